This is an optimization exercise on Yosys and OpenROAD, whose aim is small area, a short achievable clock period and few clock cycles, not a production implementation.
RTL that was checked went through simulation tests only; none was proved equivalent to the original.
Runs are listed by start time; runs that overlapped did not see each other's results, and the first one shown may already differ from the original design.
Not every run is shown, and edits may drop behaviour that the tests do not exercise.
Function not checked in run 1: the RTL went through the layout flow alone.

**design/flow/design.v**
```verilog
`default_nettype none
package lpm_pkg;
    localparam int LOOP_COUNT = 16;
    localparam int IDX_W      = (LOOP_COUNT > 1) ? $clog2(LOOP_COUNT) : 1;
    localparam int DATA_W = 32;           
    localparam int PROD_W = 2 * DATA_W;   
    localparam int ACC_W  = 48;           
    localparam int OVS_W  = 31;           
    localparam int SQ_W   = 47;           
    localparam int SQ_HI_W = SQ_W - DATA_W;
    localparam int DIVIDEND_W = 55;
    localparam int DIV_STEPS  = OVS_W;
    localparam int CNT_W      = $clog2(DIV_STEPS);
    localparam logic [DATA_W-1:0] SP_MIN    = 32'd7;
    localparam logic [DATA_W-1:0] OVS_SCALE = 32'd6553600;
    typedef enum logic [1:0] {
        CMD_UPDATE = 2'd0,
        CMD_CLEAR  = 2'd1,
        CMD_READ   = 2'd2
    } cmd_t;
    typedef enum logic [3:0] {
        ST_IDLE,
        ST_LOAD,
        ST_MUL_A,
        ST_MUL_B,
        ST_MUL_C,
        ST_MUL_D,
        ST_MUL_E,
        ST_MUL_F,
        ST_SQ_ADD,
        ST_DIV,
        ST_OVS,
        ST_WRITE
    } state_t;
    typedef enum logic [2:0] {
        MUL_ABS,
        MUL_SQUARE,
        MUL_SQ_LO,
        MUL_SQ_HI,
        MUL_OVS
    } mul_op_t;
    typedef struct packed {
        logic [ACC_W-1:0] abs_sum;
        logic [ACC_W-1:0] sq_sum;
        logic [OVS_W-1:0] ovs;
    } metrics_t;
    typedef struct packed {
        logic    accept;
        logic    load;
        logic    acc_abs;
        logic    latch_sq;
        logic    latch_lo;
        logic    form_term;
        logic    acc_sq;
        logic    div_init;
        logic    div_step;
        logic    ovs_upd;
        logic    write;
        mul_op_t mul_op;
    } ctl_t;
    typedef struct packed {
        logic upd;
        logic ovs_ok;
        logic ovs_sat;
    } stat_t;
endpackage
`default_nettype wire
`default_nettype none
module lpm_mult (
    input  wire logic                       clk,
    input  wire logic [lpm_pkg::DATA_W-1:0] a,
    input  wire logic [lpm_pkg::DATA_W-1:0] b,
    output logic      [lpm_pkg::PROD_W-1:0] p
);
    logic [lpm_pkg::PROD_W-1:0] p_reg;
    always_ff @(posedge clk)
    begin
        p_reg <= lpm_pkg::PROD_W'(a) * lpm_pkg::PROD_W'(b);
    end
    assign p = p_reg;
endmodule
`default_nettype wire
`default_nettype none
module lpm_store (
    input  wire logic                      clk,
    input  wire logic                      rst_n,
    input  wire logic                      rd_en,
    input  wire logic [lpm_pkg::IDX_W-1:0] rd_addr,
    output lpm_pkg::metrics_t              rd_data,
    input  wire logic                      wr_en,
    input  wire logic [lpm_pkg::IDX_W-1:0] wr_addr,
    input  wire lpm_pkg::metrics_t         wr_data
);
    logic [2*lpm_pkg::ACC_W+lpm_pkg::OVS_W-1:0] mem [0:lpm_pkg::LOOP_COUNT-1];
    logic [lpm_pkg::LOOP_COUNT-1:0]   valid_reg;
    lpm_pkg::metrics_t                rd_data_reg;
    always_ff @(posedge clk or negedge rst_n)
    begin
        if (!rst_n)
        begin
            valid_reg <= '0;
        end
        else if (wr_en)
        begin
            valid_reg[wr_addr] <= 1'b1;
        end
    end
    always_ff @(posedge clk)
    begin
        if (wr_en)
        begin
            mem[wr_addr] <= wr_data;
        end
    end
    always_ff @(posedge clk)
    begin
        if (rd_en)
        begin
            rd_data_reg <= valid_reg[rd_addr] ? mem[rd_addr] : '0;
        end
    end
    assign rd_data = rd_data_reg;
endmodule
`default_nettype wire
`default_nettype none
module lpm_ctrl (
    input  wire logic           clk,
    input  wire logic           rst_n,
    input  wire logic           start,
    output logic                busy,
    input  wire lpm_pkg::stat_t stat,
    output lpm_pkg::ctl_t       ctl
);
    lpm_pkg::state_t             state_reg;
    lpm_pkg::state_t             state_next;
    logic [lpm_pkg::CNT_W-1:0]   cnt_reg;
    logic [lpm_pkg::CNT_W-1:0]   cnt_next;
    logic               div_last;
    assign div_last = (cnt_reg == lpm_pkg::CNT_W'(lpm_pkg::DIV_STEPS - 1));
    always_ff @(posedge clk or negedge rst_n)
    begin
        if (!rst_n)
        begin
            state_reg <= lpm_pkg::ST_IDLE;
            cnt_reg   <= '0;
        end
        else
        begin
            state_reg <= state_next;
            cnt_reg   <= cnt_next;
        end
    end
    always_comb
    begin
        state_next = state_reg;
        unique case (state_reg)
            lpm_pkg::ST_IDLE:   if (start) state_next = lpm_pkg::ST_LOAD;
            lpm_pkg::ST_LOAD:   state_next = stat.upd ? lpm_pkg::ST_MUL_A : lpm_pkg::ST_WRITE;
            lpm_pkg::ST_MUL_A:  state_next = lpm_pkg::ST_MUL_B;
            lpm_pkg::ST_MUL_B:  state_next = lpm_pkg::ST_MUL_C;
            lpm_pkg::ST_MUL_C:  state_next = lpm_pkg::ST_MUL_D;
            lpm_pkg::ST_MUL_D:  state_next = lpm_pkg::ST_MUL_E;
            lpm_pkg::ST_MUL_E:  state_next = lpm_pkg::ST_MUL_F;
            lpm_pkg::ST_MUL_F:  state_next = lpm_pkg::ST_SQ_ADD;
            lpm_pkg::ST_SQ_ADD:
            begin
                priority if (!stat.ovs_ok)
                    state_next = lpm_pkg::ST_WRITE;
                else if (stat.ovs_sat)
                    state_next = lpm_pkg::ST_OVS;
                else
                    state_next = lpm_pkg::ST_DIV;
            end
            lpm_pkg::ST_DIV:    if (div_last) state_next = lpm_pkg::ST_OVS;
            lpm_pkg::ST_OVS:    state_next = lpm_pkg::ST_WRITE;
            lpm_pkg::ST_WRITE:  state_next = lpm_pkg::ST_IDLE;
            default:   state_next = lpm_pkg::ST_IDLE;
        endcase
    end
    always_comb
    begin
        ctl      = '0;
        ctl.mul_op = lpm_pkg::MUL_ABS;
        cnt_next = cnt_reg;
        busy     = (state_reg != lpm_pkg::ST_IDLE);
        unique case (state_reg)
            lpm_pkg::ST_IDLE:   ctl.accept = start;
            lpm_pkg::ST_LOAD:   ctl.load = 1'b1;
            lpm_pkg::ST_MUL_A:  ctl.mul_op = lpm_pkg::MUL_ABS;
            lpm_pkg::ST_MUL_B:
            begin
                ctl.mul_op  = lpm_pkg::MUL_SQUARE;
                ctl.acc_abs = 1'b1;
            end
            lpm_pkg::ST_MUL_C:  ctl.latch_sq = 1'b1;
            lpm_pkg::ST_MUL_D:  ctl.mul_op = lpm_pkg::MUL_SQ_LO;
            lpm_pkg::ST_MUL_E:
            begin
                ctl.mul_op   = lpm_pkg::MUL_SQ_HI;
                ctl.latch_lo = 1'b1;
            end
            lpm_pkg::ST_MUL_F:
            begin
                ctl.mul_op    = lpm_pkg::MUL_OVS;
                ctl.form_term = 1'b1;
            end
            lpm_pkg::ST_SQ_ADD:
            begin
                ctl.acc_sq   = 1'b1;
                ctl.div_init = 1'b1;
                cnt_next     = '0;
            end
            lpm_pkg::ST_DIV:
            begin
                ctl.div_step = 1'b1;
                cnt_next     = cnt_reg + 1'b1;
            end
            lpm_pkg::ST_OVS:    ctl.ovs_upd = 1'b1;
            lpm_pkg::ST_WRITE:  ctl.write = 1'b1;
            default:   ctl = '0;
        endcase
    end
endmodule
`default_nettype wire
`default_nettype none
module lpm_dpath (
    input  wire logic                              clk,
    input  wire logic                              rst_n,
    input  wire lpm_pkg::ctl_t                     ctl,
    output lpm_pkg::stat_t                         stat,
    input  wire logic [1:0]                        command,
    input  wire logic [3:0]                        loop_index,
    input  wire logic signed [lpm_pkg::DATA_W-1:0] measured,
    input  wire logic signed [lpm_pkg::DATA_W-1:0] target,
    input  wire logic signed [lpm_pkg::DATA_W-1:0] deviation,
    input  wire logic [lpm_pkg::DATA_W-1:0]        step_time,
    input  wire lpm_pkg::metrics_t                 rd_data,
    output logic                                   wr_en,
    output logic [lpm_pkg::IDX_W-1:0]              wr_addr,
    output lpm_pkg::metrics_t                      wr_data,
    output logic                                   done,
    output logic [3:0]                             loop_echo,
    output logic [lpm_pkg::ACC_W-1:0]              abs_error_integral,
    output logic [lpm_pkg::ACC_W-1:0]              squared_error_integral,
    output logic [lpm_pkg::OVS_W-1:0]              peak_overshoot
);
    logic [1:0]          cmd_reg;
    logic [3:0]          idx_reg;
    logic [lpm_pkg::DATA_W-1:0]   meas_reg;
    logic [lpm_pkg::DATA_W-1:0]   targ_reg;
    logic [lpm_pkg::DATA_W-1:0]   dev_reg;
    logic [lpm_pkg::DATA_W-1:0]   dt_reg;
    logic [lpm_pkg::DATA_W-1:0]   emag_reg;
    logic [lpm_pkg::DATA_W-1:0]   tmag_reg;
    logic [lpm_pkg::DATA_W-1:0]   nmag_reg;
    logic                ovs_ok_reg;
    lpm_pkg::metrics_t            acc_reg;
    logic [lpm_pkg::SQ_W-1:0]     sq_reg;
    logic [lpm_pkg::PROD_W-1:0]   lo_reg;
    logic [lpm_pkg::ACC_W-1:0]    term_reg;
    logic [lpm_pkg::DATA_W-1:0]   rem_reg;
    logic [lpm_pkg::OVS_W-1:0]    dlo_reg;
    logic [lpm_pkg::OVS_W-1:0]    quo_reg;
    logic                done_reg;
    logic [3:0]          echo_reg;
    lpm_pkg::metrics_t            res_reg;
    logic                in_range;
    logic [lpm_pkg::DATA_W-1:0]   emag_next;
    logic [lpm_pkg::DATA_W-1:0]   tmag_next;
    logic signed [lpm_pkg::DATA_W:0] diff_next;
    logic [lpm_pkg::DATA_W-1:0]   nmag_next;
    logic                ovs_ok_next;
    logic [lpm_pkg::DATA_W-1:0]   mul_a;
    logic [lpm_pkg::DATA_W-1:0]   mul_b;
    logic [lpm_pkg::PROD_W-1:0]   prod;
    logic [lpm_pkg::ACC_W:0]      abs_sum_next;
    logic [lpm_pkg::ACC_W:0]      sq_sum_next;
    logic [lpm_pkg::PROD_W+lpm_pkg::SQ_HI_W:0] sq_full;
    logic [lpm_pkg::DATA_W:0]     rem_shift;
    logic                rem_ge;
    logic [lpm_pkg::DATA_W-1:0]   rem_next;
    assign in_range = (32'(idx_reg) < lpm_pkg::LOOP_COUNT);
    assign emag_next = dev_reg[lpm_pkg::DATA_W-1]  ? (~dev_reg + 1'b1)  : dev_reg;
    assign tmag_next = targ_reg[lpm_pkg::DATA_W-1] ? (~targ_reg + 1'b1) : targ_reg;
    assign diff_next = $signed({meas_reg[lpm_pkg::DATA_W-1], meas_reg})
                     - $signed({targ_reg[lpm_pkg::DATA_W-1], targ_reg});
    assign nmag_next = diff_next[lpm_pkg::DATA_W] ? lpm_pkg::DATA_W'(-diff_next) : diff_next[lpm_pkg::DATA_W-1:0];
    assign ovs_ok_next = (tmag_next >= lpm_pkg::SP_MIN) && (diff_next != '0)
                       && (diff_next[lpm_pkg::DATA_W] == targ_reg[lpm_pkg::DATA_W-1]);
    always_comb
    begin
        unique case (ctl.mul_op)
            lpm_pkg::MUL_ABS:
            begin
                mul_a = emag_reg;
                mul_b = dt_reg;
            end
            lpm_pkg::MUL_SQUARE:
            begin
                mul_a = emag_reg;
                mul_b = emag_reg;
            end
            lpm_pkg::MUL_SQ_LO:
            begin
                mul_a = sq_reg[lpm_pkg::DATA_W-1:0];
                mul_b = dt_reg;
            end
            lpm_pkg::MUL_SQ_HI:
            begin
                mul_a = lpm_pkg::DATA_W'(sq_reg[lpm_pkg::SQ_W-1:lpm_pkg::DATA_W]);
                mul_b = dt_reg;
            end
            lpm_pkg::MUL_OVS:
            begin
                mul_a = nmag_reg;
                mul_b = lpm_pkg::OVS_SCALE;
            end
            default:
            begin
                mul_a = '0;
                mul_b = '0;
            end
        endcase
    end
    lpm_mult u_mult (
        .clk (clk),
        .a   (mul_a),
        .b   (mul_b),
        .p   (prod)
    );
    assign abs_sum_next = {1'b0, acc_reg.abs_sum} + {1'b0, prod[lpm_pkg::PROD_W-2:16]};
    assign sq_sum_next  = {1'b0, acc_reg.sq_sum} + {1'b0, term_reg};
    assign sq_full = (lpm_pkg::PROD_W+lpm_pkg::SQ_HI_W+1)'(lo_reg)
                   + {prod[lpm_pkg::SQ_HI_W+lpm_pkg::DATA_W-1:0], {lpm_pkg::DATA_W{1'b0}}};
    assign rem_shift = {rem_reg, dlo_reg[lpm_pkg::OVS_W-1]};
    assign rem_ge    = (rem_shift >= {1'b0, tmag_reg});
    assign rem_next  = rem_ge ? lpm_pkg::DATA_W'(rem_shift - {1'b0, tmag_reg}) : rem_shift[lpm_pkg::DATA_W-1:0];
    always_comb
    begin
        stat.upd     = in_range && (cmd_reg == lpm_pkg::CMD_UPDATE);
        stat.ovs_ok  = ovs_ok_reg;
        stat.ovs_sat = (lpm_pkg::DATA_W'(prod[lpm_pkg::DIVIDEND_W-1:lpm_pkg::OVS_W]) >= tmag_reg);
    end
    always_ff @(posedge clk)
    begin
        if (ctl.accept)
        begin
            cmd_reg  <= command;
            idx_reg  <= loop_index;
            meas_reg <= measured;
            targ_reg <= target;
            dev_reg  <= deviation;
            dt_reg   <= step_time;
        end
        if (ctl.load)
        begin
            emag_reg   <= emag_next;
            tmag_reg   <= tmag_next;
            nmag_reg   <= nmag_next;
            ovs_ok_reg <= ovs_ok_next;
            if (!in_range || (cmd_reg == lpm_pkg::CMD_CLEAR))
                acc_reg <= '0;
            else
                acc_reg <= rd_data;
        end
        if (ctl.acc_abs)
        begin
            acc_reg.abs_sum <= abs_sum_next[lpm_pkg::ACC_W] ? '1 : abs_sum_next[lpm_pkg::ACC_W-1:0];
        end
        if (ctl.latch_sq)
        begin
            sq_reg <= prod[lpm_pkg::SQ_W+15:16];
        end
        if (ctl.latch_lo)
        begin
            lo_reg <= prod;
        end
        if (ctl.form_term)
        begin
            term_reg <= (|sq_full[lpm_pkg::PROD_W+lpm_pkg::SQ_HI_W:lpm_pkg::ACC_W+16]) ? '1 : sq_full[lpm_pkg::ACC_W+15:16];
        end
        if (ctl.acc_sq)
        begin
            acc_reg.sq_sum <= sq_sum_next[lpm_pkg::ACC_W] ? '1 : sq_sum_next[lpm_pkg::ACC_W-1:0];
        end
        if (ctl.div_init)
        begin
            rem_reg <= lpm_pkg::DATA_W'(prod[lpm_pkg::DIVIDEND_W-1:lpm_pkg::OVS_W]);
            dlo_reg <= prod[lpm_pkg::OVS_W-1:0];
            quo_reg <= '1;
        end
        if (ctl.div_step)
        begin
            rem_reg <= rem_next;
            dlo_reg <= {dlo_reg[lpm_pkg::OVS_W-2:0], 1'b0};
            quo_reg <= {quo_reg[lpm_pkg::OVS_W-2:0], rem_ge};
        end
        if (ctl.ovs_upd && (quo_reg > acc_reg.ovs))
        begin
            acc_reg.ovs <= quo_reg;
        end
        if (ctl.write)
        begin
            echo_reg <= idx_reg;
            res_reg  <= acc_reg;
        end
    end
    always_ff @(posedge clk or negedge rst_n)
    begin
        if (!rst_n)
            done_reg <= 1'b0;
        else
            done_reg <= ctl.write;
    end
    assign wr_en   = ctl.write && in_range;
    assign wr_addr = lpm_pkg::IDX_W'(idx_reg);
    assign wr_data = acc_reg;
    assign done                   = done_reg;
    assign loop_echo              = echo_reg;
    assign abs_error_integral     = res_reg.abs_sum;
    assign squared_error_integral = res_reg.sq_sum;
    assign peak_overshoot         = res_reg.ovs;
endmodule
`default_nettype wire
`default_nettype none
module loop_performance_metrics (
    input  wire logic                              clk,
    input  wire logic                              rst_n,
    input  wire logic                              start,
    output logic                                   busy,
    input  wire logic [1:0]                        command,
    input  wire logic [3:0]                        loop_index,
    input  wire logic signed [lpm_pkg::DATA_W-1:0] measured,
    input  wire logic signed [lpm_pkg::DATA_W-1:0] target,
    input  wire logic signed [lpm_pkg::DATA_W-1:0] deviation,
    input  wire logic [lpm_pkg::DATA_W-1:0]        step_time,
    output logic                                   done,
    output logic [3:0]                             loop_echo,
    output logic [lpm_pkg::ACC_W-1:0]              abs_error_integral,
    output logic [lpm_pkg::ACC_W-1:0]              squared_error_integral,
    output logic [lpm_pkg::OVS_W-1:0]              peak_overshoot
);
    lpm_pkg::ctl_t       ctl;
    lpm_pkg::stat_t      stat;
    lpm_pkg::metrics_t           rd_data;
    logic               wr_en;
    logic [lpm_pkg::IDX_W-1:0]   wr_addr;
    lpm_pkg::metrics_t           wr_data;
    logic               accept;
    assign accept = start && !busy;
    lpm_ctrl u_ctrl (
        .clk   (clk),
        .rst_n (rst_n),
        .start (start),
        .busy  (busy),
        .stat  (stat),
        .ctl   (ctl)
    );
    lpm_store u_store (
        .clk     (clk),
        .rst_n   (rst_n),
        .rd_en   (accept),
        .rd_addr (lpm_pkg::IDX_W'(loop_index)),
        .rd_data (rd_data),
        .wr_en   (wr_en),
        .wr_addr (wr_addr),
        .wr_data (wr_data)
    );
    lpm_dpath u_dpath (
        .clk                    (clk),
        .rst_n                  (rst_n),
        .ctl                    (ctl),
        .stat                   (stat),
        .command                (command),
        .loop_index             (loop_index),
        .measured               (measured),
        .target                 (target),
        .deviation              (deviation),
        .step_time              (step_time),
        .rd_data                (rd_data),
        .wr_en                  (wr_en),
        .wr_addr                (wr_addr),
        .wr_data                (wr_data),
        .done                   (done),
        .loop_echo              (loop_echo),
        .abs_error_integral     (abs_error_integral),
        .squared_error_integral (squared_error_integral),
        .peak_overshoot         (peak_overshoot)
    );
endmodule
`default_nettype wire
```
**design/flow/run.sh**
```bash
#!/bin/bash
# synth_recipe.tcl (not shown) runs the flow's synth.tcl, then flattens the netlist and writes it again
# the make line also repeats each setting of config.mk as NAME=value (left out here)
make -C /OpenROAD-flow-scripts/flow DESIGN_CONFIG=/design/flow/config.mk WORK_HOME=/design/flow/orfs CLKGATE_MAP_FILE= SYNTH_SCRIPT=/design/flow/synth_recipe.tcl finish
```
**design/flow/config.mk**
```make
export PLATFORM = sky130hd
export DESIGN_NAME = loop_performance_metrics
export DESIGN_NICKNAME = loop_performance_metrics
export VERILOG_FILES = /design/flow/design.v
export SDC_FILE = /design/flow/constraint.sdc
export NUM_CORES = 4
export LEC_CHECK = 0
export CAP_MARGIN = 20
export CORE_MARGIN = 2
export CORE_UTILIZATION = 40
export SLEW_MARGIN = 20
```
**design/flow/constraint.sdc**
```tcl
create_clock -name core_clock -period 13.0 [get_ports {clk}]
set_input_delay 2.6000 -clock core_clock [delete_from_list [all_inputs] [get_ports {clk}]]
set_output_delay 2.6000 -clock core_clock [all_outputs]
set_load 0.01 [all_outputs]
```
==> impl_metrics.csv, run 1 <==
group,metric,value,unit
drt,routedWlPerCell,28.9,um
grt,grt_max_degree,139,
drt,drt_iter0_drc,9544,
hold_path,hold_depth,1,
timing,tightest_slew,1.19,ns
grt,grt_antenna_before_repair,16,
logic_synthesis,syn-num-nets,12100,
clock_network,cts_tree,"done",
logic_synthesis,syn-cell-area,155000,um^2
final_layout,areaGrowthSynthToFinish,13.0,%
clock_network,clockBufferDepth,4,
drt,vias,92700,
drt,postRouteAntennaNets,0,
grt,first_global_vias,94900,
drt,drt-total-wl,472000,um
final_layout,drive_above_1_share,12.8,%
timing,rsz0062_at_grt,"false",
final_layout,largest_register_ffs,2032,
timing,slew-limit-headroom,20.2,%
timing,fin_crit_sh,88.1,%
grt,grt_pass1_wl,676000,um
logic_synthesis,ys_async_sr_fraction,0.874,%
placement,hpwl,310000,um
clock_network,cts_setup_buffers,0,
critical_path,cp.arrival,12.24,ns
clock_network,worstSkewPairLatency,0.94,ns
logic_synthesis,synth.avg_cell_area,14.7,um^2
critical_path,cp_top_family,"adder cells",
logic_synthesis,yosys.area_share.simple,6.57,%
grt,grt.overflow.total,0,
critical_path,cp_slowest_cell,"a2111oi_1",
drt,viasPerCell,5.67,
timing,fmax,0.0873,GHz
critical_path,crit_buf_inv,7,
clock_network,holdBufCountCts,0,
floorplanning,dieArea,393000,um^2
critical_path,critPathMaxStageDelay,0.96,ns
drt,drc,0,
grt,gr-usage-all-layers,23.8,%
logic_synthesis,synth_comb_area_leader,"adder cells",
floorplanning,start_util,40.2,%
placement,port_buffers,269,
status,run_status,"timing/DRC/antenna clean",
clock_network,cts_max_level,5,
final_layout,final_nets,12500,
timing,finalCriticalPeriod,11.45,ns
critical_path,worst_setup_path_end_kind,"flip-flop",
logic_synthesis,synthAdderAreaFrac,15.8,%
logic_synthesis,yosysWarnings,4,
logic_synthesis,ys_seq_area_share,57.1,%
logic_synthesis,netlist.area_leader.share,55.8,%
clock_network,ctsResizeCount,0,
final_layout,mostFrequentLayoutCells,"2,884 x edfxtp_1, 1,122 x inv_1, 929 x nand2_1, 901 x fa_1, 674 x nor2_1",
clock_network,cts_buffers,314,
hold_path,hold_class,"reg -> reg",
critical_path,r2r-start,"u_ctrl.state_reg[1]$_DFFE_PN0P_",
clock_network,clkSinkCount,2975,
logic_synthesis,synth-seq-cells,2975,
timing,setup_viol,0,
timing,tns,0,ns
timing,hold_violations,0,
critical_path,worst-r2r-setup-slack,1.55,ns
critical_path,critical_path.most_common_cell,"fa_1",
logic_synthesis,synth_top_cell_by_area,"edfxtp_1",
job,drv_cap,0,
timing,skew,0.0946,ns
logic_synthesis,synthesis.instances,10600,
logic_synthesis,synth_xor_area_share,1.79,%
floorplanning,die_h,627,um
timing,drv_slew,0,
floorplanning,core,386000,um^2
floorplanning,fp-row-count,228,
hold_path,min_to,"u_store.valid_reg[2]$_DFFE_PN0P_",
logic_synthesis,yosysUniqueCellTypes,93,
logic_synthesis,synth_ff_type,"edfxtp_1",
hold_path,worstHoldStart,"u_store.valid_reg[2]$_DFFE_PN0P_",
final_layout,final_common_cell,"edfxtp_1",
logic_synthesis,ys_top_cells_by_area,"edfxtp_1 56%, fa_1 12%, mux4_2 9.3%, ha_1 4.2%, inv_1 2.7%",
critical_path,critical_path_required,13.79,ns
final_layout,regMostFlops,"u_store.mem",
logic_synthesis,synthMuxAreaShare,9.60,%
clock_network,path_clk_slew,0.07,ns
critical_path,cp-start-kind,"flip-flop",
drt,drtPass1Iterations,6,
clock_network,clockRootBuffer,"clkbuf_16",
critical_path,regToRegEndpoint,"u_dpath.u_mult.p_reg[57]$_DFF_P_",
floorplanning,die_w,627,um
critical_path,cp_max_fo,32,
critical_path,worstSetupPathType,"reg -> reg",
critical_path,rr_worst_depth,30,
placement,gp_congestion,0.994,
floorplanning,io_pins,270,
logic_synthesis,synth-edff-count,2884,
logic_synthesis,synth_compound_area_share,5.28,%
## logic make-up after synthesis
logic type | Yosys count
buf+inv | 1608
compound gates | 1301
xor+xnor | 318
simple gates | 2268
fa+ha+maj | 1420
flops | 2975
mux | 690
## layer usage
metal	wire length, um	part of all wire (%)	global-route usage [%]	vias up
li1	-	-	-	38900
met3	32600	6.9	3.65	917
met1	193000	41	32.1	48900
met2	224000	47	38.7	3930
met4	22600	4.8	9.86	8
met5	45	0.0095	0	-
## cell usage after synthesis, drive strengths merged (7+ instances only)
cell type	count
nor3	45
and2	32
nor4	15
o31ai	35
ha	519
mux4	639
a21o	175
or3	28
o21a	62
nor2b	170
or4	13
a31oi	38
a221oi	14
a311oi	7
xor2	109
nor3b	7
or2	17
fa	901
nor2	693
dfrtp	26
o21bai	43
a21oi	462
and3	37
clkbuf	430
buf	55
nand2	930
o41ai	15
a211o	10
nand3	61
o211ai	17
and4	28
nand2b	94
inv	1122
mux2i	50
a22oi	17
nand4	85
a41oi	9
dfxtp	65
a211oi	40
o21ai	248
xnor2	209
edfxtp	2884
a22o	30
## stage by stage
step / util, % / hold slack [ns] / setup slack (ns) / cell area (um^2) / instances
finish: 45.4 / 0.447 / 1.55 / 175000 / 16400
global route: 45.4 / 0.473 / 1.16 / 175000 / 16300
CTS: 45.4 / 0.453 / 1.64 / 175000 / 16300
detailed placement: 42.7 / 0.441 / 1.73 / 165000 / 15800
global placement: 42.7 / 0.436 / 1.77 / 165000 / 15800
floorplan: - / 0.386 / 1.99 / 155000 / 10600
## worst max path at each step
stage	from	endpoint	slack, ns	cells past startpoint
6_report	u_ctrl.state_reg[1]$_DFFE_PN0P_	u_dpath.u_mult.p_reg[57]$_DFF_P_	1.55	30
2_1_floorplan	u_ctrl.state_reg[0]$_DFFE_PN0P_	u_store.mem[13][0]$_DFFE_PP_	1.99	5
5_1_grt	u_ctrl.state_reg[1]$_DFFE_PN0P_	u_dpath.u_mult.p_reg[58]$_DFF_P_	1.16	29
3_5_place_dp	u_ctrl.state_reg[1]$_DFFE_PN0P_	u_dpath.u_mult.p_reg[63]$_DFF_P_	1.73	30
3_3_place_gp	u_ctrl.state_reg[1]$_DFFE_PN0P_	u_dpath.u_mult.p_reg[63]$_DFF_P_	1.77	30
4_1_cts	u_ctrl.state_reg[1]$_DFFE_PN0P_	u_dpath.u_mult.p_reg[57]$_DFF_P_	1.64	30
## final cells by class
cell class                 instances  area (um^2)
timing repair buffer             503         4730
inverter                        1123         4220
clock buffer                     387         8290
clock inverter                   180         2100
multi-input combinational       5997        60900
sequential                      2975        88600
fill                           33500       211000
tap                             5175         6470
antenna                           11         27.5
Power of run 1 is left out: the tool's default activity adds up to more than one toggle a clock period on the data nets, which glitch-free logic cannot reach.
==> run 2: too many edits to list; what changed since run 1 <==
design/flow/design.v: 491 -> 9823 lines; modules unchanged: 0
  lpm_mul32x32_cs: new, 3200 lines, not shown
  lpm_mul47x32_cs: new, 4696 lines, shown in part
  lpm_sq32_cs: new, 1586 lines, not shown
  lpm_store: edited, 40 -> 31 lines
  lpm_ctrl: edited, 98 -> 16 lines
  lpm_srt_rows: new, 41 lines
  loop_performance_metrics: edited, 65 -> 229 lines
  removed: lpm_mult, lpm_dpath
  code outside the modules changed too, not shown
==> module lpm_mul47x32_cs as of run 2, first 22 of 4696 lines <==
module lpm_mul47x32_cs (
    input  wire logic [46:0] a,
    input  wire logic [31:0] b,
    output logic      [78:0] s,
    output logic      [78:0] c
);
    logic t1, t2, t3, t4, t5, t6, t7, t8, t9, t10, t11, t12, t13, t14, t15, t16;
    logic t17, t18, t19, t20, t21, t22, t23, t24, t25, t26, t27, t28, t29, t30, t31, t32;
    logic t33, t34, t35, t36, t37, t38, t39, t40, t41, t42, t43, t44, t45, t46, t47, t48;
    logic t49, t50, t51, t52, t53, t54, t55, t56, t57, t58, t59, t60, t61, t62, t63, t64;
    logic t65, t66, t67, t68, t69, t70, t71, t72, t73, t74, t75, t76, t77, t78, t79, t80;
    logic t81, t82, t83, t84, t85, t86, t87, t88, t89, t90, t91, t92, t93, t94, t95, t96;
    logic t97, t98, t99, t100, t101, t102, t103, t104, t105, t106, t107, t108, t109, t110, t111, t112;
    logic t113, t114, t115, t116, t117, t118, t119, t120, t121, t122, t123, t124, t125, t126, t127, t128;
    logic t129, t130, t131, t132, t133, t134, t135, t136, t137, t138, t139, t140, t141, t142, t143, t144;
    logic t145, t146, t147, t148, t149, t150, t151, t152, t153, t154, t155, t156, t157, t158, t159, t160;
    logic t161, t162, t163, t164, t165, t166, t167, t168, t169, t170, t171, t172, t173, t174, t175, t176;
    logic t177, t178, t179, t180, t181, t182, t183, t184, t185, t186, t187, t188, t189, t190, t191, t192;
    logic t193, t194, t195, t196, t197, t198, t199, t200, t201, t202, t203, t204, t205, t206, t207, t208;
    logic t209, t210, t211, t212, t213, t214, t215, t216, t217, t218, t219, t220, t221, t222, t223, t224;
    logic t225, t226, t227, t228, t229, t230, t231, t232, t233, t234, t235, t236, t237, t238, t239, t240;
    logic t241, t242, t243, t244, t245, t246, t247, t248, t249, t250, t251, t252, t253, t254, t255, t256;
==> module lpm_store as of run 2 <==
module lpm_store (
    input  wire logic                         clk,
    input  wire logic                         rst_n,
    input  wire logic [lpm_pkg::IDX_W-1:0]    rd_addr,
    output logic      [lpm_pkg::MET_W-1:0]    rd_data,
    input  wire logic                         wr_en,
    input  wire logic [lpm_pkg::IDX_W-1:0]    wr_addr,
    input  wire logic [lpm_pkg::MET_W-1:0]    wr_data
);
    logic [lpm_pkg::MET_W-1:0]      mem [0:lpm_pkg::LOOP_COUNT-1];
    logic [lpm_pkg::LOOP_COUNT-1:0] valid_reg;
    always_ff @(posedge clk or negedge rst_n)
    begin
        if (!rst_n)
            valid_reg <= '0;
        else if (wr_en)
            valid_reg[wr_addr] <= 1'b1;
    end
    always_ff @(posedge clk)
    begin
        if (wr_en)
            mem[wr_addr] <= wr_data;
    end
    always_ff @(posedge clk)
    begin
        if (wr_en && (wr_addr == rd_addr))
            rd_data <= wr_data;
        else
            rd_data <= valid_reg[rd_addr] ? mem[rd_addr] : '0;
    end
endmodule
==> module lpm_ctrl as of run 2 <==
module lpm_ctrl #(
    parameter int N = 4
) (
    input  wire logic         clk,
    input  wire logic         rst_n,
    input  wire logic         in_v,
    output logic      [N-1:0] v
);
    always_ff @(posedge clk or negedge rst_n)
    begin
        if (!rst_n)
            v <= '0;
        else
            v <= {v[N-2:0], in_v};
    end
endmodule
==> module lpm_srt_rows as of run 2 <==
module lpm_srt_rows #(
    parameter int K = 3
) (
    input  wire logic [33:0] rs_in,
    input  wire logic [33:0] rc_in,
    input  wire logic [30:0] lo_in,
    input  wire logic [30:0] qn_in,
    input  wire logic [31:0] d,
    output logic      [33:0] rs_out,
    output logic      [33:0] rc_out,
    output logic      [30:0] lo_out,
    output logic      [30:0] qn_out
);
    logic [K:0][33:0] rs, rc;
    logic [K:0][30:0] lo, qn;
    assign rs[0] = rs_in;
    assign rc[0] = rc_in;
    assign lo[0] = lo_in;
    assign qn[0] = qn_in;
    for (genvar i = 0; i < K; i++) begin : g_row
        logic [34:0] ts, tc, x, s, c;
        logic [3:0]  y;
        logic        qpos, qneg;
        assign ts   = {rs[i], lo[i][30]};
        assign tc   = {rc[i], 1'b0};
        assign y    = ts[34:31] + tc[34:31];
        assign qpos = ~y[3];
        assign qneg = y[3] & ~(&y[2:0]);
        assign x    = qpos ? ~{3'b000, d} : qneg ? {3'b000, d} : '0;
        assign s    = ts ^ tc ^ x;
        assign c    = {(ts[33:0] & tc[33:0]) | (ts[33:0] & x[33:0]) | (tc[33:0] & x[33:0]), qpos};
        assign rs[i+1] = s[33:0];
        assign rc[i+1] = c[33:0];
        assign lo[i+1] = {lo[i][29:0], qpos};
        assign qn[i+1] = {qn[i][29:0], qneg};
    end
    assign rs_out = rs[K];
    assign rc_out = rc[K];
    assign lo_out = lo[K];
    assign qn_out = qn[K];
endmodule
==> module loop_performance_metrics as of run 2 <==
module loop_performance_metrics (
    input  wire logic                              clk,
    input  wire logic                              rst_n,
    input  wire logic                              start,
    output logic                                   busy,
    input  wire logic [1:0]                        command,
    input  wire logic [3:0]                        loop_index,
    input  wire logic signed [lpm_pkg::DATA_W-1:0] measured,
    input  wire logic signed [lpm_pkg::DATA_W-1:0] target,
    input  wire logic signed [lpm_pkg::DATA_W-1:0] deviation,
    input  wire logic [lpm_pkg::DATA_W-1:0]        step_time,
    output logic                                   done,
    output logic [3:0]                             loop_echo,
    output logic [lpm_pkg::ACC_W-1:0]              abs_error_integral,
    output logic [lpm_pkg::ACC_W-1:0]              squared_error_integral,
    output logic [lpm_pkg::OVS_W-1:0]              peak_overshoot
);
    localparam int NS    = lpm_pkg::SRT_ST;    
    localparam int F     = 5 + NS;             
    localparam int ACC_W = lpm_pkg::ACC_W;
    localparam int OVS_W = lpm_pkg::OVS_W;
    localparam int MET_W = lpm_pkg::MET_W;
    assign busy = 1'b0;
    logic [F+1:0] v;
    lpm_ctrl #(.N(F + 2)) u_ctrl (
        .clk   (clk),
        .rst_n (rst_n),
        .in_v  (start),
        .v     (v)
    );
    logic [F:0][3:0]  pIdx;    
    logic [F:0]       pClr;    
    logic [F:0]       pOk;     
    logic [F:0][31:0] pE;      
    logic [F:0][31:0] pDt;     
    logic [F:0][31:0] pD;      
    logic [F:0]       pSat;    
    logic [1:0]         cmd0;
    logic signed [31:0] pv0, sp0, e0;
    always_ff @(posedge clk)
    begin
        cmd0    <= command;
        pIdx[0] <= loop_index;
        pv0     <= measured;
        sp0     <= target;
        e0      <= deviation;
        pDt[0]  <= step_time;
    end
    logic        upd0;
    logic [31:0] s1;
    logic [32:0] diff1;
    assign upd0 = (cmd0 == 2'd0);
    always_ff @(posedge clk)
    begin
        pClr[1] <= (cmd0 == 2'd1);
        pE[1]   <= !upd0 ? '0 : e0[31] ? 32'(-e0) : 32'(e0);
        s1      <= sp0[31] ? 32'(-sp0) : 32'(sp0);
        diff1   <= 33'(pv0) - 33'(sp0);
        pOk[1]  <= upd0
                && (((sp0 >= lpm_pkg::SP_MIN) && (pv0 > sp0))
                 || ((sp0 <= -lpm_pkg::SP_MIN) && (pv0 < sp0)));
    end
    logic [32:0] dmag2;
    logic [31:0] s2;
    logic [4:0]  k2;
    logic [4:0]  lz1;
    always_comb
    begin
        lz1 = 5'd31;
        for (int i = 0; i < 32; i++)
            if (s1[i]) lz1 = 5'(31 - i);
    end
    always_ff @(posedge clk)
    begin
        dmag2 <= diff1[32] ? 33'(-diff1) : diff1;
        s2    <= s1;
        k2    <= lz1;
        pD[2] <= s1 << lz1;
    end
    logic [38:0] d100_3;
    logic [31:0] s3;
    logic [4:0]  k3;
    always_ff @(posedge clk)
    begin
        d100_3 <= (39'(dmag2) << 6) + (39'(dmag2) << 5) + (39'(dmag2) << 2);
        s3     <= s2;
        k3     <= k2;
    end
    logic [46:0]            mw3;
    logic [NS:0][33:0]      sRs, sRc;
    logic [NS:0][30:0]      sLo, sQn;
    assign mw3 = 47'(d100_3) << k3;
    always_ff @(posedge clk)
    begin
        pSat[4] <= (d100_3[38:15] >= s3);
        sRs[0]  <= {2'b00, mw3[46:15]};
        sRc[0]  <= '0;
        sLo[0]  <= {mw3[14:0], 16'b0};
        sQn[0]  <= '0;
    end
    logic             c_neg;
    logic [30:0]      c_qdec, c_qq;
    for (genvar j = 0; j < NS; j++) begin : g_srt
        localparam int ROWS = (lpm_pkg::SRT_ROWS - j * lpm_pkg::SRT_K < lpm_pkg::SRT_K)
                            ? (lpm_pkg::SRT_ROWS - j * lpm_pkg::SRT_K) : lpm_pkg::SRT_K;
        logic [33:0] rs_nx, rc_nx;
        logic [30:0] lo_nx, qn_nx;
        lpm_srt_rows #(.K(ROWS)) u_rows (
            .rs_in  (sRs[j]),
            .rc_in  (sRc[j]),
            .lo_in  (sLo[j]),
            .qn_in  (sQn[j]),
            .d      (pD[4 + j]),
            .rs_out (rs_nx),
            .rc_out (rc_nx),
            .lo_out (lo_nx),
            .qn_out (qn_nx)
        );
        if (j < NS - 1) begin : g_mid
            always_ff @(posedge clk)
            begin
                sRs[j+1] <= rs_nx;
                sRc[j+1] <= rc_nx;
                sLo[j+1] <= lo_nx;
                sQn[j+1] <= qn_nx;
            end
        end else begin : g_last
            logic [33:0] rem;
            assign rem = rs_nx + rc_nx;
            always_ff @(posedge clk)
            begin
                c_neg  <= rem[33];
                c_qdec <= lo_nx + ~qn_nx;
                c_qq   <= lo_nx - qn_nx;
            end
        end
    end
    always_ff @(posedge clk)
    begin
        for (int k = 0; k < F; k++)
            pIdx[k+1] <= pIdx[k];
        for (int k = 1; k < F; k++)
            pClr[k+1] <= pClr[k];
        for (int k = 1; k < F - 1; k++)
            pOk[k+1] <= pOk[k];
        for (int k = 1; k < F - 3; k++)
            pE[k+1] <= pE[k];
        for (int k = 0; k < F - 2; k++)
            pDt[k+1] <= pDt[k];
        for (int k = 2; k < F - 1; k++)
            pD[k+1] <= pD[k];
        for (int k = 4; k < F - 1; k++)
            pSat[k+1] <= pSat[k];
    end
    logic [OVS_W-1:0] q_f;
    always_ff @(posedge clk)
    begin
        q_f <= !pOk[F-1] ? '0 : pSat[F-1] ? '1 : c_neg ? c_qdec : c_qq;
    end
    logic [63:0] sq_s, sq_c, ab_s, ab_c, sq_s_r, sq_c_r, ab_s_r, ab_c_r;
    logic [78:0] sp_s, sp_c, sp_s_r, sp_c_r;
    logic [46:0] sq_base, abs_p, abs_t;
    logic [62:0] sq_sum;
    logic [47:0] sq_t;
    logic        sq_big;
    lpm_sq32_cs     u_sq (.a(pE[F-4]),            .s(sq_s), .c(sq_c));
    lpm_mul32x32_cs u_ab (.a(pE[F-3]), .b(pDt[F-3]), .s(ab_s), .c(ab_c));
    lpm_mul47x32_cs u_sp (.a(sq_base), .b(pDt[F-2]), .s(sp_s), .c(sp_c));
    assign sq_sum = 63'((sp_s_r + sp_c_r) >> 16);
    always_ff @(posedge clk)
    begin
        sq_s_r  <= sq_s;
        sq_c_r  <= sq_c;
        sq_base <= 47'((sq_s_r + sq_c_r) >> 16);
        ab_s_r  <= ab_s;
        ab_c_r  <= ab_c;
        abs_p   <= 47'((ab_s_r + ab_c_r) >> 16);
        sp_s_r  <= sp_s;
        sp_c_r  <= sp_c;
        abs_t   <= abs_p;
        sq_t    <= sq_sum[47:0];
        sq_big  <= |sq_sum[62:48];
    end
    logic [MET_W-1:0] res;
    logic [3:0]       res_idx;
    logic [MET_W-1:0] rd_f;
    logic             fwd_f;
    lpm_store u_store (
        .clk     (clk),
        .rst_n   (rst_n),
        .rd_addr (pIdx[F-1]),
        .rd_data (rd_f),
        .wr_en   (v[F+1]),
        .wr_addr (res_idx),
        .wr_data (res)
    );
    always_ff @(posedge clk)
    begin
        fwd_f <= v[F] && (pIdx[F] == pIdx[F-1]);
    end
    logic [ACC_W:0]   abs_f, abs_r, sq_f, sq_r;
    logic [ACC_W-1:0] abs_fs, abs_rs, sq_fs, sq_rs;
    logic [OVS_W-1:0] pk_f, pk_r;
    assign abs_f = {1'b0, res[MET_W-1 -: ACC_W]}  + {2'b0, abs_t};
    assign abs_r = {1'b0, rd_f[MET_W-1 -: ACC_W]} + {2'b0, abs_t};
    assign sq_f  = {1'b0, res[OVS_W +: ACC_W]}    + {1'b0, sq_t};
    assign sq_r  = {1'b0, rd_f[OVS_W +: ACC_W]}   + {1'b0, sq_t};
    assign abs_fs = abs_f[ACC_W] ? '1 : abs_f[ACC_W-1:0];
    assign abs_rs = abs_r[ACC_W] ? '1 : abs_r[ACC_W-1:0];
    assign sq_fs  = (sq_f[ACC_W] || sq_big) ? '1 : sq_f[ACC_W-1:0];
    assign sq_rs  = (sq_r[ACC_W] || sq_big) ? '1 : sq_r[ACC_W-1:0];
    assign pk_f = (q_f > res[OVS_W-1:0])  ? q_f : res[OVS_W-1:0];
    assign pk_r = (q_f > rd_f[OVS_W-1:0]) ? q_f : rd_f[OVS_W-1:0];
    always_ff @(posedge clk)
    begin
        if (pClr[F])
            res <= '0;
        else if (fwd_f)
            res <= {abs_fs, sq_fs, pk_f};
        else
            res <= {abs_rs, sq_rs, pk_r};
        res_idx <= pIdx[F];
    end
    assign done                   = v[F+1];
    assign loop_echo              = res_idx;
    assign abs_error_integral     = res[MET_W-1 -: ACC_W];
    assign squared_error_integral = res[OVS_W +: ACC_W];
    assign peak_overshoot         = res[OVS_W-1:0];
endmodule
--- a/design/flow/config.mk
+++ b/design/flow/config.mk
@@ -7,5 +7,6 @@
 export LEC_CHECK = 0
 export CAP_MARGIN = 20
 export CORE_MARGIN = 2
-export CORE_UTILIZATION = 40
+export CORE_UTILIZATION = 50
+export SETUP_SLACK_MARGIN = 5
 export SLEW_MARGIN = 20
==> run 2 against run 1 <==
Still clean on timing, DRC and antenna. Clock-buffer cell count up 586. First-iteration DRC count up 56%. Register-to-register slack better by 5.1 ns. Global-route usage rose by 0.67 points. Sequential share of layout area shrank 7.3 points. Final cell count rose by 120%. Wire length rose by 71%. Final area is 110% higher. Clock skew up 0.012 ns. Non-clock buffer count up 63. Critical endpoint is now g_srt[15].u_rows.rs_in[11]$_DFF_P_.
==> impl_metrics.csv, run 2 <==
group,metric,value,unit
clock_network,path_clk_slew,0.06,ns
clock_network,cts_max_level,6,
logic_synthesis,syn-cell-area,326000,um^2
job,drv_cap,0,
grt,first_global_vias,197000,
critical_path,cp.arrival,7.32,ns
grt,grt_most_used_layer,"met2",
grt,met2_usage,39.0,%
grt,gr-usage-all-layers,24.5,%
drt,drtPass1Iterations,6,
final_layout,largest_register_ffs,2032,
floorplanning,core,650000,um^2
floorplanning,fp-row-count,296,
logic_synthesis,yosysUniqueCellTypes,99,
timing,finalCriticalPeriod,6.33,ns
placement,hpwl,514000,um
logic_synthesis,ys_top_cells_by_area,"dfxtp_1 29%, fa_1 22%, edfxtp_1 19%, and2_1 5.2%, mux4_2 4.6%",
drt,routedWlPerCell,22.9,um
drt,vias,188000,
timing,drv_slew,0,
timing,fmax,0.158,GHz
drt,drt-total-wl,809000,um
timing,tightest_slew,1.26,ns
logic_synthesis,yosysMostFrequentCell,"dfxtp_1",
timing,worst_slack,6.67,ns
grt,grt_antenna_before_repair,67,
clock_network,cts_setup_buffers,0,
logic_synthesis,syn-num-nets,30500,
floorplanning,die_w,812,um
clock_network,ctsResizeCount,0,
clock_network,holdBufCountCts,0,
critical_path,worst_setup_path_end_kind,"flip-flop",
final_layout,layoutNonFillerInstCount,35200,
grt,grt_pass1_wl,1230000,um
logic_synthesis,synthesis.instances,25800,
clock_network,cts_tree,"done",
placement,dpl.cell_count,33900,
critical_path,cp-start-kind,"flip-flop",
critical_path,critical_path_required,13.99,ns
critical_path,r2r-start,"g_srt[14].u_rows.rc_in[31]$_DFF_P_",
critical_path,cp_max_fo,35,
grt,grt_max_degree,191,
clock_network,cts_buffers,689,
grt,grt.overflow.total,0,
hold_path,hold_class,"reg -> reg",
logic_synthesis,synth.avg_cell_area,12.6,um^2
logic_synthesis,synth-edff-count,2032,
drt,drc,0,
final_layout,areaGrowthSynthToFinish,11.1,%
logic_synthesis,netlist.area_leader.share,28.9,%
final_layout,largestRegisters,"u_store.mem x2032, pDt x640, pE x575",
critical_path,worstSetupPathType,"reg -> reg",
clock_network,clockRootBuffer,"clkbuf_16",
final_layout,final_util,55.8,%
hold_path,hold_depth,0,
clock_network,worstSkewPairLatency,1.16,ns
floorplanning,start_util,50.2,%
hold_path,worstHoldStart,"abs_p[0]$_DFF_P_",
floorplanning,dieArea,659000,um^2
logic_synthesis,ys_seq_area_share,47.9,%
critical_path,rr_worst_depth,20,
timing,fin_crit_sh,48.7,%
timing,tns,0,ns
final_layout,drive_above_1_share,8.82,%
grt,use_met1,35.0,%
clock_network,clockBufferDepth,4,
timing,rsz0062_at_grt,"false",
logic_synthesis,synth-seq-cells,6782,
logic_synthesis,synth_commonest_cells,"4,711 x dfxtp_1, 3,638 x fa_1, 3,390 x inv_1",
critical_path,startpoint,"g_srt[14].u_rows.rc_in[31]$_DFF_P_",
final_layout,final_common_cell,"dfxtp_1",
final_layout,final_nets,30600,
clock_network,clkSinkCount,6782,
timing,skew,0.107,ns
final_layout,mostFrequentLayoutCells,"4,608 x dfxtp_1, 3,638 x fa_1, 3,390 x inv_1, 2,724 x and2_1, 2,032 x edfxtp_1",
logic_synthesis,synth_top_cell_by_area,"dfxtp_1",
final_layout,regMostFlops,"u_store.mem",
drt,viasPerCell,5.34,
timing,hold_violations,0,
timing,slew-limit-headroom,16.1,%
floorplanning,die_h,812,um
drt,postRouteAntennaNets,0,
timing,setup_viol,0,
logic_synthesis,ys_async_sr_fraction,0.575,%
logic_synthesis,synth_ff_type,"dfxtp_1",
placement,place_ws,6.55,ns
drt,drt_iter0_drc,14900,
status,run_status,"timing/DRC/antenna clean",
grt,use_met3,4.36,%
placement,port_buffers,268,
placement,gp_congestion,0.877,
logic_synthesis,yosysWarnings,3,
floorplanning,io_pins,270,
==> run 2: cell count changes after synthesis, moves of 344 or more <==
cell / previous run / this run
dfxtp_1: 65 / 4711
fa_1: 901 / 3638
and2_1: 30 / 2725
inv_1: 1122 / 3390
edfxtp_1: 2884 / 2032
o21ai_0: 222 / 856
clkbuf_1: 430 / 1036
a21oi_1: 461 / 973
nand2_1: 929 / 1282
ha_1: 519 / 863
==> run 2: path summary, 6_finish.rpt <==
path	end	slack, ns
worst max-delay path	g_srt[15].u_rows.rs_in[11]$_DFF_P_	6.67
worst min register to register	abs_t[0]$_DFF_P_	0.28
worst min-delay path	abs_t[0]$_DFF_P_	0.28
min in group asynchronous	u_ctrl.v[0]$_DFF_PN0_	1.58
worst max register to register	g_srt[15].u_rows.rs_in[11]$_DFF_P_	6.67
max in group asynchronous	u_ctrl.v[14]$_DFF_PN0_	10.87
==> run 2: through the flow <==
stage	area, um^2	hold WS, ns
3_5_place_dp	339000	0.312
6_report	363000	0.279
2_1_floorplan	326000	0.310
4_1_cts	362000	0.292
3_3_place_gp	339000	0.310
5_1_grt	362000	0.299
==> run 2: layout make-up <==
cell class,count,area (um^2)
clock buffers,973,19800
well taps,8642,10800
diodes,40,100
inverters,3395,12700
clock inverters,311,3960
repair buffers,566,5100
flip-flops and latches,6782,156000
fillers,53400,287000
multi-input cells,14500,154000
==> run 2: kinds of logic after synthesis <==
kind of cell	share of synthesized area, %
xor gates and xnor gates	1.70
and+or+nand+nor	9.22
DFF	47.9
AOI/OAI and AO/OA	5.30
adders and majority gates	25.6
muxes	5.05
other	0.00115
buffers and inverters	5.20
==> run 2: worst max-delay path, stage by stage (launching register included) <==
cell	delay, ns
dfxtp_1	0.33
ha_1	0.30
a21o_1	0.16
a21oi_1	0.23
xnor2_2	0.14
buf_4	0.37
and2_0	0.77
a21oi_1	0.19
fa_1	0.57
inv_1	0.09
ha_1	0.29
a21o_1	0.17
a21oi_1	0.17
xnor2_1	0.18
xnor2_2	0.13
buf_4	0.41
inv_1	0.15
nand2_1	0.54
buf_4	0.36
a21oi_1	0.13
fa_1	0.48
==> run 2: routing by layer <==
metal | vias to the layer above | wire length, um
met4 | 20 | 22500
met5 | - | 122
met1 | 96400 | 355000
met3 | 1449 | 61700
li1 | 83700 | -
met2 | 6729 | 370000
Testbench counts for the RTL of run 2, summed over its fixed seeds: cycles 4,176.
Power of run 2 is left out for the same reason.
==> run 3, diff against run 2 <==
==> design/flow/flow/run.sh (new file) <==
#!/bin/bash
# The standard layout (standard.sh: ORFS synthesis through finish), with
# two changes to how the layout is made, none to the design or constraints:
#  - repair_timing aims for SETUP_SLACK_MARGIN ns of setup slack, so it sizes
#    and buffers the register-to-register paths well below the clock period;
#  - clock tree synthesis adds no dummy loads.
# Every tool's output goes to the ORFS logs under orfs/logs; make's own output
# goes to standard.log.
set -uo pipefail
export SETUP_SLACK_MARGIN=8
export CTS_ARGS="-sink_clustering_enable -repair_clock_nets -dont_use_dummy_load"
bash standard.sh > standard.log 2>&1
==> design/flow/standard.sh (new file) <==
#!/bin/bash
# synth_recipe.tcl (not shown) runs the flow's synth.tcl, then flattens the netlist and writes it again
# the make line also repeats each setting of config.mk as NAME=value (left out here)
make -C /OpenROAD-flow-scripts/flow DESIGN_CONFIG=/design/flow/config.mk WORK_HOME=/design/flow/orfs CLKGATE_MAP_FILE= SYNTH_SCRIPT=/design/flow/synth_recipe.tcl "${@:-finish}"
--- a/design/flow/config.mk
+++ b/design/flow/config.mk
@@ -8,5 +8,4 @@
 export CAP_MARGIN = 20
 export CORE_MARGIN = 2
 export CORE_UTILIZATION = 50
-export SETUP_SLACK_MARGIN = 5
 export SLEW_MARGIN = 20
removed: design/flow/run.sh
==> run 3 against run 2 <==
Still clean on timing, DRC and antenna. Utilization grew 0.18 points. Critical path depth shrank 7. Worst setup slack gained 1.0 ns. Via count grew 1.1%. Sequential share of layout area is essentially flat. Maximum frequency grew 20%. Critical path type unchanged. Largest cell class unchanged.
==> impl_metrics.csv, run 3 <==
group,metric,value,unit
drt,vias,190000,
clock_network,path_clk_slew,0.06,ns
logic_synthesis,synth.avg_cell_area,12.6,um^2
logic_synthesis,yosysUniqueCellTypes,99,
critical_path,critical_path.most_common_cell,"fa_1",
final_layout,fin_area,364000,um^2
critical_path,worst_setup_path_end_kind,"flip-flop",
drt,drt_iter0_drc,15200,
logic_synthesis,yosysMostFrequentCell,"dfxtp_1",
logic_synthesis,synth-seq-cells,6782,
clock_network,clockBufferDepth,4,
critical_path,cp_top_family,"adder cells",
floorplanning,io_pins,270,
final_layout,final_common_cell,"dfxtp_1",
drt,routedWlPerCell,24.1,um
clock_network,clockRootBuffer,"clkbuf_16",
timing,tns,0,ns
logic_synthesis,syn-cell-area,326000,um^2
placement,gp_congestion,0.884,
floorplanning,die_h,812,um
logic_synthesis,netlist.area_leader.share,28.9,%
placement,hpwl,518000,um
timing,tightest_slew,1.24,ns
critical_path,cp_cell_sequence,"buf_6, nand2_1, fa_1, fa_1, fa_1, fa_1, inv_1, fa_1, inv_1, fa_1, inv_2, fa_2, fa_2",
clock_network,cts_buffers,693,
logic_synthesis,synth_commonest_cells,"4,711 x dfxtp_1, 3,638 x fa_1, 3,390 x inv_1",
critical_path,critPathMaxStageDelay,0.59,ns
floorplanning,die_w,812,um
status,run_status,"timing/DRC/antenna clean",
critical_path,r2r-start,"sq_base[11]$_DFF_P_",
clock_network,cts_max_level,6,
logic_synthesis,synthMuxAreaShare,5.05,%
logic_synthesis,synth_top_cell_by_area,"dfxtp_1",
job,drv_cap,0,
grt,grt_pass1_wl,1260000,um
logic_synthesis,synth_compound_area_share,5.30,%
timing,skew,0.147,ns
hold_path,hold_class,"reg -> reg",
drt,postRouteAntennaNets,0,
timing,fmax,0.189,GHz
placement,dpl_cell_area,339000,um^2
logic_synthesis,ys_async_sr_fraction,0.575,%
final_layout,areaGrowthSynthToFinish,11.5,%
critical_path,cp_slowest_cell,"fa_1",
timing,hold_violations,0,
critical_path,regToRegEndpoint,"sp_s_r[32]$_DFF_P_",
grt,gr-usage-all-layers,25.2,%
drt,drc,0,
floorplanning,fp-row-count,296,
logic_synthesis,synth-edff-count,2032,
clock_network,holdBufCountCts,0,
logic_synthesis,synthesis.instances,25800,
hold_path,worstHoldStart,"pE[480]$_DFF_P_",
drt,viasPerCell,5.44,
critical_path,cp.arrival,6.19,ns
logic_synthesis,synth_ff_type,"dfxtp_1",
logic_synthesis,synth_xor_area_share,1.70,%
placement,port_buffers,268,
logic_synthesis,synth_comb_area_leader,"adder cells",
logic_synthesis,yosysWarnings,3,
logic_synthesis,syn-num-nets,30500,
timing,slew-limit-headroom,17.3,%
grt,grt_antenna_before_repair,76,
drt,drtPass1Iterations,6,
timing,drv_slew,0,
critical_path,worstSetupPathType,"reg -> reg",
timing,finalCriticalPeriod,5.29,ns
grt,first_global_vias,198000,
final_layout,mostFrequentLayoutCells,"4,476 x dfxtp_1, 3,546 x fa_1, 3,316 x inv_1, 2,664 x and2_1, 2,032 x edfxtp_1",
floorplanning,start_util,50.2,%
final_layout,layoutNonFillerInstCount,35000,
final_layout,drive_above_1_share,10.6,%
critical_path,crit_buf_inv,4,
final_layout,largest_register_ffs,2032,
final_layout,final_nets,30900,
timing,setup_viol,0,
timing,fin_crit_sh,40.7,%
drt,drt-total-wl,842000,um
logic_synthesis,ys_seq_area_share,47.9,%
critical_path,cp_max_fo,32,
logic_synthesis,yosys.area_share.simple,9.22,%
critical_path,critical_path_required,13.90,ns
floorplanning,core,650000,um^2
grt,grt.overflow.total,0,
critical_path,cp-start-kind,"flip-flop",
final_layout,largestRegisters,"u_store.mem x2032, pDt x640, pE x575",
hold_path,hold_depth,0,
placement,dpl.cell_count,33900,
final_layout,final_util,56.0,%
clock_network,clkSinkCount,6782,
clock_network,cts_tree,"done",
critical_path,rr_worst_depth,13,
clock_network,worstSkewPairLatency,1.17,ns
hold_path,min_to,"pE[512]$_DFF_P_",
critical_path,worst-r2r-setup-slack,7.71,ns
timing,rsz0062_at_grt,"true",
grt,grt_max_degree,138,
logic_synthesis,synthAdderAreaFrac,25.6,%
final_layout,regMostFlops,"u_store.mem",
logic_synthesis,ys_top_cells_by_area,"dfxtp_1 29%, fa_1 22%, edfxtp_1 19%, and2_1 5.2%, mux4_2 4.6%",
floorplanning,dieArea,659000,um^2
run 3: cell types whose count changed in the layout (fill, tap and decap cells not counted), moves of 92 or more:
| cell | change |
|---|---|
| clkbuf_8 | -123 |
| clkinv_2 | -111 |
| clkbuf_1 | -146 |
| fa_1 | -92 |
| fa_2 | +92 |
| a21oi_2 | +98 |
| buf_12 | +101 |
| dfxtp_1 | -132 |
| a21oi_1 | -107 |
run 3: final cells by class:
type | instances | area, um^2
Clock buffer | 693 | 17300
Tap cell | 8642 | 10800
Fill cell | 53200 | 286000
Sequential cell | 6782 | 157000
Antenna cell | 64 | 160
Inverter | 3395 | 12800
Multi-Input combinational cell | 14500 | 155000
Timing Repair Buffer | 884 | 10700
run 3: worst max-delay path by stage:
| stage | startpoint | to | slack [ns] | cells past startpoint |
|---|---|---|---|---|
| 5_1_grt | pDt[632]$_DFF_P_ | sp_s_r[36]$_DFF_P_ | 7.68 | 15 |
| 6_report | sq_base[11]$_DFF_P_ | sp_s_r[32]$_DFF_P_ | 7.71 | 13 |
| 4_1_cts | pDt[631]$_DFF_P_ | sp_s_r[36]$_DFF_P_ | 7.77 | 15 |
| 3_3_place_gp | g_srt[1].u_rows.rc_in[31]$_DFF_P_ | g_srt[2].u_rows.rs_in[16]$_DFF_P_ | 6.25 | 20 |
| 3_5_place_dp | g_srt[14].u_rows.rc_in[31]$_DFF_P_ | g_srt[15].u_rows.rs_in[4]$_DFF_P_ | 6.51 | 20 |
| 2_1_floorplan | res_idx[2]$_DFF_P_ | u_store.mem[13][0]$_DFFE_PP_ | 6.11 | 3 |
run 3: repair_timing:
item                       4_1_cts  5_1_grt
cloned                          56       29
hold endpoints to repair         0        0
setup buffers                  124      124
setup endpoints to repair     1243     1011
resized for setup              727      380
pin swaps                       80      130
run 3: kinds of logic (layout without fill, tap and decap cells):
family / Yosys count / count (layout)
muxes: 816 / 816
buffers and inverters: 4520 / 4972
AOI/OAI and AO/OA: 2876 / 2878
DFF: 6782 / 6782
and+or+nand+nor: 5706 / 5717
other: 1 / 65
adders and majority gates: 4501 / 4501
xor gates and xnor gates: 633 / 633
run 3: layer usage:
metal | vias to the layer above | track usage [%] | wire length [um]
met2 | 7119 | 40.2 | 388000
met4 | 20 | 7.53 | 28000
met3 | 1663 | 4.63 | 66300
met5 | - | 0 | 205
met1 | 97600 | 35.4 | 359000
li1 | 83900 | - | -
run 3: stage by stage:
step           hold WS [ns]  setup WS [ns]
6_report              0.212           7.71
4_1_cts               0.183           7.77
2_1_floorplan         0.310           6.11
3_3_place_gp          0.310           6.25
5_1_grt               0.200           7.68
3_5_place_dp          0.312           6.51
Power of run 3 is left out for the same reason.
==> run 4, diff against run 3 <==
--- a/design/flow/design.v
+++ b/design/flow/design.v
@@ -7,7 +7,7 @@
     localparam int OVS_W  = 31;           
     localparam int MET_W  = 2 * ACC_W + OVS_W;
     localparam int SRT_ROWS = 31;
-    localparam int SRT_K    = 2;
+    localparam int SRT_K    = 3;
     localparam int SRT_ST   = (SRT_ROWS + SRT_K - 1) / SRT_K;
     localparam logic signed [DATA_W-1:0] SP_MIN = 32'sd7;
 endpackage
@@ -9556,6 +9556,10 @@
     input  wire logic [30:0] lo_in,
     input  wire logic [30:0] qn_in,
     input  wire logic [31:0] d,
+    input  wire logic        qpos_in,
+    input  wire logic        qneg_in,
+    output logic             qpos_out,
+    output logic             qneg_out,
     output logic      [33:0] rs_out,
     output logic      [33:0] rc_out,
     output logic      [30:0] lo_out,
@@ -9563,27 +9567,51 @@
 );
     logic [K:0][33:0] rs, rc;
     logic [K:0][30:0] lo, qn;
+    logic [K:0]       qpos, qneg;
     assign rs[0] = rs_in;
     assign rc[0] = rc_in;
     assign lo[0] = lo_in;
     assign qn[0] = qn_in;
+    logic [4:0] xt_pos, xt_neg;
+    assign xt_pos = {2'b11, ~d[31:29]};
+    assign xt_neg = {2'b00, d[31:29]};
+    assign qpos[0] = qpos_in;
+    assign qneg[0] = qneg_in;
+    for (genvar i = 1; i <= K; i++) begin : g_look
+        logic [4:0] pts, ptc;
+        logic [3:0] yp, yz, yn;
+        logic       pp, pn, zp, zn, np, nn;
+        assign pts = rs[i-1][32:28];
+        assign ptc = rc[i-1][32:28];
+        assign yp  = (pts[4:1] ^ ptc[4:1] ^ xt_pos[4:1])
+                   + ((pts[3:0] & ptc[3:0]) | (pts[3:0] & xt_pos[3:0]) | (ptc[3:0] & xt_pos[3:0]));
+        assign yz  = (pts[4:1] ^ ptc[4:1])
+                   + (pts[3:0] & ptc[3:0]);
+        assign yn  = (pts[4:1] ^ ptc[4:1] ^ xt_neg[4:1])
+                   + ((pts[3:0] & ptc[3:0]) | (pts[3:0] & xt_neg[3:0]) | (ptc[3:0] & xt_neg[3:0]));
+        assign pp  = ~yp[3];
+        assign pn  = yp[3] & ~(&yp[2:0]);
+        assign zp  = ~yz[3];
+        assign zn  = yz[3] & ~(&yz[2:0]);
+        assign np  = ~yn[3];
+        assign nn  = yn[3] & ~(&yn[2:0]);
+        assign qpos[i] = qpos[i-1] ? pp : qneg[i-1] ? np : zp;
+        assign qneg[i] = qpos[i-1] ? pn : qneg[i-1] ? nn : zn;
+    end
     for (genvar i = 0; i < K; i++) begin : g_row
         logic [34:0] ts, tc, x, s, c;
-        logic [3:0]  y;
-        logic        qpos, qneg;
-        assign ts   = {rs[i], lo[i][30]};
-        assign tc   = {rc[i], 1'b0};
-        assign y    = ts[34:31] + tc[34:31];
-        assign qpos = ~y[3];
-        assign qneg = y[3] & ~(&y[2:0]);
-        assign x    = qpos ? ~{3'b000, d} : qneg ? {3'b000, d} : '0;
-        assign s    = ts ^ tc ^ x;
-        assign c    = {(ts[33:0] & tc[33:0]) | (ts[33:0] & x[33:0]) | (tc[33:0] & x[33:0]), qpos};
+        assign ts = {rs[i], lo[i][30]};
+        assign tc = {rc[i], 1'b0};
+        assign x  = qpos[i] ? ~{3'b000, d} : qneg[i] ? {3'b000, d} : '0;
+        assign s  = ts ^ tc ^ x;
+        assign c  = {(ts[33:0] & tc[33:0]) | (ts[33:0] & x[33:0]) | (tc[33:0] & x[33:0]), qpos[i]};
         assign rs[i+1] = s[33:0];
         assign rc[i+1] = c[33:0];
-        assign lo[i+1] = {lo[i][29:0], qpos};
-        assign qn[i+1] = {qn[i][29:0], qneg};
+        assign lo[i+1] = {lo[i][29:0], qpos[i]};
+        assign qn[i+1] = {qn[i][29:0], qneg[i]};
     end
+    assign qpos_out = qpos[K];
+    assign qneg_out = qneg[K];
     assign rs_out = rs[K];
     assign rc_out = rc[K];
     assign lo_out = lo[K];
@@ -9609,7 +9637,7 @@
     output logic [lpm_pkg::OVS_W-1:0]              peak_overshoot
 );
     localparam int NS    = lpm_pkg::SRT_ST;    
-    localparam int F     = 5 + NS;             
+    localparam int F     = 4 + NS;             
     localparam int ACC_W = lpm_pkg::ACC_W;
     localparam int OVS_W = lpm_pkg::OVS_W;
     localparam int MET_W = lpm_pkg::MET_W;
@@ -9641,7 +9669,7 @@
     end
     logic        upd0;
     logic [31:0] s1;
-    logic [32:0] diff1;
+    logic [32:0] diff1, ndiff1;
     assign upd0 = (cmd0 == 2'd0);
     always_ff @(posedge clk)
     begin
@@ -9649,14 +9677,17 @@
         pE[1]   <= !upd0 ? '0 : e0[31] ? 32'(-e0) : 32'(e0);
         s1      <= sp0[31] ? 32'(-sp0) : 32'(sp0);
         diff1   <= 33'(pv0) - 33'(sp0);
+        ndiff1  <= 33'(sp0) - 33'(pv0);
         pOk[1]  <= upd0
                 && (((sp0 >= lpm_pkg::SP_MIN) && (pv0 > sp0))
                  || ((sp0 <= -lpm_pkg::SP_MIN) && (pv0 < sp0)));
     end
-    logic [32:0] dmag2;
+    logic [32:0] dmag1;
+    logic [38:0] d100_2;
     logic [31:0] s2;
     logic [4:0]  k2;
     logic [4:0]  lz1;
+    assign dmag1 = diff1[32] ? ndiff1 : diff1;
     always_comb
     begin
         lz1 = 5'd31;
@@ -9665,32 +9696,26 @@
     end
     always_ff @(posedge clk)
     begin
-        dmag2 <= diff1[32] ? 33'(-diff1) : diff1;
-        s2    <= s1;
-        k2    <= lz1;
-        pD[2] <= s1 << lz1;
-    end
-    logic [38:0] d100_3;
-    logic [31:0] s3;
-    logic [4:0]  k3;
-    always_ff @(posedge clk)
-    begin
-        d100_3 <= (39'(dmag2) << 6) + (39'(dmag2) << 5) + (39'(dmag2) << 2);
-        s3     <= s2;
-        k3     <= k2;
+        d100_2 <= (39'(dmag1) << 6) + (39'(dmag1) << 5) + (39'(dmag1) << 2);
+        s2     <= s1;
+        k2     <= lz1;
+        pD[2]  <= s1 << lz1;
     end
-    logic [46:0]            mw3;
+    logic [46:0]            mw2;
     logic [NS:0][33:0]      sRs, sRc;
     logic [NS:0][30:0]      sLo, sQn;
-    assign mw3 = 47'(d100_3) << k3;
+    logic [NS:0]            sQp1, sQm1;    
+    assign mw2 = 47'(d100_2) << k2;
     always_ff @(posedge clk)
     begin
-        pSat[4] <= (d100_3[38:15] >= s3);
-        sRs[0]  <= {2'b00, mw3[46:15]};
+        pSat[3] <= (d100_2[38:15] >= s2);
+        sRs[0]  <= {2'b00, mw2[46:15]};
         sRc[0]  <= '0;
-        sLo[0]  <= {mw3[14:0], 16'b0};
+        sLo[0]  <= {mw2[14:0], 16'b0};
         sQn[0]  <= '0;
     end
+    assign sQp1[0] = 1'b1;
+    assign sQm1[0] = 1'b0;
     logic             c_neg;
     logic [30:0]      c_qdec, c_qq;
     for (genvar j = 0; j < NS; j++) begin : g_srt
@@ -9698,12 +9723,17 @@
                             ? (lpm_pkg::SRT_ROWS - j * lpm_pkg::SRT_K) : lpm_pkg::SRT_K;
         logic [33:0] rs_nx, rc_nx;
         logic [30:0] lo_nx, qn_nx;
+        logic        qp_nx, qm_nx;
         lpm_srt_rows #(.K(ROWS)) u_rows (
             .rs_in  (sRs[j]),
             .rc_in  (sRc[j]),
             .lo_in  (sLo[j]),
             .qn_in  (sQn[j]),
-            .d      (pD[4 + j]),
+            .d      (pD[3 + j]),
+            .qpos_in  (sQp1[j]),
+            .qneg_in  (sQm1[j]),
+            .qpos_out (qp_nx),
+            .qneg_out (qm_nx),
             .rs_out (rs_nx),
             .rc_out (rc_nx),
             .lo_out (lo_nx),
@@ -9716,6 +9746,8 @@
                 sRc[j+1] <= rc_nx;
                 sLo[j+1] <= lo_nx;
                 sQn[j+1] <= qn_nx;
+                sQp1[j+1] <= qp_nx;
+                sQm1[j+1] <= qm_nx;
             end
         end else begin : g_last
             logic [33:0] rem;
@@ -9742,7 +9774,7 @@
             pDt[k+1] <= pDt[k];
         for (int k = 2; k < F - 1; k++)
             pD[k+1] <= pD[k];
-        for (int k = 4; k < F - 1; k++)
+        for (int k = 3; k < F - 1; k++)
             pSat[k+1] <= pSat[k];
     end
     logic [OVS_W-1:0] q_f;
==> design/flow/flow/run.sh (replaced) <==
#!/bin/bash
# The standard layout (standard.sh: ORFS synthesis through finish), with
# two changes to how the layout is made, none to the design or constraints:
#  - repair_timing aims for SETUP_SLACK_MARGIN ns of setup slack, so it sizes
#    and buffers the register-to-register paths well below the clock period;
#  - clock tree synthesis adds no dummy loads and uses clkbuf_8 buffers on
#    clusters of at most 16 flip-flops within 60 um.
# Every tool's output goes to the ORFS logs under orfs/logs; make's own output
# goes to standard.log.
set -uo pipefail
export SETUP_SLACK_MARGIN=8
export CTS_ARGS="-sink_clustering_enable -repair_clock_nets -dont_use_dummy_load -buf_list sky130_fd_sc_hd__clkbuf_8 -sink_clustering_size 16 -sink_clustering_max_diameter 60"
bash standard.sh > standard.log 2>&1
--- a/design/flow/config.mk
+++ b/design/flow/config.mk
@@ -7,5 +7,6 @@
 export LEC_CHECK = 0
 export CAP_MARGIN = 20
 export CORE_MARGIN = 2
-export CORE_UTILIZATION = 50
+export CORE_UTILIZATION = 55
+export PLACE_DENSITY = 0.65
 export SLEW_MARGIN = 20
==> run 4 against run 3 <==
Still clean on timing, DRC and antenna. Via count is 4.8% higher. Die area is 9.8% lower. Sequential cell count is 1147 lower. Non-clock buffer count is 66 higher. Hold slack better by 0.032 ns. Worst setup slack better by 0.16 ns. Clock-buffer cell count is 209 lower. First-iteration DRC count is 9.1% higher. Synthesized cell count is 6.6% higher. Utilization is 3.7 points higher. Register-to-register slack better by 0.16 ns. Largest cell class is now multi-input combinational cells.
==> impl_metrics.csv, run 4 <==
group,metric,value,unit
logic_synthesis,synthMuxAreaShare,5.97,%
timing,setup_viol,0,
clock_network,holdBufCountCts,0,
floorplanning,io_pins,270,
logic_synthesis,yosysMostFrequentCell,"inv_1",
timing,tns,0,ns
drt,postRouteAntennaNets,0,
logic_synthesis,ys_seq_area_share,41.2,%
final_layout,mostFrequentLayoutCells,"4,716 x inv_1, 3,638 x fa_1, 3,270 x dfxtp_1, 2,713 x and2_1, 2,032 x edfxtp_1",
placement,hpwl,537000,um
critical_path,cp_top_family,"adder cells",
clock_network,clockRootBuffer,"clkbuf_8",
logic_synthesis,yosysWarnings,3,
grt,grt_antenna_before_repair,67,
clock_network,clkSinkCount,5635,
logic_synthesis,ys_top_cells_by_area,"fa_1 23%, dfxtp_1 22%, edfxtp_1 19%, inv_1 5.6%, and2_1 5.3%",
placement,place_ws,7.22,ns
logic_synthesis,synth_xor_area_share,2.27,%
logic_synthesis,synthesis.instances,27500,
placement,gp_congestion,0.911,
drt,drc,0,
timing,drv_slew,0,
critical_path,crit_end,"sp_s_r[35]$_DFF_P_",
logic_synthesis,synth_ff_type,"dfxtp_1",
critical_path,worstSetupPathType,"reg -> reg",
critical_path,r2r-start,"sq_base[12]$_DFF_P_",
logic_synthesis,yosysUniqueCellTypes,90,
drt,drtPass1Iterations,6,
critical_path,worst-r2r-setup-slack,7.87,ns
critical_path,startpoint,"sq_base[12]$_DFF_P_",
logic_synthesis,syn-cell-area,323000,um^2
floorplanning,dieArea,594000,um^2
grt,grt_pass1_wl,1280000,um
drt,viasPerCell,5.61,
logic_synthesis,synth.avg_cell_area,11.7,um^2
timing,skew,0.208,ns
timing,fmax,0.195,GHz
job,drv_cap,0,
logic_synthesis,ys_async_sr_fraction,0.586,%
critical_path,cp-start-kind,"flip-flop",
timing,finalCriticalPeriod,5.13,ns
placement,port_buffers,268,
critical_path,critPathMaxStageDelay,0.62,ns
clock_network,path_clk_slew,0.10,ns
floorplanning,die_h,771,um
final_layout,drive_above_1_share,10.9,%
drt,drt_iter0_drc,16600,
logic_synthesis,yosys.area_share.simple,9.43,%
drt,routedWlPerCell,23.9,um
logic_synthesis,synth_compound_area_share,5.96,%
timing,worst_slack,7.87,ns
timing,slew-limit-headroom,24.1,%
final_layout,areaGrowthSynthToFinish,8.02,%
final_layout,final_util,59.6,%
logic_synthesis,netlist.area_leader.share,23.4,%
timing,fin_crit_sh,39.4,%
clock_network,worstSkewPairLatency,1.33,ns
floorplanning,fp-row-count,281,
logic_synthesis,synth_comb_area_leader,"adder cells",
critical_path,regToRegEndpoint,"sp_s_r[35]$_DFF_P_",
timing,tightest_slew,1.14,ns
floorplanning,start_util,55.2,%
critical_path,crit_buf_inv,5,
clock_network,cts_tree,"done",
clock_network,clockBufferDepth,4,
critical_path,rr_worst_depth,14,
final_layout,final_common_cell,"inv_1",
critical_path,cp_max_fo,32,
critical_path,worst_setup_path_end_kind,"flip-flop",
final_layout,largest_register_ffs,2032,
logic_synthesis,synth_commonest_cells,"4,851 x inv_1, 3,783 x fa_1, 3,570 x dfxtp_1",
drt,drt-total-wl,850000,um
grt,grt.overflow.total,0,
final_layout,regMostFlops,"u_store.mem",
grt,grt_max_degree,190,
grt,first_global_vias,207000,
logic_synthesis,synth-edff-count,2032,
floorplanning,core,586000,um^2
critical_path,crit_cells,14,
clock_network,cts_max_level,5,
critical_path,critical_path_required,14.04,ns
critical_path,cp.arrival,6.16,ns
logic_synthesis,synth-seq-cells,5635,
logic_synthesis,syn-num-nets,32700,
clock_network,cts_buffers,484,
grt,gr-usage-all-layers,28.4,%
timing,rsz0062_at_grt,"true",
logic_synthesis,synth_top_cell_by_area,"fa_1",
critical_path,cp_slowest_cell,"fa_2",
final_layout,final_nets,32900,
drt,vias,200000,
critical_path,cp_cell_sequence,"buf_12, and2_1, fa_1, inv_1, fa_2, fa_2, fa_1, inv_1, fa_1, inv_1, fa_1, inv_1, fa_2, fa_2",
logic_synthesis,synthAdderAreaFrac,28.1,%
timing,hold_violations,0,
floorplanning,die_w,771,um
final_layout,largestRegisters,"u_store.mem x2032, pDt x448, pE x383",
hold_path,hold_class,"reg -> reg",
status,run_status,"timing/DRC/antenna clean",
final_layout,n_fill_cell,47300,
## run 4: cell types whose count changed after synthesis, sizes merged, moves of 117 or more
cell	delta
ha	+350
mux2	+198
xor2	+117
dfxtp	-1141
fa	+145
inv	+1460
## run 4: timing repair
item | CTS | global route
setup buffers | 227 | 129
pin swaps | 146 | 243
setup endpoints to repair | 764 | 465
gates resized for setup | 905 | 456
cloned | 45 | 21
## run 4: logic make-up after synthesis
group	count (synthesis)
adders and majority gates	4996
DFF	5635
other	1
muxes	1079
AOI/OAI and AO/OA	3194
buffers and inverters	6073
xor gates and xnor gates	837
and+or+nand+nor	5734
## run 4: stage by stage
stage / area (um^2) / hold slack (ns) / cells
2_1_floorplan: 324000 / 0.310 / 27500
5_1_grt: 349000 / 0.243 / 35600
6_report: 349000 / 0.244 / 35600
3_5_place_dp: 334000 / 0.312 / 34600
4_1_cts: 346000 / 0.217 / 35400
3_3_place_gp: 334000 / 0.310 / 34600
## run 4: worst min path at each step
| stage | endpoint | depth (start not counted) | start | slack, ns |
|---|---|---|---|---|
| 2_1_floorplan | abs_t[0]$_DFF_P_ | 0 | abs_p[0]$_DFF_P_ | 0.31 |
| 3_3_place_gp | pDt[320]$_DFF_P_ | 0 | pDt[288]$_DFF_P_ | 0.31 |
| 3_5_place_dp | pE[370]$_DFF_P_ | 0 | pE[338]$_DFF_P_ | 0.31 |
| 4_1_cts | g_srt[0].u_rows.d[29]$_DFF_P_ | 0 | pD[93]$_DFF_P_ | 0.22 |
| 5_1_grt | g_srt[0].u_rows.d[29]$_DFF_P_ | 0 | pD[93]$_DFF_P_ | 0.24 |
| 6_report | abs_t[43]$_DFF_P_ | 0 | abs_p[43]$_DFF_P_ | 0.24 |
## run 4: worst register-to-register path, stage by stage (launching register included)
cell,delay (ns)
dfxtp_2,0.33
buf_12,0.17
and2_1,0.25
fa_1,0.53
inv_1,0.06
fa_2,0.62
fa_2,0.45
fa_1,0.49
inv_1,0.05
fa_1,0.49
inv_1,0.05
fa_1,0.47
inv_1,0.05
fa_2,0.53
fa_2,0.42
## run 4: layout make-up
type                            count  area [um^2]  area share, %
Sequential cell                  5635       134000           38.4
Timing Repair Buffer              950        10900           3.12
Inverter                         4853        18300           5.24
Timing Repair inverter              4         20.0        0.00573
Multi-Input combinational cell  15800       169000           48.5
Antenna cell                       43          108         0.0308
Clock buffer                      484         6660           1.91
Tap cell                         7782         9740           2.79
## run 4: layer usage
layer  GRT usage, %  vias to the layer above  share of wire, %
met5              0                        -             0.011
met1           40.7                   102000                42
met2           44.0                     8211                45
met3           6.21                     1598               9.6
li1               -                    87800                 -
met4           7.94                       14               3.2
Testbench counts for the RTL of run 4, summed over its fixed seeds: cycles 4,128.
Power of run 4 is left out for the same reason.
==> run 5: too many edits to list; what changed since run 4 <==
design/flow/design.v: 9855 -> 9854 lines; modules unchanged: 2
  lpm_mul32x32_cs: edited, 3200 -> 3200 lines, not shown
  lpm_mul47x32_cs: edited, 4696 -> 4696 lines, shown in part
  lpm_sq32_cs: edited, 1586 -> 1586 lines, not shown
  lpm_srt_rows: edited, 69 -> 69 lines
  loop_performance_metrics: edited, 233 -> 232 lines
==> module lpm_mul47x32_cs as of run 5, first 22 of 4696 lines <==
module lpm_mul47x32_cs (
    input  wire logic [46:0] a,
    input  wire logic [31:0] b,
    output logic      [78:0] s,
    output logic      [78:0] c
);
    logic t1, t2, t3, t4, t5, t6, t7, t8, t9, t10, t11, t12, t13, t14, t15, t16;
    logic t17, t18, t19, t20, t21, t22, t23, t24, t25, t26, t27, t28, t29, t30, t31, t32;
    logic t33, t34, t35, t36, t37, t38, t39, t40, t41, t42, t43, t44, t45, t46, t47, t48;
    logic t49, t50, t51, t52, t53, t54, t55, t56, t57, t58, t59, t60, t61, t62, t63, t64;
    logic t65, t66, t67, t68, t69, t70, t71, t72, t73, t74, t75, t76, t77, t78, t79, t80;
    logic t81, t82, t83, t84, t85, t86, t87, t88, t89, t90, t91, t92, t93, t94, t95, t96;
    logic t97, t98, t99, t100, t101, t102, t103, t104, t105, t106, t107, t108, t109, t110, t111, t112;
    logic t113, t114, t115, t116, t117, t118, t119, t120, t121, t122, t123, t124, t125, t126, t127, t128;
    logic t129, t130, t131, t132, t133, t134, t135, t136, t137, t138, t139, t140, t141, t142, t143, t144;
    logic t145, t146, t147, t148, t149, t150, t151, t152, t153, t154, t155, t156, t157, t158, t159, t160;
    logic t161, t162, t163, t164, t165, t166, t167, t168, t169, t170, t171, t172, t173, t174, t175, t176;
    logic t177, t178, t179, t180, t181, t182, t183, t184, t185, t186, t187, t188, t189, t190, t191, t192;
    logic t193, t194, t195, t196, t197, t198, t199, t200, t201, t202, t203, t204, t205, t206, t207, t208;
    logic t209, t210, t211, t212, t213, t214, t215, t216, t217, t218, t219, t220, t221, t222, t223, t224;
    logic t225, t226, t227, t228, t229, t230, t231, t232, t233, t234, t235, t236, t237, t238, t239, t240;
    logic t241, t242, t243, t244, t245, t246, t247, t248, t249, t250, t251, t252, t253, t254, t255, t256;
==> module lpm_srt_rows as of run 5 <==
module lpm_srt_rows #(
    parameter int K = 3
) (
    input  wire logic [33:0] rsn_in,
    input  wire logic [33:0] rcn_in,
    input  wire logic [30:0] lo_in,
    input  wire logic [30:0] qn_in,
    input  wire logic [31:0] d,
    input  wire logic        qpos_in,
    input  wire logic        qneg_in,
    output logic             qpos_out,
    output logic             qneg_out,
    output logic      [33:0] rsn_out,
    output logic      [33:0] rcn_out,
    output logic      [30:0] lo_out,
    output logic      [30:0] qn_out
);
    logic [K:0][33:0] rsn, rcn;
    logic [K:0][30:0] lo, qn;
    logic [K:0]       qpos, qneg;
    assign rsn[0] = rsn_in;
    assign rcn[0] = rcn_in;
    assign lo[0] = lo_in;
    assign qn[0] = qn_in;
    logic [4:0] xt_pos, xt_neg;
    assign xt_pos = {2'b11, ~d[31:29]};
    assign xt_neg = {2'b00, d[31:29]};
    assign qpos[0] = qpos_in;
    assign qneg[0] = qneg_in;
    for (genvar i = 1; i <= K; i++) begin : g_look
        logic [4:0] pts, ptc;
        logic [3:0] yp, yz, yn;
        logic       pp, pn, zp, zn, np, nn;
        assign pts = ~rsn[i-1][32:28];
        assign ptc = ~rcn[i-1][32:28];
        assign yp  = (pts[4:1] ^ ptc[4:1] ^ xt_pos[4:1])
                   + ((pts[3:0] & ptc[3:0]) | (pts[3:0] & xt_pos[3:0]) | (ptc[3:0] & xt_pos[3:0]));
        assign yz  = (pts[4:1] ^ ptc[4:1])
                   + (pts[3:0] & ptc[3:0]);
        assign yn  = (pts[4:1] ^ ptc[4:1] ^ xt_neg[4:1])
                   + ((pts[3:0] & ptc[3:0]) | (pts[3:0] & xt_neg[3:0]) | (ptc[3:0] & xt_neg[3:0]));
        assign pp  = ~yp[3];
        assign pn  = yp[3] & ~(&yp[2:0]);
        assign zp  = ~yz[3];
        assign zn  = yz[3] & ~(&yz[2:0]);
        assign np  = ~yn[3];
        assign nn  = yn[3] & ~(&yn[2:0]);
        assign qpos[i] = qpos[i-1] ? pp : qneg[i-1] ? np : zp;
        assign qneg[i] = qpos[i-1] ? pn : qneg[i-1] ? nn : zn;
    end
    for (genvar i = 0; i < K; i++) begin : g_row
        logic [34:0] tsn, tcn, xn, sn, cn;
        assign tsn = {rsn[i], ~lo[i][30]};
        assign tcn = {rcn[i], 1'b1};
        assign xn  = qpos[i] ? {3'b000, d} : qneg[i] ? ~{3'b000, d} : '1;
        assign sn  = tsn ^ tcn ^ xn;
        assign cn  = {(tsn[33:0] & tcn[33:0]) | (xn[33:0] & (tsn[33:0] ^ tcn[33:0])), ~qpos[i]};
        assign rsn[i+1] = sn[33:0];
        assign rcn[i+1] = cn[33:0];
        assign lo[i+1]  = {lo[i][29:0], qpos[i]};
        assign qn[i+1]  = {qn[i][29:0], qneg[i]};
    end
    assign qpos_out = qpos[K];
    assign qneg_out = qneg[K];
    assign rsn_out = rsn[K];
    assign rcn_out = rcn[K];
    assign lo_out = lo[K];
    assign qn_out = qn[K];
endmodule
==> module loop_performance_metrics, changes in run 5 <==
@@ -81,15 +81,15 @@
         pD[2]  <= s1 << lz1;
     end
     logic [46:0]            mw2;
-    logic [NS:0][33:0]      sRs, sRc;
+    logic [NS:0][33:0]      sRs, sRc;      
     logic [NS:0][30:0]      sLo, sQn;
     logic [NS:0]            sQp1, sQm1;    
     assign mw2 = 47'(d100_2) << k2;
     always_ff @(posedge clk)
     begin
         pSat[3] <= (d100_2[38:15] >= s2);
-        sRs[0]  <= {2'b00, mw2[46:15]};
-        sRc[0]  <= '0;
+        sRs[0]  <= ~{2'b00, mw2[46:15]};
+        sRc[0]  <= '1;
         sLo[0]  <= {mw2[14:0], 16'b0};
         sQn[0]  <= '0;
     end
@@ -104,8 +104,8 @@
         logic [30:0] lo_nx, qn_nx;
         logic        qp_nx, qm_nx;
         lpm_srt_rows #(.K(ROWS)) u_rows (
-            .rs_in  (sRs[j]),
-            .rc_in  (sRc[j]),
+            .rsn_in (sRs[j]),
+            .rcn_in (sRc[j]),
             .lo_in  (sLo[j]),
             .qn_in  (sQn[j]),
             .d      (pD[3 + j]),
@@ -113,8 +113,8 @@
             .qneg_in  (sQm1[j]),
             .qpos_out (qp_nx),
             .qneg_out (qm_nx),
-            .rs_out (rs_nx),
-            .rc_out (rc_nx),
+            .rsn_out (rs_nx),
+            .rcn_out (rc_nx),
             .lo_out (lo_nx),
             .qn_out (qn_nx)
         );
@@ -130,7 +130,7 @@
             end
         end else begin : g_last
             logic [33:0] rem;
-            assign rem = rs_nx + rc_nx;
+            assign rem = ~rs_nx + ~rc_nx;
             always_ff @(posedge clk)
             begin
                 c_neg  <= rem[33];
@@ -147,7 +147,7 @@
             pClr[k+1] <= pClr[k];
         for (int k = 1; k < F - 1; k++)
             pOk[k+1] <= pOk[k];
-        for (int k = 1; k < F - 3; k++)
+        for (int k = 1; k < F - 2; k++)
             pE[k+1] <= pE[k];
         for (int k = 0; k < F - 2; k++)
             pDt[k+1] <= pDt[k];
@@ -163,12 +163,12 @@
     end
     logic [63:0] sq_s, sq_c, ab_s, ab_c, sq_s_r, sq_c_r, ab_s_r, ab_c_r;
     logic [78:0] sp_s, sp_c, sp_s_r, sp_c_r;
-    logic [46:0] sq_base, abs_p, abs_t;
+    logic [46:0] sq_base, abs_t;
     logic [62:0] sq_sum;
     logic [47:0] sq_t;
     logic        sq_big;
     lpm_sq32_cs     u_sq (.a(pE[F-4]),            .s(sq_s), .c(sq_c));
-    lpm_mul32x32_cs u_ab (.a(pE[F-3]), .b(pDt[F-3]), .s(ab_s), .c(ab_c));
+    lpm_mul32x32_cs u_ab (.a(pE[F-2]), .b(pDt[F-2]), .s(ab_s), .c(ab_c));
     lpm_mul47x32_cs u_sp (.a(sq_base), .b(pDt[F-2]), .s(sp_s), .c(sp_c));
     assign sq_sum = 63'((sp_s_r + sp_c_r) >> 16);
     always_ff @(posedge clk)
@@ -178,10 +178,9 @@
         sq_base <= 47'((sq_s_r + sq_c_r) >> 16);
         ab_s_r  <= ab_s;
         ab_c_r  <= ab_c;
-        abs_p   <= 47'((ab_s_r + ab_c_r) >> 16);
         sp_s_r  <= sp_s;
         sp_c_r  <= sp_c;
-        abs_t   <= abs_p;
+        abs_t   <= 47'((ab_s_r + ab_c_r) >> 16);
         sq_t    <= sq_sum[47:0];
         sq_big  <= |sq_sum[62:48];
     end
==> run 5 against run 4 <==
Wire length is 1.1% lower. Maximum frequency down 2.3%. Non-clock buffer count up 97. Via count fell by 4.6%. First-iteration DRC count is 3.0% higher. Final cell count shrank 7.9%. Final area down 1.8%. Critical path depth decreased by 4. Hold slack improved by 0.012 ns. Clock-buffer cell count rose by 35. Worst setup slack got worse by 0.12 ns. Sequential cell count fell by 5.
==> impl_metrics.csv, run 5 <==
group,metric,value,unit
status,run_status,"timing/DRC/antenna clean",
critical_path,cp_slowest_cell,"fa_2",
logic_synthesis,synthMuxAreaShare,6.15,%
final_layout,largestRegisters,"u_store.mem x2032, pDt x448, pE x416",
floorplanning,io_pins,270,
hold_path,worstHoldStart,"pE[406]$_DFF_P_",
clock_network,path_clk_slew,0.09,ns
drt,drt-total-wl,840000,um
logic_synthesis,netlist.area_leader.share,24.3,%
grt,gr-usage-all-layers,28.5,%
critical_path,worst-r2r-setup-slack,7.75,ns
timing,hold_violations,0,
logic_synthesis,synth-seq-cells,5630,
floorplanning,dieArea,576000,um^2
grt,first_global_vias,198000,
final_layout,final_nets,30400,
clock_network,clkSinkCount,5630,
timing,rsz0062_at_grt,"true",
logic_synthesis,ys_seq_area_share,42.5,%
clock_network,cts_buffers,519,
timing,tns,0,ns
critical_path,cp_max_fo,32,
final_layout,regMostFlops,"u_store.mem",
logic_synthesis,synth.avg_cell_area,12.7,um^2
grt,grt_max_degree,177,
logic_synthesis,synth_ff_type,"dfxtp_1",
timing,skew,0.184,ns
logic_synthesis,syn-cell-area,314000,um^2
clock_network,cts_max_level,6,
logic_synthesis,yosysMostFrequentCell,"fa_1",
clock_network,clockRootBuffer,"clkbuf_8",
clock_network,cts_tree,"done",
logic_synthesis,syn-num-nets,29900,
final_layout,drive_above_1_share,13.3,%
critical_path,cp_top_family,"adder cells",
placement,gp_congestion,0.883,
critical_path,critical_path_required,14.16,ns
placement,hpwl,515000,um
floorplanning,die_w,759,um
logic_synthesis,ys_top_cells_by_area,"fa_1 24%, dfxtp_1 23%, edfxtp_1 19%, and2_1 5.9%, ha_1 5.0%",
logic_synthesis,synthesis.instances,24800,
critical_path,cp-start-kind,"flip-flop",
grt,grt.overflow.total,0,
drt,viasPerCell,5.81,
logic_synthesis,synth-edff-count,2032,
timing,fmax,0.191,GHz
logic_synthesis,synth_top_cell_by_area,"fa_1",
timing,finalCriticalPeriod,5.25,ns
floorplanning,fp-row-count,277,
floorplanning,die_h,759,um
grt,grt_antenna_before_repair,87,
final_layout,largest_register_ffs,2032,
clock_network,clockBufferDepth,4,
logic_synthesis,synth_compound_area_share,5.85,%
clock_network,holdBufCountCts,0,
final_layout,mostFrequentLayoutCells,"3,539 x fa_1, 3,252 x dfxtp_1, 2,919 x and2_1, 2,299 x inv_1, 2,032 x edfxtp_1",
logic_synthesis,synth_xor_area_share,2.24,%
hold_path,hold_class,"reg -> reg",
clock_network,worstSkewPairLatency,1.36,ns
timing,tightest_slew,1.19,ns
timing,drv_slew,0,
floorplanning,start_util,55.2,%
critical_path,critPathMaxStageDelay,0.63,ns
logic_synthesis,ys_async_sr_fraction,0.586,%
drt,drt_iter0_drc,17100,
drt,drtPass1Iterations,6,
drt,postRouteAntennaNets,0,
grt,grt_pass1_wl,1250000,um
logic_synthesis,synthAdderAreaFrac,29.3,%
drt,vias,190000,
critical_path,regToRegEndpoint,"sp_s_r[41]$_DFF_P_",
logic_synthesis,synth_commonest_cells,"3,803 x fa_1, 3,565 x dfxtp_1, 2,967 x and2_1",
placement,port_buffers,268,
timing,setup_viol,0,
timing,hold_ws,0.256,ns
drt,routedWlPerCell,25.6,um
logic_synthesis,yosysUniqueCellTypes,93,
logic_synthesis,yosys.area_share.simple,9.71,%
hold_path,hold_depth,0,
critical_path,crit_buf_inv,1,
critical_path,cp_cell_sequence,"buf_6, and2_1, fa_1, fa_1, fa_2, fa_1, fa_2, fa_2, fa_1, fa_2",
logic_synthesis,synth_comb_area_leader,"adder cells",
logic_synthesis,yosysWarnings,3,
critical_path,worstSetupPathType,"reg -> reg",
drt,drc,0,
floorplanning,core,568000,um^2
final_layout,areaGrowthSynthToFinish,9.42,%
critical_path,r2r-start,"sq_base[17]$_DFF_P_",
timing,slew-limit-headroom,20.4,%
hold_path,min_to,"pE[438]$_DFF_P_",
final_layout,final_common_cell,"fa_1",
final_layout,final_util,60.4,%
critical_path,worst_setup_path_end_kind,"flip-flop",
critical_path,rr_worst_depth,10,
critical_path,cp.arrival,6.40,ns
timing,fin_crit_sh,40.4,%
job,drv_cap,0,
run 5: cell count changes in the layout (fill, tap and decap cells not counted), sizes merged, moves of 43 or more:
cell    delta
inv     -2450
nand2    -373
and2     +231
o21ai    -150
nor2     +119
buf       +84
mux2      -78
mux2i     +70
a21oi     -63
a21o      +54
o21bai    -44
clkbuf    +43
diode     +43
run 5: metal layers:
metal,vias up,GRT usage [%],share of wire (%)
met5,-,0.0248,0.018
met4,22,9.40,4.1
met3,1934,6.17,9.7
met2,8702,44.4,45
met1,97800,40.1,41
li1,82000,-,-
run 5: repair_timing:
action | 4_1_cts | 5_1_grt
gates cloned | 71 | 33
hold endpoints to repair | 0 | 0
setup buffers | 265 | 154
resized for setup | 1072 | 633
setup endpoints to repair | 1093 | 785
pin swaps | 323 | 548
run 5: cell families after synthesis:
group,count (synthesis)
other,1
AOI/OAI and AO/OA,2981
DFF,5630
and+or+nand+nor,5636
buffers and inverters,3571
xor gates and xnor gates,803
muxes,1078
adders and majority gates,5055
run 5: final cells by class:
cell class / count / area [um^2]
clock buffer: 519 / 7140
sequential: 5630 / 134000
antenna: 86 / 215
timing repair buffer: 1047 / 12900
multi-input combinational: 15600 / 170000
timing repair inverter: 2 / 10.0
fill: 44400 / 225000
tap: 7533 / 9430
inverter: 2412 / 9160
run 5: worst max path at each step:
stage                              startpoint                      endpoint  slack (ns)  depth (start not counted)
after floorplan            res_idx[3]$_DFF_P_  u_store.mem[13][0]$_DFFE_PP_        6.12                          3
after global placement     sp_s_r[11]$_DFF_P_                sq_big$_DFF_P_        6.67                         15
after detailed placement     pDt[438]$_DFF_P_            sp_s_r[43]$_DFF_P_        6.65                         10
after CTS                    pDt[446]$_DFF_P_            sp_s_r[40]$_DFF_P_        7.68                         11
after global routing         pDt[446]$_DFF_P_            sp_s_r[31]$_DFF_P_        7.69                         12
final                     sq_base[17]$_DFF_P_            sp_s_r[41]$_DFF_P_        7.75                         10
run 5: stage by stage:
| step | instance area, um^2 | worst slack (ns) | std cells |
|---|---|---|---|
| after floorplan | 314000 | 6.12 | 24800 |
| after global placement | 324000 | 6.67 | 31700 |
| after detailed placement | 324000 | 6.65 | 31700 |
| after CTS | 339000 | 7.68 | 32500 |
| after global routing | 343000 | 7.69 | 32700 |
| final | 343000 | 7.75 | 32800 |
Testbench counts for the RTL of run 5, summed over its fixed seeds: cycles 4,128.
Power of run 5 is left out for the same reason.
==> run 6, diff against run 5 <==
--- a/design/flow/design.v
+++ b/design/flow/design.v
@@ -6,7 +6,7 @@
     localparam int ACC_W  = 48;           
     localparam int OVS_W  = 31;           
     localparam int MET_W  = 2 * ACC_W + OVS_W;
-    localparam int SRT_ROWS = 31;
+    localparam int SRT_ROWS = 30;
     localparam int SRT_K    = 3;
     localparam int SRT_ST   = (SRT_ROWS + SRT_K - 1) / SRT_K;
     localparam logic signed [DATA_W-1:0] SP_MIN = 32'sd7;
@@ -9705,19 +9705,35 @@
     logic [NS:0][33:0]      sRs, sRc;      
     logic [NS:0][30:0]      sLo, sQn;
     logic [NS:0]            sQp1, sQm1;    
+    logic [33:0] r0_rs, r0_rc;
+    logic [30:0] r0_lo, r0_qn;
+    logic        r0_qp, r0_qm;
     assign mw2 = 47'(d100_2) << k2;
+    lpm_srt_rows #(.K(1)) u_row0 (
+        .rsn_in   (~{2'b00, mw2[46:15]}),
+        .rcn_in   ('1),
+        .lo_in    ({mw2[14:0], 16'b0}),
+        .qn_in    ('0),
+        .d        (pD[2]),
+        .qpos_in  (1'b1),
+        .qneg_in  (1'b0),
+        .qpos_out (r0_qp),
+        .qneg_out (r0_qm),
+        .rsn_out  (r0_rs),
+        .rcn_out  (r0_rc),
+        .lo_out   (r0_lo),
+        .qn_out   (r0_qn)
+    );
     always_ff @(posedge clk)
     begin
         pSat[3] <= (d100_2[38:15] >= s2);
-        sRs[0]  <= ~{2'b00, mw2[46:15]};
-        sRc[0]  <= '1;
-        sLo[0]  <= {mw2[14:0], 16'b0};
-        sQn[0]  <= '0;
+        sRs[0]  <= r0_rs;
+        sRc[0]  <= r0_rc;
+        sLo[0]  <= r0_lo;
+        sQn[0]  <= r0_qn;
+        sQp1[0] <= r0_qp;
+        sQm1[0] <= r0_qm;
     end
-    assign sQp1[0] = 1'b1;
-    assign sQm1[0] = 1'b0;
-    logic             c_neg;
-    logic [30:0]      c_qdec, c_qq;
     for (genvar j = 0; j < NS; j++) begin : g_srt
         localparam int ROWS = (lpm_pkg::SRT_ROWS - j * lpm_pkg::SRT_K < lpm_pkg::SRT_K)
                             ? (lpm_pkg::SRT_ROWS - j * lpm_pkg::SRT_K) : lpm_pkg::SRT_K;
@@ -9725,39 +9741,28 @@
         logic [30:0] lo_nx, qn_nx;
         logic        qp_nx, qm_nx;
         lpm_srt_rows #(.K(ROWS)) u_rows (
-            .rsn_in (sRs[j]),
-            .rcn_in (sRc[j]),
-            .lo_in  (sLo[j]),
-            .qn_in  (sQn[j]),
-            .d      (pD[3 + j]),
+            .rsn_in   (sRs[j]),
+            .rcn_in   (sRc[j]),
+            .lo_in    (sLo[j]),
+            .qn_in    (sQn[j]),
+            .d        (pD[3 + j]),
             .qpos_in  (sQp1[j]),
             .qneg_in  (sQm1[j]),
             .qpos_out (qp_nx),
             .qneg_out (qm_nx),
-            .rsn_out (rs_nx),
-            .rcn_out (rc_nx),
-            .lo_out (lo_nx),
-            .qn_out (qn_nx)
+            .rsn_out  (rs_nx),
+            .rcn_out  (rc_nx),
+            .lo_out   (lo_nx),
+            .qn_out   (qn_nx)
         );
-        if (j < NS - 1) begin : g_mid
-            always_ff @(posedge clk)
-            begin
-                sRs[j+1] <= rs_nx;
-                sRc[j+1] <= rc_nx;
-                sLo[j+1] <= lo_nx;
-                sQn[j+1] <= qn_nx;
-                sQp1[j+1] <= qp_nx;
-                sQm1[j+1] <= qm_nx;
-            end
-        end else begin : g_last
-            logic [33:0] rem;
-            assign rem = ~rs_nx + ~rc_nx;
-            always_ff @(posedge clk)
-            begin
-                c_neg  <= rem[33];
-                c_qdec <= lo_nx + ~qn_nx;
-                c_qq   <= lo_nx - qn_nx;
-            end
+        always_ff @(posedge clk)
+        begin
+            sRs[j+1]  <= rs_nx;
+            sRc[j+1]  <= rc_nx;
+            sLo[j+1]  <= lo_nx;
+            sQn[j+1]  <= qn_nx;
+            sQp1[j+1] <= qp_nx;
+            sQm1[j+1] <= qm_nx;
         end
     end
     always_ff @(posedge clk)
@@ -9777,10 +9782,15 @@
         for (int k = 3; k < F - 1; k++)
             pSat[k+1] <= pSat[k];
     end
+    logic [33:0]      rem_l;
+    logic [30:0]      q_dec, q_q;
     logic [OVS_W-1:0] q_f;
+    assign rem_l = ~sRs[NS] + ~sRc[NS];
+    assign q_dec = sLo[NS] + ~sQn[NS];
+    assign q_q   = sLo[NS] - sQn[NS];
     always_ff @(posedge clk)
     begin
-        q_f <= !pOk[F-1] ? '0 : pSat[F-1] ? '1 : c_neg ? c_qdec : c_qq;
+        q_f <= !pOk[F-1] ? '0 : pSat[F-1] ? '1 : rem_l[33] ? q_dec : q_q;
     end
     logic [63:0] sq_s, sq_c, ab_s, ab_c, sq_s_r, sq_c_r, ab_s_r, ab_c_r;
     logic [78:0] sp_s, sp_c, sp_s_r, sp_c_r;
--- a/design/flow/config.mk
+++ b/design/flow/config.mk
@@ -7,6 +7,6 @@
 export LEC_CHECK = 0
 export CAP_MARGIN = 20
 export CORE_MARGIN = 2
-export CORE_UTILIZATION = 55
-export PLACE_DENSITY = 0.65
+export CORE_UTILIZATION = 60
+export PLACE_DENSITY = 0.7
 export SLEW_MARGIN = 20
==> run 6 against run 5 <==
Clock-buffer cell count shrank 58. Synthesized area down 0.90%. Final cell count down 2.7%. Still clean on timing, DRC and antenna. Die area shrank 9.1%. Critical endpoint is now q_f[24]$_SDFF_PN0_. Largest cell class unchanged. First-iteration DRC count up 1.9%. Highest routed layer unchanged. Critical path depth grew 20. Register-to-register slack lost 0.83 ns.
==> impl_metrics.csv, run 6 <==
group,metric,value,unit
status,run_status,"timing/DRC/antenna clean",
logic_synthesis,yosysMostFrequentCell,"fa_1",
logic_synthesis,yosysWarnings,3,
clock_network,cts_tree,"done",
timing,finalCriticalPeriod,6.08,ns
timing,setup_viol,0,
drt,viasPerCell,5.95,
drt,postRouteAntennaNets,0,
placement,gp_congestion,0.908,
timing,skew,0.226,ns
clock_network,cts_max_level,5,
logic_synthesis,ys_seq_area_share,42.1,%
critical_path,cp-start-kind,"flip-flop",
floorplanning,dieArea,524000,um^2
timing,fin_crit_sh,46.8,%
logic_synthesis,syn-num-nets,29800,
floorplanning,core,516000,um^2
placement,place_ws,6.31,ns
floorplanning,die_h,724,um
grt,grt_max_degree,177,
logic_synthesis,synth.avg_cell_area,12.6,um^2
floorplanning,start_util,60.2,%
floorplanning,die_w,724,um
timing,rsz0062_at_grt,"true",
hold_path,hold_class,"reg -> reg",
timing,slew-limit-headroom,18.1,%
clock_network,cts_buffers,461,
logic_synthesis,synth-seq-cells,5513,
final_layout,final_nets,30100,
clock_network,clockBufferDepth,4,
logic_synthesis,netlist.area_leader.share,24.5,%
floorplanning,io_pins,270,
logic_synthesis,synth_commonest_cells,"3,802 x fa_1, 3,449 x dfxtp_1, 2,972 x and2_1",
logic_synthesis,synth_top_cell_by_area,"fa_1",
final_layout,drive_above_1_share,12.9,%
clock_network,holdBufCountCts,0,
clock_network,clkSinkCount,5513,
clock_network,worstSkewPairLatency,1.31,ns
final_layout,final_common_cell,"fa_1",
drt,vias,190000,
grt,grt.overflow.total,0,
timing,hold_violations,0,
placement,hpwl,510000,um
logic_synthesis,synth-edff-count,2032,
critical_path,cp.arrival,7.18,ns
logic_synthesis,synth_ff_type,"dfxtp_1",
logic_synthesis,ys_top_cells_by_area,"fa_1 24%, dfxtp_1 22%, edfxtp_1 20%, and2_1 6.0%, ha_1 5.0%",
timing,fmax,0.165,GHz
final_layout,mostFrequentLayoutCells,"3,567 x fa_1, 3,154 x dfxtp_1, 2,941 x and2_1, 2,352 x inv_1, 2,032 x edfxtp_1",
placement,port_buffers,268,
logic_synthesis,syn-cell-area,311000,um^2
timing,drv_slew,0,
clock_network,clockRootBuffer,"clkbuf_8",
drt,drc,0,
floorplanning,fp-row-count,264,
final_layout,regMostFlops,"u_store.mem",
logic_synthesis,synthesis.instances,24600,
timing,tns,0,ns
final_layout,largest_register_ffs,2032,
drt,routedWlPerCell,25.8,um
timing,tightest_slew,1.22,ns
logic_synthesis,ys_async_sr_fraction,0.580,%
grt,grt_pass1_wl,1220000,um
clock_network,path_clk_slew,0.11,ns
grt,first_global_vias,197000,
critical_path,cp_slowest_cell,"a2111oi_4",
critical_path,crit_buf_inv,3,
drt,drt-total-wl,822000,um
drt,drtPass1Iterations,7,
grt,gr-usage-all-layers,31.0,%
final_layout,largestRegisters,"u_store.mem x2032, pDt x416, pE x384",
critical_path,worst_setup_path_end_kind,"flip-flop",
critical_path,critPathMaxStageDelay,0.47,ns
critical_path,critical_path_required,14.10,ns
critical_path,cp_max_fo,4,
drt,drt_iter0_drc,17400,
final_layout,areaGrowthSynthToFinish,8.76,%
logic_synthesis,yosysUniqueCellTypes,101,
critical_path,critical_path.most_common_cell,"o21a_1",
timing,worst_slack,6.92,ns
critical_path,worstSetupPathType,"reg -> reg",
final_layout,n_fill_cell,37700,
grt,grt_antenna_before_repair,57,
critical_path,cp_top_family,"compound AO/OA/AOI/OAI gates",
job,drv_cap,0,
-- run 6: changes by cell type after synthesis, sizes merged, moves of 21 or more --
cell / delta
a21oi: -21
o221a: -23
a21o: -50
dfxtp: -116
inv: +45
-- run 6: path summary, 6_finish.rpt --
check                            startpoint                               end  slack [ns]  cells past startpoint
max                        sRs[342]$_DFF_P_                q_f[24]$_SDFF_PN0_        6.92                     30
min                         pE[378]$_DFF_P_                   pE[410]$_DFF_P_        0.22                      0
max reg2reg                sRs[342]$_DFF_P_                q_f[24]$_SDFF_PN0_        6.92                     30
min reg2reg                 pE[378]$_DFF_P_                   pE[410]$_DFF_P_        0.22                      0
max in group asynchronous             rst_n            u_ctrl.v[15]$_DFF_PN0_       10.94                      2
min in group asynchronous             rst_n  u_store.valid_reg[0]$_DFFE_PN0P_        1.74                      2
-- run 6: per-layer routing --
layer | wire length (um) | GRT usage [%] | up-vias
li1 | - | - | 81300
met1 | 329000 | 43.3 | 97700
met2 | 374000 | 48.5 | 9043
met3 | 82700 | 6.69 | 1954
met4 | 36400 | 10.9 | 18
met5 | 161 | 0 | -
-- run 6: cell type report --
cell class              count  area, um^2  share of cell area [%]
multi-input cells       15500      170000                    50.2
inverters                2454        9330                    2.76
flip-flops and latches   5513      132000                    39.0
repair buffers           1029       12200                    3.60
repair inverters            5        25.0                 0.00740
diodes                     67         168                  0.0496
clock buffers             461        6340                    1.88
well taps                6916        8650                    2.56
-- run 6: timing repair --
| action | 4_1_cts | 5_1_grt |
|---|---|---|
| endpoints found under the setup margin | 1045 | 801 |
| gates resized for setup | 1002 | 573 |
| pin swaps | 424 | 456 |
| setup buffers | 269 | 124 |
| cloned | 59 | 35 |
-- run 6: cells by family (layout without fill, tap and decap cells) --
group	after synthesis	in the layout	synth area share, %
simple gates	5641	5642	9.85
flops	5513	5513	42.1
fa+ha+maj	5053	5053	29.5
buf+inv	3600	3949	4.36
compound gates	2913	2914	5.74
mux	1075	1075	6.20
xor+xnor	785	785	2.21
other cells	1	68	0.00121
-- run 6: stage by stage --
step	hold WS (ns)	instances	cell area (um^2)	util (%)
final	0.220	31900	338000	65.5
after global routing	0.198	31900	338000	65.4
after CTS	0.204	31700	334000	64.7
after detailed placement	0.312	30900	321000	62.2
after global placement	0.310	30900	321000	62.1
after floorplan	0.310	24600	311000	-
Testbench counts for the RTL of run 6, summed over its fixed seeds: cycles 4,120.
Power of run 6 is left out for the same reason.
==> run 7, diff against run 6 <==
--- a/design/flow/design.v
+++ b/design/flow/design.v
@@ -6,7 +6,7 @@
     localparam int ACC_W  = 48;           
     localparam int OVS_W  = 31;           
     localparam int MET_W  = 2 * ACC_W + OVS_W;
-    localparam int SRT_ROWS = 30;
+    localparam int SRT_ROWS = 31;
     localparam int SRT_K    = 3;
     localparam int SRT_ST   = (SRT_ROWS + SRT_K - 1) / SRT_K;
     localparam logic signed [DATA_W-1:0] SP_MIN = 32'sd7;
@@ -9572,9 +9572,11 @@
     assign rcn[0] = rcn_in;
     assign lo[0] = lo_in;
     assign qn[0] = qn_in;
+    logic [31:0] dn;
+    assign dn = {1'b1, d[30:0]};
     logic [4:0] xt_pos, xt_neg;
-    assign xt_pos = {2'b11, ~d[31:29]};
-    assign xt_neg = {2'b00, d[31:29]};
+    assign xt_pos = {2'b11, ~dn[31:29]};
+    assign xt_neg = {2'b00, dn[31:29]};
     assign qpos[0] = qpos_in;
     assign qneg[0] = qneg_in;
     for (genvar i = 1; i <= K; i++) begin : g_look
@@ -9602,7 +9604,7 @@
         logic [34:0] tsn, tcn, xn, sn, cn;
         assign tsn = {rsn[i], ~lo[i][30]};
         assign tcn = {rcn[i], 1'b1};
-        assign xn  = qpos[i] ? {3'b000, d} : qneg[i] ? ~{3'b000, d} : '1;
+        assign xn  = qpos[i] ? {3'b000, dn} : qneg[i] ? ~{3'b000, dn} : '1;
         assign sn  = tsn ^ tcn ^ xn;
         assign cn  = {(tsn[33:0] & tcn[33:0]) | (xn[33:0] & (tsn[33:0] ^ tcn[33:0])), ~qpos[i]};
         assign rsn[i+1] = sn[33:0];
@@ -9705,35 +9707,19 @@
     logic [NS:0][33:0]      sRs, sRc;      
     logic [NS:0][30:0]      sLo, sQn;
     logic [NS:0]            sQp1, sQm1;    
-    logic [33:0] r0_rs, r0_rc;
-    logic [30:0] r0_lo, r0_qn;
-    logic        r0_qp, r0_qm;
     assign mw2 = 47'(d100_2) << k2;
-    lpm_srt_rows #(.K(1)) u_row0 (
-        .rsn_in   (~{2'b00, mw2[46:15]}),
-        .rcn_in   ('1),
-        .lo_in    ({mw2[14:0], 16'b0}),
-        .qn_in    ('0),
-        .d        (pD[2]),
-        .qpos_in  (1'b1),
-        .qneg_in  (1'b0),
-        .qpos_out (r0_qp),
-        .qneg_out (r0_qm),
-        .rsn_out  (r0_rs),
-        .rcn_out  (r0_rc),
-        .lo_out   (r0_lo),
-        .qn_out   (r0_qn)
-    );
     always_ff @(posedge clk)
     begin
         pSat[3] <= (d100_2[38:15] >= s2);
-        sRs[0]  <= r0_rs;
-        sRc[0]  <= r0_rc;
-        sLo[0]  <= r0_lo;
-        sQn[0]  <= r0_qn;
-        sQp1[0] <= r0_qp;
-        sQm1[0] <= r0_qm;
+        sRs[0]  <= ~{2'b00, mw2[46:15]};
+        sRc[0]  <= '1;
+        sLo[0]  <= {mw2[14:0], 16'b0};
+        sQn[0]  <= '0;
     end
+    assign sQp1[0] = 1'b1;
+    assign sQm1[0] = 1'b0;
+    logic             c_neg;
+    logic [30:0]      c_qdec, c_qq;
     for (genvar j = 0; j < NS; j++) begin : g_srt
         localparam int ROWS = (lpm_pkg::SRT_ROWS - j * lpm_pkg::SRT_K < lpm_pkg::SRT_K)
                             ? (lpm_pkg::SRT_ROWS - j * lpm_pkg::SRT_K) : lpm_pkg::SRT_K;
@@ -9741,28 +9727,39 @@
         logic [30:0] lo_nx, qn_nx;
         logic        qp_nx, qm_nx;
         lpm_srt_rows #(.K(ROWS)) u_rows (
-            .rsn_in   (sRs[j]),
-            .rcn_in   (sRc[j]),
-            .lo_in    (sLo[j]),
-            .qn_in    (sQn[j]),
-            .d        (pD[3 + j]),
+            .rsn_in (sRs[j]),
+            .rcn_in (sRc[j]),
+            .lo_in  (sLo[j]),
+            .qn_in  (sQn[j]),
+            .d      (pD[3 + j]),
             .qpos_in  (sQp1[j]),
             .qneg_in  (sQm1[j]),
             .qpos_out (qp_nx),
             .qneg_out (qm_nx),
-            .rsn_out  (rs_nx),
-            .rcn_out  (rc_nx),
-            .lo_out   (lo_nx),
-            .qn_out   (qn_nx)
+            .rsn_out (rs_nx),
+            .rcn_out (rc_nx),
+            .lo_out (lo_nx),
+            .qn_out (qn_nx)
         );
-        always_ff @(posedge clk)
-        begin
-            sRs[j+1]  <= rs_nx;
-            sRc[j+1]  <= rc_nx;
-            sLo[j+1]  <= lo_nx;
-            sQn[j+1]  <= qn_nx;
-            sQp1[j+1] <= qp_nx;
-            sQm1[j+1] <= qm_nx;
+        if (j < NS - 1) begin : g_mid
+            always_ff @(posedge clk)
+            begin
+                sRs[j+1] <= rs_nx;
+                sRc[j+1] <= rc_nx;
+                sLo[j+1] <= lo_nx;
+                sQn[j+1] <= qn_nx;
+                sQp1[j+1] <= qp_nx;
+                sQm1[j+1] <= qm_nx;
+            end
+        end else begin : g_last
+            logic [33:0] rem;
+            assign rem = ~rs_nx + ~rc_nx;
+            always_ff @(posedge clk)
+            begin
+                c_neg  <= rem[33];
+                c_qdec <= lo_nx + ~qn_nx;
+                c_qq   <= lo_nx - qn_nx;
+            end
         end
     end
     always_ff @(posedge clk)
@@ -9773,7 +9770,7 @@
             pClr[k+1] <= pClr[k];
         for (int k = 1; k < F - 1; k++)
             pOk[k+1] <= pOk[k];
-        for (int k = 1; k < F - 2; k++)
+        for (int k = 1; k < F - 3; k++)
             pE[k+1] <= pE[k];
         for (int k = 0; k < F - 2; k++)
             pDt[k+1] <= pDt[k];
@@ -9782,24 +9779,19 @@
         for (int k = 3; k < F - 1; k++)
             pSat[k+1] <= pSat[k];
     end
-    logic [33:0]      rem_l;
-    logic [30:0]      q_dec, q_q;
     logic [OVS_W-1:0] q_f;
-    assign rem_l = ~sRs[NS] + ~sRc[NS];
-    assign q_dec = sLo[NS] + ~sQn[NS];
-    assign q_q   = sLo[NS] - sQn[NS];
     always_ff @(posedge clk)
     begin
-        q_f <= !pOk[F-1] ? '0 : pSat[F-1] ? '1 : rem_l[33] ? q_dec : q_q;
+        q_f <= !pOk[F-1] ? '0 : pSat[F-1] ? '1 : c_neg ? c_qdec : c_qq;
     end
     logic [63:0] sq_s, sq_c, ab_s, ab_c, sq_s_r, sq_c_r, ab_s_r, ab_c_r;
     logic [78:0] sp_s, sp_c, sp_s_r, sp_c_r;
-    logic [46:0] sq_base, abs_t;
+    logic [46:0] sq_base, abs_p, abs_t;
     logic [62:0] sq_sum;
     logic [47:0] sq_t;
     logic        sq_big;
     lpm_sq32_cs     u_sq (.a(pE[F-4]),            .s(sq_s), .c(sq_c));
-    lpm_mul32x32_cs u_ab (.a(pE[F-2]), .b(pDt[F-2]), .s(ab_s), .c(ab_c));
+    lpm_mul32x32_cs u_ab (.a(pE[F-3]), .b(pDt[F-3]), .s(ab_s), .c(ab_c));
     lpm_mul47x32_cs u_sp (.a(sq_base), .b(pDt[F-2]), .s(sp_s), .c(sp_c));
     assign sq_sum = 63'((sp_s_r + sp_c_r) >> 16);
     always_ff @(posedge clk)
@@ -9809,9 +9801,10 @@
         sq_base <= 47'((sq_s_r + sq_c_r) >> 16);
         ab_s_r  <= ab_s;
         ab_c_r  <= ab_c;
+        abs_p   <= 47'((ab_s_r + ab_c_r) >> 16);
         sp_s_r  <= sp_s;
         sp_c_r  <= sp_c;
-        abs_t   <= 47'((ab_s_r + ab_c_r) >> 16);
+        abs_t   <= abs_p;
         sq_t    <= sq_sum[47:0];
         sq_big  <= |sq_sum[62:48];
     end
--- a/design/flow/config.mk
+++ b/design/flow/config.mk
@@ -7,6 +7,6 @@
 export LEC_CHECK = 0
 export CAP_MARGIN = 20
 export CORE_MARGIN = 2
-export CORE_UTILIZATION = 60
-export PLACE_DENSITY = 0.7
+export CORE_UTILIZATION = 55
+export PLACE_DENSITY = 0.65
 export SLEW_MARGIN = 20
==> run 7 against run 6 <==
Global-route usage down 2.5 points. Non-clock buffer count down 131. Register-to-register slack better by 0.93 ns. Die area up 10%. Critical path depth down 18. Final cell count up 2.5%. Worst setup slack better by 0.93 ns. Still clean on timing, DRC and antenna. Clock-buffer cell count up 8. Via count down 0.74%. First-iteration DRC count down 5.8%.
==> impl_metrics.csv, run 7 <==
group,metric,value,unit
logic_synthesis,yosysMostFrequentCell,"fa_1",
clock_network,clockBufferDepth,4,
placement,port_buffers,268,
grt,gr-usage-all-layers,28.5,%
critical_path,cp.arrival,6.27,ns
floorplanning,die_w,759,um
final_layout,mostFrequentLayoutCells,"3,577 x fa_1, 3,255 x dfxtp_1, 2,948 x and2_1, 2,290 x inv_1, 2,032 x edfxtp_1",
logic_synthesis,synth_commonest_cells,"3,744 x fa_1, 3,568 x dfxtp_1, 2,971 x and2_1",
clock_network,cts_tree,"done",
timing,finalCriticalPeriod,5.15,ns
logic_synthesis,syn-num-nets,30100,
critical_path,cp-start-kind,"flip-flop",
clock_network,cts_buffers,469,
critical_path,crit_buf_inv,3,
logic_synthesis,synth.avg_cell_area,12.6,um^2
timing,fin_crit_sh,39.6,%
timing,fmax,0.194,GHz
critical_path,worstSetupPathType,"reg -> reg",
final_layout,multiInputGateArea,169000,um^2
floorplanning,io_pins,270,
status,run_status,"timing/DRC/antenna clean",
logic_synthesis,ys_top_cells_by_area,"fa_1 24%, dfxtp_1 23%, edfxtp_1 19%, and2_1 5.9%, ha_1 5.1%",
floorplanning,die_h,759,um
grt,grt.overflow.total,0,
drt,drtPass1Iterations,8,
critical_path,worst_setup_path_end_kind,"flip-flop",
grt,grt_max_degree,170,
clock_network,cts_max_level,5,
hold_path,hold_class,"reg -> reg",
floorplanning,core,568000,um^2
grt,grt_pass1_wl,1240000,um
placement,hpwl,524000,um
job,drv_cap,0,
critical_path,critPathMaxStageDelay,0.62,ns
clock_network,clockRootBuffer,"clkbuf_8",
logic_synthesis,syn-cell-area,313000,um^2
critical_path,cp_top_family,"adder cells",
logic_synthesis,synth_top_cell_by_area,"fa_1",
timing,skew,0.252,ns
drt,drt-total-wl,827000,um
final_layout,regArea,134000,um^2
final_layout,final_common_cell,"fa_1",
logic_synthesis,yosysWarnings,3,
timing,rsz0062_at_grt,"true",
final_layout,largestRegisters,"u_store.mem x2032, pDt x448, pE x383",
final_layout,areaGrowthSynthToFinish,7.95,%
floorplanning,dieArea,576000,um^2
clock_network,clkSinkCount,5633,
logic_synthesis,ys_seq_area_share,42.5,%
placement,gp_congestion,0.891,
final_layout,n_fill_cell,45300,
critical_path,critical_path_required,14.13,ns
clock_network,path_clk_slew,0.08,ns
drt,drt_iter0_drc,16400,
logic_synthesis,synth-edff-count,2032,
logic_synthesis,synth-seq-cells,5633,
timing,hold_violations,0,
drt,vias,189000,
grt,first_global_vias,197000,
critical_path,cp_slowest_cell,"fa_2",
critical_path,critical_path.most_common_cell,"fa_1",
floorplanning,start_util,55.1,%
drt,viasPerCell,5.77,
clock_network,holdBufCountCts,0,
final_layout,regMostFlops,"u_store.mem",
logic_synthesis,ys_async_sr_fraction,0.586,%
placement,dpl_cell_area,324000,um^2
logic_synthesis,synth_ff_type,"dfxtp_1",
logic_synthesis,synthesis.instances,24900,
timing,hold_ws,0.237,ns
timing,drv_slew,0,
logic_synthesis,yosysUniqueCellTypes,115,
final_layout,final_nets,30300,
logic_synthesis,netlist.area_leader.share,23.9,%
timing,tightest_slew,1.11,ns
timing,tns,0,ns
final_layout,largest_register_ffs,2032,
final_layout,fin_area,338000,um^2
critical_path,cp_max_fo,5,
grt,grt_antenna_before_repair,72,
clock_network,worstSkewPairLatency,1.37,ns
timing,setup_viol,0,
drt,routedWlPerCell,25.3,um
critical_path,cp_cell_sequence,"buf_12, buf_16, buf_12, and2_4, fa_1, fa_1, fa_1, fa_1, fa_1, fa_2, fa_2, fa_2",
final_layout,drive_above_1_share,11.6,%
floorplanning,fp-row-count,277,
drt,postRouteAntennaNets,0,
timing,slew-limit-headroom,26.0,%
drt,drc,0,
==> run 7: cells by family (layout without fill, tap and decap cells) <==
family / after synthesis / count (layout) / synth area share [%]
simple gates: 5860 / 5864 / 10.1
flops: 5633 / 5633 / 42.5
fa+ha+maj: 5012 / 5012 / 29.0
buf+inv: 3542 / 3748 / 4.26
compound gates: 3071 / 3074 / 6.00
mux: 1009 / 1009 / 5.94
xor+xnor: 797 / 797 / 2.23
other cells: 1 / 42 / 0.00120
==> run 7: cell type report <==
type                            count  area share (%)
Clock buffer                      469            1.91
Antenna cell                       41          0.0303
Tap cell                         7533            2.79
Timing Repair inverter              3         0.00444
Timing Repair Buffer              898            2.99
Inverter                         2378            2.66
Sequential cell                  5633            39.6
Multi-Input combinational cell  15800            50.0
==> run 7: metal layers <==
layer,vias to the layer above,routed length [um],GRT usage (%)
li1,82200,-,-
met5,-,149,0
met1,96800,345000,40.1
met4,24,27500,7.37
met3,1623,76400,6.01
met2,7897,378000,45.4
==> run 7: through the flow <==
stage               utilization (%)  cells  worst slack (ns)
finish                         59.5  32700              7.85
global route                   59.5  32700              7.76
CTS                            59.0  32500              7.81
detailed placement             57.0  31800              7.04
global placement               57.0  31800              7.09
floorplan                         -  24900              6.12
==> run 7: repair_timing <==
| item | 4_1_cts | 5_1_grt |
|---|---|---|
| pin swaps | 244 | 338 |
| setup buffers | 194 | 120 |
| cloned | 40 | 23 |
| gates resized for setup | 851 | 420 |
| endpoints found under the setup margin | 897 | 597 |
==> run 7: worst paths after layout <==
path | start | endpoint | slack [ns] | cells past startpoint
max in group asynchronous | rst_n | u_ctrl.v[16]$_DFF_PN0_ | 10.99 | 2
min | abs_p[16]$_DFF_P_ | abs_t[16]$_DFF_P_ | 0.24 | 0
max | pDt[446]$_DFF_P_ | sp_s_r[36]$_DFF_P_ | 7.85 | 12
min in group asynchronous | rst_n | u_ctrl.v[0]$_DFF_PN0_ | 1.67 | 2
min reg2reg | abs_p[16]$_DFF_P_ | abs_t[16]$_DFF_P_ | 0.24 | 0
max reg2reg | pDt[446]$_DFF_P_ | sp_s_r[36]$_DFF_P_ | 7.85 | 12
Testbench counts for the RTL of run 7, summed over its fixed seeds: cycles 4,128.
Power of run 7 is left out for the same reason.
==> run 8, diff against run 7 <==
--- a/design/flow/config.mk
+++ b/design/flow/config.mk
@@ -7,6 +7,6 @@
 export LEC_CHECK = 0
 export CAP_MARGIN = 20
 export CORE_MARGIN = 2
-export CORE_UTILIZATION = 55
-export PLACE_DENSITY = 0.65
+export CORE_UTILIZATION = 60
+export PLACE_DENSITY = 0.7
 export SLEW_MARGIN = 20
==> run 8 against run 7 <==
Still clean. Clock-buffer cell count decreased by 4. Wire length decreased by 0.76%. Critical path depth decreased by 1. Maximum frequency increased by 0.71%. Final cell count decreased by 1.8%. Via count increased by 1.3%. Utilization increased by 5.4 points. First-iteration DRC count increased by 1.7%. Global-route usage increased by 2.4 points. Sequential share of layout area about the same. Largest cell class unchanged. Highest routed layer unchanged.
==> impl_metrics.csv, run 8 <==
group,metric,value,unit
logic_synthesis,ys_async_sr_fraction,0.586,%
clock_network,clockBufferDepth,4,
logic_synthesis,yosysUniqueCellTypes,115,
timing,tightest_slew,1.25,ns
placement,hpwl,514000,um
timing,skew,0.189,ns
job,drv_cap,0,
timing,setup_viol,0,
floorplanning,start_util,60.2,%
logic_synthesis,syn-num-nets,30100,
clock_network,clockRootBuffer,"clkbuf_8",
logic_synthesis,synth_ff_type,"dfxtp_1",
timing,tns,0,ns
critical_path,cp.arrival,6.18,ns
timing,slew-limit-headroom,16.6,%
drt,drc,0,
timing,fin_crit_sh,39.3,%
final_layout,mostFrequentLayoutCells,"3,600 x fa_1, 3,250 x dfxtp_1, 2,951 x and2_1, 2,281 x inv_1, 2,032 x edfxtp_1",
floorplanning,fp-row-count,265,
timing,hold_ws,0.210,ns
logic_synthesis,synthesis.instances,24900,
floorplanning,core,521000,um^2
critical_path,cp_max_fo,6,
logic_synthesis,synth_commonest_cells,"3,744 x fa_1, 3,568 x dfxtp_1, 2,971 x and2_1",
final_layout,largest_register_ffs,2032,
critical_path,cp-start-kind,"flip-flop",
grt,gr-usage-all-layers,30.9,%
logic_synthesis,synth-edff-count,2032,
grt,grt_max_degree,215,
grt,first_global_vias,198000,
timing,hold_violations,0,
final_layout,n_fill_cell,38900,
critical_path,worstSetupPathType,"reg -> reg",
floorplanning,dieArea,528000,um^2
placement,gp_congestion,0.904,
drt,postRouteAntennaNets,0,
final_layout,final_common_cell,"fa_1",
drt,viasPerCell,5.95,
final_layout,final_util,64.9,%
logic_synthesis,ys_top_cells_by_area,"fa_1 24%, dfxtp_1 23%, edfxtp_1 19%, and2_1 5.9%, ha_1 5.1%",
timing,fmax,0.196,GHz
grt,grt.overflow.total,0,
floorplanning,io_pins,270,
floorplanning,die_w,727,um
drt,routedWlPerCell,25.5,um
critical_path,critical_path_required,14.07,ns
clock_network,holdBufCountCts,0,
timing,rsz0062_at_grt,"true",
final_layout,regMostFlops,"u_store.mem",
logic_synthesis,syn-cell-area,313000,um^2
floorplanning,die_h,727,um
placement,port_buffers,268,
clock_network,cts_tree,"done",
logic_synthesis,ys_seq_area_share,42.5,%
hold_path,hold_class,"reg -> reg",
final_layout,drive_above_1_share,11.6,%
logic_synthesis,yosysWarnings,3,
timing,drv_slew,0,
logic_synthesis,yosysMostFrequentCell,"fa_1",
final_layout,areaGrowthSynthToFinish,7.77,%
status,run_status,"timing/DRC/antenna clean",
timing,finalCriticalPeriod,5.11,ns
clock_network,cts_buffers,465,
drt,drt-total-wl,820000,um
drt,drt_iter0_drc,16700,
logic_synthesis,netlist.area_leader.share,23.9,%
clock_network,cts_max_level,5,
grt,grt_antenna_before_repair,69,
drt,vias,191000,
critical_path,worst_setup_path_end_kind,"flip-flop",
clock_network,worstSkewPairLatency,1.26,ns
clock_network,clkSinkCount,5633,
grt,grt_pass1_wl,1230000,um
final_layout,final_nets,30300,
logic_synthesis,synth-seq-cells,5633,
clock_network,path_clk_slew,0.09,ns
logic_synthesis,synth.avg_cell_area,12.6,um^2
logic_synthesis,synth_top_cell_by_area,"fa_1",
final_layout,largestRegisters,"u_store.mem x2032, pDt x448, pE x383",
drt,drtPass1Iterations,8,
==> run 8: cell counts after synthesis <==
Identical to the previous run, type by type.
==> run 8: stage by stage <==
stage / instance area (um^2) / instances / setup slack (ns)
floorplan: 314000 / 24900 / 6.12
global placement: 323000 / 31200 / 6.98
detailed placement: 323000 / 31200 / 6.90
CTS: 335000 / 31900 / 7.90
global route: 338000 / 32100 / 7.81
finish: 338000 / 32100 / 7.89
==> run 8: final cells by class <==
class	count	area, um^2	share of cell area, %
Timing Repair inverter	5	25.0	0.00741
Clock buffer	465	6400	1.89
Timing Repair Buffer	905	10400	3.08
Multi-Input combinational cell	15800	169000	50.1
Inverter	2378	9010	2.67
Antenna cell	43	108	0.0319
Sequential cell	5633	134000	39.7
Tap cell	6942	8690	2.57
==> run 8: repair_timing <==
action                     4_1_cts  5_1_grt
cloned                          57       14
setup endpoints to repair      893      691
pin swaps                      226      340
gates resized for setup        787      402
setup buffers                  194      129
==> run 8: cells by family after synthesis <==
group	Yosys count	share of synthesized area, %
AO/OA/AOI/OAI	3071	6.00
XOR/XNOR	797	2.23
adder cells (fa/ha/maj)	5012	29.0
buffers and inverters	3542	4.26
flip-flops	5633	42.5
multiplexers	1009	5.94
other	1	0.00120
AND/OR/NAND/NOR	5860	10.1
==> run 8: worst paths after layout <==
kind,endpoint,slack [ns],from,cells past startpoint
min,pDt[333]$_DFF_P_,0.21,pDt[301]$_DFF_P_,0
max in group asynchronous,u_ctrl.v[16]$_DFF_PN0_,11.00,rst_n,2
max,sp_s_r[45]$_DFF_P_,7.89,pDt[438]$_DFF_P_,11
min in group asynchronous,u_store.valid_reg[9]$_DFFE_PN0P_,1.68,rst_n,2
max reg2reg,sp_s_r[45]$_DFF_P_,7.89,pDt[438]$_DFF_P_,11
min reg2reg,pDt[333]$_DFF_P_,0.21,pDt[301]$_DFF_P_,0
==> run 8: critical path, stage by stage (launching register included) <==
cell	delay [ns]
dfxtp_4	0.46
buf_12	0.19
buf_12	0.15
and2_4	0.14
fa_1	0.42
fa_2	0.55
fa_1	0.46
fa_1	0.53
fa_1	0.45
fa_2	0.59
fa_1	0.45
fa_2	0.59
==> run 8: metal layers <==
metal,routed length [um],track usage (%),up-vias
met5,142,0,-
met4,30100,9.50,20
met3,85400,7.24,1831
met2,373000,48.6,9303
met1,331000,43.2,97700
li1,-,-,82200
Power of run 8 is left out for the same reason.

[port drivers added, routing unchanged]
No port has a modelled driver above. Below, the same layouts with a new extraction and two added sets of constraints. Step 1 (the two cells are an assumption about what drives the block):
set clk [get_ports {clk}]
set_driving_cell -lib_cell sky130_fd_sc_hd__clkbuf_16 $clk
set_driving_cell -lib_cell sky130_fd_sc_hd__buf_2 [delete_from_list [all_inputs] $clk]
Step 2 also shifts input and output timing later by t, the mid clock arrival at the registers, as if the neighbouring blocks saw the same clock. Three values: ideal, step 1, step 2; two values: the first two.
run	shift t [ns]	setup slack, ns	worst hold slack (ns)
run 1	0.996	1.548 / 1.548 / 1.548	0.447 / 0.447 / 0.447
run 2	1.236	6.671 / 6.671 / 6.671	0.279 / 0.279 / 0.279
run 3	1.220	7.710 / 7.710 / 7.710	0.212 / 0.212 / 0.212
run 4	1.361	7.874 / 7.874 / 7.874	0.244 / 0.244 / 0.244
run 5	1.400	7.753 / 7.753 / 7.753	0.256 / 0.256 / 0.256
run 6	1.332	6.921 / 6.921 / 6.921	0.220 / 0.220 / 0.220
run 7	1.382	7.853 / 7.853 / 7.853	0.237 / 0.237 / 0.237
run 8	1.323	7.889 / 7.889 / 7.889	0.210 / 0.210 / 0.210
After both steps every run listed still meets setup and hold.
